This design comes from an exercise in tuning for small area and a short achievable clock period on the open sky130 flow, not from production work.
In this exercise RTL edits were held to simulation tests only and were not proved equivalent to the original.
Runs are listed by start time; runs that overlapped did not see each other's results, and the first one shown may already differ from the original design.
Some runs may be left out. An edit can pass the tests and still lose a function that they never use.

--- flow/run.sh ---
#!/bin/bash
# synth_recipe.tcl (not shown) runs the flow's synth.tcl, then flattens the netlist and writes it again
# the make line also repeats each setting of config.mk as NAME=value (left out here)
make -C /OpenROAD-flow-scripts/flow DESIGN_CONFIG=/design/flow/config.mk WORK_HOME=/design/flow/orfs CLKGATE_MAP_FILE= SYNTH_SCRIPT=/design/flow/synth_recipe.tcl finish
--- flow/config.mk ---
export PLATFORM = sky130hd
export DESIGN_NAME = cmvCaptureTop
export DESIGN_NICKNAME = cmvCaptureTop
export VERILOG_FILES = /design/flow/design.v
export SDC_FILE = /design/flow/constraint.sdc
export NUM_CORES = 4
export LEC_CHECK = 0
export CAP_MARGIN = 20
export CORE_MARGIN = 2
export CORE_UTILIZATION = 40
export SLEW_MARGIN = 20
export SYNTH_MEMORY_MAX_BITS = 4096
--- flow/constraint.sdc ---
create_clock -name core_clock -period 10.0 [get_ports {clk}]
set_input_delay 2.0000 -clock core_clock [delete_from_list [all_inputs] [get_ports {clk}]]
set_output_delay 2.0000 -clock core_clock [all_outputs]
set_load 0.01 [all_outputs]
--- flow/design.v ---
package cmvPkg;
    typedef struct packed {
        logic                   write;  
        logic [7-1:0] addr;
        logic [8-1:0] data;  
    } spiCmdT;
    typedef enum logic [2:0] {
        SPI_IDLE,
        SPI_ENABLE,   
        SPI_SHIFT,    
        SPI_TAIL,     
        SPI_DISABLE   
    } spiStateT;
    typedef enum logic [1:0] {
        SEQ_IDLE,
        SEQ_SETTLE,
        SEQ_REQUEST,  
        SEQ_STREAM
    } seqStateT;
    typedef struct packed {
        logic                   valid;
        logic [8-1:0] data;
    } pixelBeatT;
    typedef struct packed {
        logic                    dataValid;
        logic [10-1:0] data;
    } sensorInT;
endpackage
module spiRegPort (
    input  logic                   clk,
    input  logic                   rstN,
    input  logic                   spiStart,
    input  cmvPkg::spiCmdT         spiCmd,
    input  logic                   spiMiso,
    output logic                   spiBusy,
    output logic                   spiDone,
    output logic [8-1:0] readData,
    output logic                   sysResN,
    output logic                   spiEn,
    output logic                   spiSck,
    output logic                   spiMosi
);
    localparam int CMD_W = 1 + 7 + 8;  
    localparam int IDX_W = $clog2(CMD_W);
    localparam int DATA_FIRST = 1 + 7;  
    cmvPkg::spiStateT state;
    logic             phase;  
    logic [IDX_W-1:0] bitIdx;
    logic [CMD_W-1:0]       shiftReg;  
    logic [8-1:0] rxShift;
    logic                   writeOp;
    always_ff @(posedge clk or negedge rstN) begin
        if (!rstN) begin
            state    <= cmvPkg::SPI_IDLE;
            phase    <= 1'b0;
            bitIdx   <= '0;
            sysResN  <= 1'b0;  
            readData <= '0;
        end else begin
            case (state)
                cmvPkg::SPI_IDLE: begin
                    if (spiStart) begin
                        state   <= cmvPkg::SPI_ENABLE;
                        sysResN <= 1'b1;  
                    end
                end
                cmvPkg::SPI_ENABLE: begin
                    state  <= cmvPkg::SPI_SHIFT;
                    phase  <= 1'b0;
                    bitIdx <= '0;
                end
                cmvPkg::SPI_SHIFT: begin
                    if (!phase) begin
                        phase <= 1'b1;
                    end else begin
                        phase <= 1'b0;
                        if (bitIdx == IDX_W'(CMD_W - 1)) begin
                            state <= cmvPkg::SPI_TAIL;  
                        end else begin
                            bitIdx <= bitIdx + 1'b1;
                        end
                    end
                end
                cmvPkg::SPI_TAIL: begin
                    state <= cmvPkg::SPI_DISABLE;
                    if (!writeOp) readData <= rxShift;  
                end
                cmvPkg::SPI_DISABLE: state <= cmvPkg::SPI_IDLE;
                default:             state <= cmvPkg::SPI_IDLE;
            endcase
        end
    end
    always_ff @(posedge clk) begin
        if (state == cmvPkg::SPI_IDLE && spiStart) begin
            shiftReg <= {spiCmd.write, spiCmd.addr,
                         spiCmd.data & {8{spiCmd.write}}};
            writeOp  <= spiCmd.write;
        end else if (state == cmvPkg::SPI_SHIFT && phase) begin
            shiftReg <= {shiftReg[CMD_W-2:0], 1'b0};  
            if (bitIdx >= IDX_W'(DATA_FIRST)) begin
                rxShift <= {rxShift[8-2:0], spiMiso};  
            end
        end
    end
    assign spiBusy = (state != cmvPkg::SPI_IDLE);
    assign spiDone = (state == cmvPkg::SPI_DISABLE);
    assign spiEn   = (state == cmvPkg::SPI_ENABLE) || (state == cmvPkg::SPI_SHIFT) ||
                     (state == cmvPkg::SPI_TAIL);
    assign spiSck  = (state == cmvPkg::SPI_SHIFT) && phase;
    assign spiMosi = spiEn && shiftReg[CMD_W-1];  
endmodule
module frameSequencer #(
    parameter int frameRows = 480
) (
    input  logic clk,
    input  logic rstN,
    input  logic frameStart,
    input  logic rowDone,
    output logic frameBusy,
    output logic frameReq,
    output logic streamEn,
    output logic frameDone
);
    localparam int SETTLE_W = $clog2(2500);
    localparam int ROW_W = $clog2(frameRows + 1);
    cmvPkg::seqStateT    state;
    logic [SETTLE_W-1:0] settleCnt;
    logic [ROW_W-1:0]    rowCnt;  
    always_ff @(posedge clk or negedge rstN) begin
        if (!rstN) begin
            state     <= cmvPkg::SEQ_IDLE;
            settleCnt <= '0;
            rowCnt    <= '0;
            frameDone <= 1'b0;
        end else begin
            frameDone <= 1'b0;  
            case (state)
                cmvPkg::SEQ_IDLE: begin
                    if (frameStart) begin
                        state     <= cmvPkg::SEQ_SETTLE;
                        settleCnt <= '0;
                    end
                end
                cmvPkg::SEQ_SETTLE: begin
                    if (settleCnt == SETTLE_W'(2500 - 1)) begin
                        state <= cmvPkg::SEQ_REQUEST;
                    end else begin
                        settleCnt <= settleCnt + 1'b1;
                    end
                end
                cmvPkg::SEQ_REQUEST: begin
                    state  <= cmvPkg::SEQ_STREAM;
                    rowCnt <= '0;
                end
                cmvPkg::SEQ_STREAM: begin
                    if (rowDone) begin
                        if (rowCnt == ROW_W'(frameRows - 1)) begin
                            state     <= cmvPkg::SEQ_IDLE;  
                            frameDone <= 1'b1;
                        end else begin
                            rowCnt <= rowCnt + 1'b1;
                        end
                    end
                end
            endcase
        end
    end
    assign frameBusy = (state != cmvPkg::SEQ_IDLE);
    assign frameReq  = (state == cmvPkg::SEQ_REQUEST);
    assign streamEn  = (state == cmvPkg::SEQ_STREAM);
endmodule
module rowCropper (
    input  logic                clk,
    input  logic                rstN,
    input  logic                streamEn,
    input  cmvPkg::sensorInT    sensorIn,
    output cmvPkg::pixelBeatT   pixelBeat,
    output logic                rowDone
);
    localparam int CNT_W = $clog2(648 + 1);
    localparam int FIRST_PIX = 4;
    localparam int LAST_PIX = 648 - 4 - 1;
    logic [CNT_W-1:0]       pixCnt;  
    logic                   dvPrev;
    logic                   beatValid;
    logic [8-1:0] beatData;
    logic                   inWindow;
    logic                   rowFull;
    logic                   dvFall;
    assign inWindow = (pixCnt >= CNT_W'(FIRST_PIX)) && (pixCnt <= CNT_W'(LAST_PIX));
    assign rowFull  = (pixCnt == CNT_W'(648));
    assign dvFall   = dvPrev && !sensorIn.dataValid;
    always_ff @(posedge clk or negedge rstN) begin
        if (!rstN) begin
            pixCnt    <= '0;
            dvPrev    <= 1'b0;
            beatValid <= 1'b0;
            rowDone   <= 1'b0;
        end else begin
            dvPrev    <= sensorIn.dataValid;
            beatValid <= 1'b0;
            rowDone   <= 1'b0;
            if (!streamEn) begin
                pixCnt <= '0;  
            end else if (dvFall && rowFull) begin
                pixCnt  <= '0;
                rowDone <= 1'b1;
            end else if (sensorIn.dataValid) begin
                beatValid <= inWindow;  
                if (!rowFull) pixCnt <= pixCnt + 1'b1;
            end
        end
    end
    always_ff @(posedge clk) begin
        beatData <= sensorIn.data[10-1 -: 8];
    end
    assign pixelBeat.valid = beatValid;
    assign pixelBeat.data  = beatData;
endmodule
module pixelFifo (
    input  logic                   clk,
    input  logic                   rstN,
    input  cmvPkg::pixelBeatT      pixelBeat,
    input  logic                   pixelRd,
    input  logic                   frameBusy,
    output logic [8-1:0] pixelData,
    output logic                   pixelAvail,
    output logic                   almostFull,
    output logic                   overflow
);
    localparam int AW = $clog2(256);
    logic [8-1:0] mem [256];
    logic [AW-1:0]          wrPtr;
    logic [AW-1:0]          rdPtr;
    logic [AW:0]            fillCount;  
    logic                   full;
    logic                   wrEn;
    logic                   rdEn;
    logic                   frameBusyPrev;
    logic                   clearOverflow;
    assign full          = (fillCount == (AW+1)'(256));
    assign wrEn          = pixelBeat.valid && !full;  
    assign rdEn          = pixelRd && pixelAvail;     
    assign clearOverflow = frameBusy && !frameBusyPrev;  
    always_ff @(posedge clk or negedge rstN) begin
        if (!rstN) begin
            wrPtr         <= '0;
            rdPtr         <= '0;
            fillCount     <= '0;
            overflow      <= 1'b0;
            frameBusyPrev <= 1'b0;
        end else begin
            frameBusyPrev <= frameBusy;
            if (wrEn) wrPtr <= wrPtr + 1'b1;  
            if (rdEn) rdPtr <= rdPtr + 1'b1;
            fillCount <= fillCount + (AW+1)'(wrEn) - (AW+1)'(rdEn);
            if (pixelBeat.valid && full) begin
                overflow <= 1'b1;  
            end else if (clearOverflow) begin
                overflow <= 1'b0;
            end
        end
    end
    always_ff @(posedge clk) begin
        if (wrEn) mem[wrPtr] <= pixelBeat.data;
    end
    assign pixelData  = mem[rdPtr];
    assign pixelAvail = (fillCount != '0);
    assign almostFull = (fillCount >= (AW+1)'(224));
endmodule
module cmvCaptureTop #(
    parameter int frameRows = 480
) (
    input  logic                   clk,
    input  logic                   rstN,
    input  logic                   spiStart,
    input  logic [15:0]            spiCmd,    
    output logic                   spiBusy,
    output logic                   spiDone,
    output logic [8-1:0] readData,
    input  logic                   spiMiso,
    output logic                   sysResN,
    output logic                   spiEn,
    output logic                   spiSck,
    output logic                   spiMosi,
    output logic                   frameReq,
    input  logic [10:0]            sensorIn,  
    input  logic                   frameStart,
    output logic                   frameBusy,
    output logic                   frameDone,
    input  logic                   pixelRd,
    output logic [8-1:0] pixelData,
    output logic                   pixelAvail,
    output logic                   almostFull,
    output logic                   overflow
);
    logic              streamEn;
    logic              rowDone;
    cmvPkg::pixelBeatT pixelBeat;
    spiRegPort i_spi (
        .clk(clk), .rstN(rstN),
        .spiStart(spiStart), .spiCmd(spiCmd), .spiMiso(spiMiso),
        .spiBusy(spiBusy), .spiDone(spiDone), .readData(readData),
        .sysResN(sysResN), .spiEn(spiEn), .spiSck(spiSck), .spiMosi(spiMosi)
    );
    frameSequencer #(.frameRows(frameRows)) i_seq (
        .clk(clk), .rstN(rstN),
        .frameStart(frameStart), .rowDone(rowDone),
        .frameBusy(frameBusy), .frameReq(frameReq),
        .streamEn(streamEn), .frameDone(frameDone)
    );
    rowCropper i_crop (
        .clk(clk), .rstN(rstN),
        .streamEn(streamEn), .sensorIn(sensorIn),
        .pixelBeat(pixelBeat), .rowDone(rowDone)
    );
    pixelFifo i_fifo (
        .clk(clk), .rstN(rstN),
        .pixelBeat(pixelBeat), .pixelRd(pixelRd),
        .frameBusy(frameBusy),  
        .pixelData(pixelData), .pixelAvail(pixelAvail),
        .almostFull(almostFull), .overflow(overflow)
    );
endmodule
==> results of run 1 <==
[routing by layer]
layer  vias up  routed length [um]  share of wire (%)
met5         -                   0                  0
met1     22146               86700                 41
li1      17156                   -                  -
met2      1595              102000                 48
met3       337               15600                7.4
met4         0                6470                3.1
[through the flow]
step	hold slack, ps	instances	setup slack, ps	util, %	area, um^2
after floorplan	420	4100	5680	-	84500
after global placement	427	6827	2860	42.1	88300
after detailed placement	433	6828	2850	42.1	88300
after CTS	447	7222	1910	45.4	95300
after global routing	462	7224	1820	45.4	95300
final	442	7228	1980	45.4	95300
[Yosys cell counts, drive strengths merged, types with 20 or more instances]
cell type / number
xnor2: 20
clkbuf: 99
buf: 124
edfxtp: 2073
nand2: 129
o22ai: 35
nor2: 337
o21ai: 55
mux4: 515
ha: 31
dfrtp: 81
nor3: 20
mux2: 21
nand3: 47
a221oi: 23
a22oi: 52
xor2: 23
mux2i: 146
inv: 35
a21oi: 50
[worst max-delay path by stage]
stage / start / end / slack (ps)
detailed placement: i_fifo.rdPtr[0] / pixelData[2] / 2850
CTS: i_fifo.rdPtr[0] / pixelData[2] / 1910
finish: i_fifo.rdPtr[0] / pixelData[7] / 1980
floorplan: i_fifo.rdPtr[0] / pixelData[6] / 5680
global placement: i_fifo.rdPtr[0] / pixelData[2] / 2860
global route: i_fifo.rdPtr[0] / pixelData[2] / 1820
[kinds of logic after synthesis]
group           after synthesis  share of synthesized area [%]
fa+ha+maj                    32                          0.483
compound gates              301                           2.41
simple gates                621                           3.15
buf+inv                     259                           1.55
xor+xnor                     43                          0.446
flops                      2162                           76.2
mux                         682                           15.7
[layout by cell type, fill, tap and decap left out, drive strengths merged, types with 5 or more instances in the layout]
| cell type | n |
|---|---|
| nand4 | 14 |
| bufinv | 17 |
| nor3 | 20 |
| nand3 | 47 |
| inv | 43 |
| and3 | 10 |
| o2111ai | 6 |
| o211ai | 17 |
| mux2i | 146 |
| dfrtp | 81 |
| a221oi | 23 |
| nor2b | 14 |
| nand2b | 13 |
| o22ai | 35 |
| nor2 | 337 |
| clkinv | 96 |
| o21ai | 55 |
| mux4 | 515 |
| a21oi | 50 |
| and2 | 15 |
| a31oi | 8 |
| xor2 | 23 |
| ha | 31 |
| o31ai | 5 |
| clkbuf | 267 |
| mux2 | 21 |
| nand2 | 129 |
| a211oi | 10 |
| a22o | 9 |
| buf | 91 |
| edfxtp | 2073 |
| clkinvlp | 7 |
| xnor2 | 20 |
| a22oi | 52 |
| dfxtp | 8 |
| clkdlybuf4s50 | 57 |
[registers in the layout (all words and copies together) (netlist names), 2 cells and up]
register,cells
i_fifo.rdPtr,8
i_fifo.wrPtr,8
i_spi.state,3
i_seq.settleCnt,12
i_fifo.fillCount,9
i_spi.rxShift,8
i_spi.readData,8
i_crop.beatData,8
i_spi.shiftReg,16
i_spi.bitIdx,4
i_fifo.mem,2048
i_crop.pixCnt,10
i_seq.rowCnt,9
i_seq.state,2
[layout make-up]
| class | instances | area, um^2 | area share, % |
|---|---|---|---|
| sequential | 2162 | 64500 | 67.6 |
| multi-input combinational | 1679 | 18800 | 19.7 |
| clock buffer | 267 | 5620 | 5.89 |
| tap | 2805 | 3510 | 3.68 |
| timing repair buffer | 148 | 1420 | 1.49 |
| clock inverter | 127 | 1330 | 1.40 |
| inverter | 36 | 144 | 0.151 |
| antenna | 4 | 10.0 | 0.0105 |
==> reports/qor.csv, run 1 <==
stage;metric;value;unit
sta;skew;61.3;ps
worst_hold_path;hold_end;i_spi.rxShift[4];
setup_path;required;8000;ps
routing;drt_iter0_markers;5233;
setup_path;reg2reg_to;i_fifo.mem[45][2];
grt;grt_use_met3;3.33;%
sta;period_share;80.2;%
sta;rsz0062_at_grt;false;
cts;clk_latency;870;ps
sta;setup_viol;0;
worst_hold_path;hold_class;flop to flop;
setup_path;cp-end-kind;primary output;
sta;fin_crit;8020;ps
setup_path;cp_cell_sequence;buf_4 > mux4_2 > a22o_1 > a221oi_1 > o21ai_0 > buf_4 > a2111oi_0 > o31ai_1 > clkdlybuf4s50_1;
final_layout;drive_gt1_share;21.9;%
grt;grt_pass1_wl;303;mm
final_layout;layout.filler_cells;17677;
sta;finalHoldViolations;0;
grt;use_met2;31.2;%
setup_path;cp_max_fo;32;
worst_hold_path;hold_path.startpoint;i_spi.rxShift[3];
grt;grt_max_degree;205;
cts;cts_buffer_depth;3;
floorplan;num_rows;168;
setup_path;r2r-start;i_fifo.fillCount[3];
yosys;ys_seq_area_share;76.2;%
routing;wl;210;mm
final_layout;final_nets;4307;
grt;grt.busiest_layer;met2;
worst_hold_path;whs_path_depth;0;
cts;post-cts-setup-buffers;0;
cts;cts-root-buf;clkbuf_16;
sta;setup_tns;0;ps
cts;cts_buffers;215;
yosys;ys_ff_latch;2162;
yosys;synth_area_leaders;edfxtp_1 74%, mux4_2 14%, dfrtp_1 2.4%;
routing;drt_pre_antenna_iters;6;
yosys;synthArstFlopShare;3.75;%
flow_run;cap_violations;0;
setup_path;critPathTopFamily;compound AO/OA/AOI/OAI gates;
yosys;synth_top_area_share;73.6;%
yosys;synth_flop_cell;edfxtp_1;
setup_path;r2r_slack;5790;ps
sta;drv_slew;0;
setup_path;path_buf_inv;3;
setup_path;critPathSlowestCell;dfrtp_4;
routing;viasPerCell;5.70;
sta;fmax;125;MHz
place;gp_congestion;0.836;
yosys;synth_edf_count;2073;
cts;clkSinkCount;2162;
grt;track_usage;19.4;%
yosys;yosysUniqueCellTypes;67;
cts;postCtsHoldBufs;0;
setup_path;arrival;6020;ps
yosys;synth.avg_cell_area;20.6;um^2
setup_path;crit_cells;9;
cts;cts.htree.levels;4;
floorplan;ios;61;
cts;clkSlewWorstSetupHoldPaths;60;ps
place;hpwlAfterDp;125;mm
setup_path;crit_top_cell;buf_4;
yosys;yosysWarnings;4;
place;numPortBuffers;58;
cts;cts_resized;0;
grt;grt.met1_usage;27.2;%
floorplan;die_y;464;um
yosys;syn_inst;4100;
setup_path;reg2regPathDepth;9;
status;status;timing/DRC/antenna clean;
routing;avgRoutedWirePerCell;29.1;um
cts;tritoncts;done;
routing;postRouteAntennaNets;0;
grt;grt_pass1_vias;41783;
yosys;synthesis.area;84500;um^2
yosys;synth_nets;4165;
grt;grt.overflow.total;0;
yosys;yosys.area.top_type;edfxtp_1;
sta;tightestPinTransition;1240;ps
final_layout;area_growth;12.8;%
routing;vias;41234;
floorplan;fp.dieArea;215000;um^2
grt;grt_antenna_before_repair;7;
floorplan;core;210000;um^2
sta;worst_slew_margin_rel;16.5;%
setup_path;path_class;flop to primary output;
setup_path;start_kind;flop;
floorplan;start_util;40.3;%
setup_path;critical-path-max-stage-delay;980;ps
floorplan;die_w;464;um
routing;drc;0;
Power of run 1 is not shown: the default activity estimate is doubtful for this run.
==> run 2, diff against run 1 <==
==> flow/design.v (replaced) <==
package cmvPkg;
    typedef struct packed {
        logic                   write;  
        logic [7-1:0] addr;
        logic [8-1:0] data;  
    } spiCmdT;
    typedef enum logic [2:0] {
        SPI_IDLE,
        SPI_ENABLE,   
        SPI_SHIFT,    
        SPI_TAIL,     
        SPI_DISABLE   
    } spiStateT;
    typedef enum logic [1:0] {
        SEQ_IDLE,
        SEQ_SETTLE,
        SEQ_REQUEST,  
        SEQ_STREAM
    } seqStateT;
    typedef struct packed {
        logic                   valid;
        logic [8-1:0] data;
    } pixelBeatT;
    typedef struct packed {
        logic                    dataValid;
        logic [10-1:0] data;
    } sensorInT;
endpackage
module spiRegPort (
    input  logic                   clk,
    input  logic                   rstN,
    input  logic                   spiStart,
    input  cmvPkg::spiCmdT         spiCmd,
    input  logic                   spiMiso,
    output logic                   spiBusy,
    output logic                   spiDone,
    output logic [8-1:0] readData,
    output logic                   sysResN,
    output logic                   spiEn,
    output logic                   spiSck,
    output logic                   spiMosi
);
    localparam int CMD_W = 1 + 7 + 8;  
    logic [5:0]       step;
    logic [CMD_W-1:0] shiftReg;  
    logic             writeOp;
    logic             shiftNow;   
    logic [5:0]       stepNext;
    logic             busyNext;
    logic             enNext;
    logic [CMD_W-1:0] shiftNext;
    assign shiftNow = spiBusy && !step[0] && (step >= 6'd2) && (step <= 6'd32);
    assign busyNext = spiBusy ? (step != 6'd34) : spiStart;
    assign stepNext = spiBusy ? step + 1'b1 : 6'd0;
    assign enNext   = spiBusy ? (step <= 6'd32) : spiStart;
    always_comb begin
        shiftNext = shiftReg;
        if (!spiBusy && spiStart) begin
            shiftNext = {spiCmd.write, spiCmd.addr,
                         spiCmd.data & {8{spiCmd.write}}};
        end else if (shiftNow) begin
            shiftNext = {shiftReg[CMD_W-2:0], spiMiso && (step != 6'd2)};
        end
    end
    always_ff @(posedge clk or negedge rstN) begin
        if (!rstN) begin
            spiBusy  <= 1'b0;
            step     <= '0;
            spiEn    <= 1'b0;
            spiSck   <= 1'b0;
            spiMosi  <= 1'b0;
            spiDone  <= 1'b0;
            sysResN  <= 1'b0;  
            readData <= '0;
        end else begin
            spiBusy <= busyNext;
            step    <= stepNext;
            spiEn   <= enNext;
            spiSck  <= spiBusy && step[0] && (step <= 6'd31);
            spiMosi <= enNext && shiftNext[CMD_W-1];
            spiDone <= spiBusy && (step == 6'd33);
            if (!spiBusy && spiStart) sysResN <= 1'b1;  
            if (spiBusy && (step == 6'd33) && !writeOp) begin
                readData <= shiftReg[8-1:0];  
            end
        end
    end
    always_ff @(posedge clk) begin
        shiftReg <= shiftNext;
        if (!spiBusy && spiStart) writeOp <= spiCmd.write;
    end
endmodule
module frameSequencer #(
    parameter int frameRows = 480
) (
    input  logic clk,
    input  logic rstN,
    input  logic frameStart,
    input  logic rowDone,
    output logic frameBusy,
    output logic frameReq,
    output logic streamEn,
    output logic frameDone,
    output logic frameBusyRose  
);
    localparam int SETTLE_W = $clog2(2500);
    localparam int ROW_W = $clog2(frameRows + 1);
    localparam int CNT_W = (SETTLE_W > ROW_W) ? SETTLE_W : ROW_W;
    logic [CNT_W-1:0] cnt;
    logic             settle;
    assign settle = frameBusy && !frameReq && !streamEn;
    always_ff @(posedge clk or negedge rstN) begin
        if (!rstN) begin
            frameBusy     <= 1'b0;
            frameReq      <= 1'b0;
            streamEn      <= 1'b0;
            frameDone     <= 1'b0;
            frameBusyRose <= 1'b0;
            cnt           <= '0;
        end else begin
            frameDone     <= 1'b0;  
            frameBusyRose <= 1'b0;
            frameReq      <= 1'b0;
            if (!frameBusy) begin
                if (frameStart) begin
                    frameBusy     <= 1'b1;
                    frameBusyRose <= 1'b1;
                    cnt           <= '0;
                end
            end else if (settle) begin
                if (cnt == CNT_W'(2500 - 1)) begin
                    frameReq <= 1'b1;
                end else begin
                    cnt <= cnt + 1'b1;
                end
            end else if (frameReq) begin
                streamEn <= 1'b1;
                cnt      <= '0;
            end else if (rowDone) begin
                if (cnt == CNT_W'(frameRows - 1)) begin
                    frameBusy <= 1'b0;  
                    streamEn  <= 1'b0;
                    frameDone <= 1'b1;
                end else begin
                    cnt <= cnt + 1'b1;
                end
            end
        end
    end
endmodule
module rowCropper (
    input  logic                clk,
    input  logic                rstN,
    input  logic                streamEn,
    input  cmvPkg::sensorInT    sensorIn,
    output cmvPkg::pixelBeatT   pixelBeat,
    output logic                rowDone
);
    localparam int CNT_W = $clog2(648 + 1);
    localparam int FIRST_PIX = 4;
    localparam int LAST_PIX = 648 - 4 - 1;
    logic [CNT_W-1:0]       pixCnt;  
    logic                   dvPrev;
    logic                   beatValid;
    logic [8-1:0] beatData;
    logic                   inWindow;
    logic                   rowFull;
    logic                   dvFall;
    assign inWindow = (pixCnt >= CNT_W'(FIRST_PIX)) && (pixCnt <= CNT_W'(LAST_PIX));
    assign rowFull  = (pixCnt == CNT_W'(648));
    assign dvFall   = dvPrev && !sensorIn.dataValid;
    always_ff @(posedge clk or negedge rstN) begin
        if (!rstN) begin
            pixCnt    <= '0;
            dvPrev    <= 1'b0;
            beatValid <= 1'b0;
            rowDone   <= 1'b0;
        end else begin
            dvPrev    <= sensorIn.dataValid;
            beatValid <= 1'b0;
            rowDone   <= 1'b0;
            if (!streamEn) begin
                pixCnt <= '0;  
            end else if (dvFall && rowFull) begin
                pixCnt  <= '0;
                rowDone <= 1'b1;
            end else if (sensorIn.dataValid) begin
                beatValid <= inWindow;  
                if (!rowFull) pixCnt <= pixCnt + 1'b1;
            end
        end
    end
    always_ff @(posedge clk) begin
        beatData <= sensorIn.data[10-1 -: 8];
    end
    assign pixelBeat.valid = beatValid;
    assign pixelBeat.data  = beatData;
endmodule
module pixelFifo (
    input  logic                   clk,
    input  logic                   rstN,
    input  cmvPkg::pixelBeatT      pixelBeat,
    input  logic                   pixelRd,
    input  logic                   clearOverflow,  
    output logic [8-1:0] pixelData,
    output logic                   pixelAvail,
    output logic                   almostFull,
    output logic                   overflow
);
    localparam int AW = $clog2(256);
    localparam int DW = 8;
    logic [DW-1:0] mem [256];
    logic [AW-1:0] wrPtr;      
    logic [AW-1:0] fetchPtr;   
    logic [AW:0]   fillCount;  
    logic          full;
    logic          avail;
    logic [DW-1:0] outQ [3];
    logic [1:0]    qCnt;       
    logic [DW-1:0] fetchData;  
    logic          fetchValid;
    logic          wrEn;
    logic          rdEn;
    logic          caughtUp;
    logic          room;
    logic          takeW;
    logic          issue;
    logic [DW-1:0] app0;       
    logic [1:0]    nApp;       
    logic [DW-1:0] keepQ [3];  
    logic [DW-1:0] popQ [3];   
    assign wrEn     = pixelBeat.valid && !full;  
    assign rdEn     = pixelRd && avail;          
    assign caughtUp = (fetchPtr == wrPtr);       
    assign room     = ({1'b0, qCnt} + 3'(fetchValid)) < 3'd3;
    assign takeW    = wrEn && caughtUp && room;   
    assign issue    = !caughtUp && room;          
    assign app0     = fetchValid ? fetchData : pixelBeat.data;
    assign nApp     = 2'(fetchValid) + 2'(takeW);
    always_comb begin
        for (int i = 0; i < 3; i++) begin
            if (i < int'(qCnt))          keepQ[i] = outQ[i];
            else if (i == int'(qCnt))    keepQ[i] = app0;
            else                         keepQ[i] = pixelBeat.data;
            if (i + 1 < int'(qCnt))      popQ[i] = outQ[(i + 1) % 3];
            else if (i + 1 == int'(qCnt)) popQ[i] = app0;
            else                         popQ[i] = pixelBeat.data;
        end
    end
    always_ff @(posedge clk) begin
        for (int i = 0; i < 3; i++) outQ[i] <= rdEn ? popQ[i] : keepQ[i];
        fetchData <= mem[fetchPtr];
    end
    always_ff @(posedge clk or negedge rstN) begin
        if (!rstN) begin
            wrPtr      <= '0;
            fetchPtr   <= '0;
            fillCount  <= '0;
            qCnt       <= '0;
            fetchValid <= 1'b0;
            full       <= 1'b0;
            avail      <= 1'b0;
            almostFull <= 1'b0;
            overflow   <= 1'b0;
        end else begin
            if (wrEn) wrPtr <= wrPtr + 1'b1;  
            fetchPtr   <= fetchPtr + AW'(issue || takeW);
            fetchValid <= issue;
            qCnt       <= qCnt + nApp - 2'(rdEn);
            if (wrEn && !rdEn) begin
                fillCount  <= fillCount + 1'b1;
                avail      <= 1'b1;
                full       <= (fillCount == (AW+1)'(256 - 1));
                if (fillCount == (AW+1)'(224 - 1)) almostFull <= 1'b1;
            end else if (rdEn && !wrEn) begin
                fillCount  <= fillCount - 1'b1;
                full       <= 1'b0;
                if (fillCount == (AW+1)'(1)) avail <= 1'b0;
                if (fillCount == (AW+1)'(224)) almostFull <= 1'b0;
            end
            if (pixelBeat.valid && full) begin
                overflow <= 1'b1;  
            end else if (clearOverflow) begin
                overflow <= 1'b0;
            end
        end
    end
    always_ff @(posedge clk) begin
        if (wrEn) mem[wrPtr] <= pixelBeat.data;
    end
    assign pixelData  = outQ[0];
    assign pixelAvail = avail;
endmodule
module cmvCaptureTop #(
    parameter int frameRows = 480
) (
    input  logic                   clk,
    input  logic                   rstN,
    input  logic                   spiStart,
    input  logic [15:0]            spiCmd,    
    output logic                   spiBusy,
    output logic                   spiDone,
    output logic [8-1:0] readData,
    input  logic                   spiMiso,
    output logic                   sysResN,
    output logic                   spiEn,
    output logic                   spiSck,
    output logic                   spiMosi,
    output logic                   frameReq,
    input  logic [10:0]            sensorIn,  
    input  logic                   frameStart,
    output logic                   frameBusy,
    output logic                   frameDone,
    input  logic                   pixelRd,
    output logic [8-1:0] pixelData,
    output logic                   pixelAvail,
    output logic                   almostFull,
    output logic                   overflow
);
    logic              streamEn;
    logic              frameBusyRose;
    logic              rowDone;
    cmvPkg::pixelBeatT pixelBeat;
    spiRegPort i_spi (
        .clk(clk), .rstN(rstN),
        .spiStart(spiStart), .spiCmd(spiCmd), .spiMiso(spiMiso),
        .spiBusy(spiBusy), .spiDone(spiDone), .readData(readData),
        .sysResN(sysResN), .spiEn(spiEn), .spiSck(spiSck), .spiMosi(spiMosi)
    );
    frameSequencer #(.frameRows(frameRows)) i_seq (
        .clk(clk), .rstN(rstN),
        .frameStart(frameStart), .rowDone(rowDone),
        .frameBusy(frameBusy), .frameReq(frameReq),
        .streamEn(streamEn), .frameDone(frameDone),
        .frameBusyRose(frameBusyRose)
    );
    rowCropper i_crop (
        .clk(clk), .rstN(rstN),
        .streamEn(streamEn), .sensorIn(sensorIn),
        .pixelBeat(pixelBeat), .rowDone(rowDone)
    );
    pixelFifo i_fifo (
        .clk(clk), .rstN(rstN),
        .pixelBeat(pixelBeat), .pixelRd(pixelRd),
        .clearOverflow(frameBusyRose),  
        .pixelData(pixelData), .pixelAvail(pixelAvail),
        .almostFull(almostFull), .overflow(overflow)
    );
endmodule
==> reports/qor.csv, run 2 <==
stage;metric;value;unit
floorplan;core;214000;um^2
final_layout;layout_common_cells;2072 x edfxtp_1, 419 x mux4_2, 327 x nor2_1;
yosys;synthArstFlopShare;3.75;%
final_layout;layout.filler_cells;17923;
flow_run;cap_violations;0;
sta;fin_crit;5040;ps
sta;fmax;199;MHz
setup_path;required;10720;ps
place;hpwlAfterDp;136;mm
yosys;synth_flop_cell;edfxtp_1;
routing;drt_iter0_markers;5790;
final_layout;largest_register_ff_count;2048;
routing;vias;44395;
status;status;timing/DRC/antenna clean;
final_layout;area_growth;12.9;%
routing;drt_pre_antenna_iters;6;
yosys;synth_area_leaders;edfxtp_1 72%, mux4_2 11%, mux2i_1 2.7%;
worst_hold_path;hold_class;flop to flop;
sta;period_share;50.4;%
yosys;synth_edf_count;2072;
sta;drv_slew;0;
grt;grt_antenna_before_repair;10;
place;numPortBuffers;58;
yosys;synthesis.area;86000;um^2
floorplan;ios;61;
routing;viasPerCell;5.87;
grt;grt_max_degree;117;
setup_path;start_kind;flop;
setup_path;cp-end-kind;flop;
cts;clk_latency;870;ps
sta;skew;34.4;ps
cts;cts_buffer_depth;3;
cts;cts-root-buf;clkbuf_16;
cts;tritoncts;done;
yosys;syn_inst;4424;
floorplan;start_util;40.2;%
yosys;synth.avg_cell_area;19.4;um^2
cts;clkSinkCount;2187;
yosys;yosys.area.top_type;edfxtp_1;
floorplan;fp.dieArea;219000;um^2
yosys;yosysWarnings;7;
routing;avgRoutedWirePerCell;30.3;um
final_layout;drive_gt1_share;19.9;%
final_layout;final_nets;4586;
sta;setup_tns;0;ps
cts;postCtsHoldBufs;0;
setup_path;arrival;5750;ps
sta;rsz0062_at_grt;false;
setup_path;cp_max_fo;46;
routing;postRouteAntennaNets;0;
cts;clkSlewWorstSetupHoldPaths;70;ps
yosys;yosysUniqueCellTypes;72;
grt;track_usage;20.8;%
floorplan;die_w;468;um
sta;setup_viol;0;
cts;cts_resized;0;
sta;tightestPinTransition;1260;ps
yosys;synth_top_area_share;72.3;%
yosys;ys_seq_area_share;75.5;%
sta;worst_slew_margin_rel;16.3;%
grt;grt.overflow.total;0;
yosys;synth_nets;4480;
cts;cts.htree.levels;4;
cts;post-cts-setup-buffers;0;
yosys;synth_commonest_cells;2072 x edfxtp_1, 419 x mux4_2, 329 x nor2_1, 233 x mux2i_1, 134 x clkbuf_1;
floorplan;num_rows;170;
routing;drc;0;
setup_path;path_class;flop to flop;
cts;cts_buffers;221;
floorplan;die_y;468;um
grt;grt_pass1_wl;326;mm
final_layout;mostFrequentLayoutCell;edfxtp_1;
yosys;ys_ff_latch;2187;
place;gp_congestion;0.836;
sta;finalHoldViolations;0;
yosys;yosysMostFrequentCell;edfxtp_1;
routing;wl;229;mm
grt;grt_pass1_vias;43797;
run 2: cell type report:
cell class                      count  area [um^2]  area share [%]
Multi-Input combinational cell   1947        19600            20.2
Clock inverter                    153         1640            1.69
Sequential cell                  2187        65000            66.9
Antenna cell                        3         7.51         0.00773
Timing Repair Buffer              149         1360            1.40
Clock buffer                      266         5910            6.08
Inverter                           24         95.1          0.0979
Tap cell                         2838         3550            3.66
run 2: critical path, cell delays in order, from the launching register on:
cell and delay, ps:
dfrtp_4 870, buf_4 690, nor2b_2 750, buf_4 520
a22oi_1 130, a31oi_1 650, nand3_1 380, o32ai_1 630
a211oi_1 150
run 2: logic make-up after synthesis:
kind of cell               count (synthesis)  synth area share (%)
DFF                                     2187                  75.5
muxes                                    696                  14.3
and+or+nand+nor                          671                  3.47
AOI/OAI and AO/OA                        513                  4.10
buffers and inverters                    290                  1.80
xor gates and xnor gates                  44                 0.448
adders and majority gates                 23                 0.343
run 2: path summary, 6_finish.rpt:
path | startpoint | to | slack (ps) | depth (start not counted)
setup / recovery | i_fifo.fetchPtr[1] | i_fifo.fetchData[5] | 4960 | 8
hold / removal | i_seq.frameBusyRose | i_fifo.overflow | 440 | 1
setup reg to reg | i_fifo.fetchPtr[1] | i_fifo.fetchData[5] | 4960 | 8
hold reg to reg | i_seq.frameBusyRose | i_fifo.overflow | 440 | 1
max in group asynchronous | rstN | i_seq.frameReq | 7840 | 2
min in group asynchronous | rstN | i_fifo.fillCount[7] | 1100 | 1
run 2: metrics by stage:
step	cells	worst slack [ps]	util (%)	cell area (um^2)	hold WS [ps]
floorplan	4424	5700	-	86000	410
global placement	7144	5180	41.8	89500	428
detailed placement	7145	5180	41.8	89600	445
CTS	7564	5130	45.3	97100	449
global route	7566	4990	45.3	97100	483
finish	7567	4960	45.3	97100	438
run 2: routing by layer:
| metal | wire (um) | up-vias | global-route usage (%) |
|---|---|---|---|
| met5 | 55 | - | 0 |
| li1 | - | 18371 | - |
| met3 | 18900 | 383 | 4.11 |
| met1 | 94800 | 23664 | 29.5 |
| met2 | 108000 | 1969 | 32.5 |
| met4 | 7120 | 8 | 6.53 |
Power of run 2 is not shown: the default activity estimate is doubtful for this run.
==> run 3, diff against run 2 <==
--- a/flow/design.v
+++ b/flow/design.v
@@ -209,72 +209,100 @@
 );
     localparam int AW = $clog2(256);
     localparam int DW = 8;
-    logic [DW-1:0] mem [256];
-    logic [AW-1:0] wrPtr;      
-    logic [AW-1:0] fetchPtr;   
-    logic [AW:0]   fillCount;  
+    localparam int NB = 4;                
+    localparam int SW = AW - 2;           
+    localparam int QN = 2;                
+    logic [1:0]    wrBank;      
+    logic [1:0]    fetchBank;   
+    logic [SW-1:0] headIdx [NB];
+    logic [AW:0]   pending;     
+    logic          lastWrote;   
+    logic [DW-1:0] lastData;    
+    logic [AW:0]   fillCount;   
     logic          full;
     logic          avail;
-    logic [DW-1:0] outQ [3];
-    logic [1:0]    qCnt;       
-    logic [DW-1:0] fetchData;  
-    logic          fetchValid;
+    logic [DW-1:0] bankHead [NB];
+    logic [DW-1:0] outQ [QN];
+    logic [1:0]    qCnt;
     logic          wrEn;
     logic          rdEn;
-    logic          caughtUp;
-    logic          room;
-    logic          takeW;
+    logic          pendZero;
+    logic          fetchOk;
+    logic          fresh;
+    logic          qRoom;
     logic          issue;
-    logic [DW-1:0] app0;       
-    logic [1:0]    nApp;       
-    logic [DW-1:0] keepQ [3];  
-    logic [DW-1:0] popQ [3];   
+    logic          takeW;
+    logic          app;
+    logic [DW-1:0] appData;
+    logic [DW-1:0] keepQ [QN];
+    logic [DW-1:0] popQ [QN];
     assign wrEn     = pixelBeat.valid && !full;  
     assign rdEn     = pixelRd && avail;          
-    assign caughtUp = (fetchPtr == wrPtr);       
-    assign room     = ({1'b0, qCnt} + 3'(fetchValid)) < 3'd3;
-    assign takeW    = wrEn && caughtUp && room;   
-    assign issue    = !caughtUp && room;          
-    assign app0     = fetchValid ? fetchData : pixelBeat.data;
-    assign nApp     = 2'(fetchValid) + 2'(takeW);
+    assign pendZero = (pending == '0);
+    assign fetchOk  = !pendZero;
+    assign fresh    = (pending == (AW+1)'(1)) && lastWrote;
+    assign qRoom    = (qCnt != 2'(QN));
+    assign issue    = fetchOk && qRoom;
+    assign takeW    = wrEn && pendZero && qRoom;  
+    assign app      = issue || takeW;
+    assign appData  = !issue ? pixelBeat.data : fresh ? lastData : bankHead[fetchBank];
+    for (genvar b = 0; b < NB; b++) begin : g_bank
+        logic [DW-1:0] line [1 << SW];  
+        logic          push;
+        logic          take;
+        assign push = wrEn && (wrBank == 2'(b));
+        assign take = app && (fetchBank == 2'(b));
+        always_ff @(posedge clk) begin
+            if (push) begin
+                line[0] <= pixelBeat.data;
+                for (int i = 1; i < (1 << SW); i++) line[i] <= line[i - 1];
+            end
+            bankHead[b] <= line[headIdx[b]];
+        end
+        always_ff @(posedge clk or negedge rstN) begin
+            if (!rstN) begin
+                headIdx[b] <= '1;
+            end else if (push != take) begin
+                headIdx[b] <= push ? headIdx[b] + 1'b1 : headIdx[b] - 1'b1;
+            end
+        end
+    end
     always_comb begin
-        for (int i = 0; i < 3; i++) begin
-            if (i < int'(qCnt))          keepQ[i] = outQ[i];
-            else if (i == int'(qCnt))    keepQ[i] = app0;
-            else                         keepQ[i] = pixelBeat.data;
-            if (i + 1 < int'(qCnt))      popQ[i] = outQ[(i + 1) % 3];
-            else if (i + 1 == int'(qCnt)) popQ[i] = app0;
-            else                         popQ[i] = pixelBeat.data;
+        for (int i = 0; i < QN; i++) begin
+            keepQ[i] = (i < int'(qCnt)) ? outQ[i] : appData;
+            popQ[i]  = (i + 1 < int'(qCnt)) ? outQ[(i + 1) % QN] : appData;
         end
     end
     always_ff @(posedge clk) begin
-        for (int i = 0; i < 3; i++) outQ[i] <= rdEn ? popQ[i] : keepQ[i];
-        fetchData <= mem[fetchPtr];
+        for (int i = 0; i < QN; i++) outQ[i] <= rdEn ? popQ[i] : keepQ[i];
+        lastData <= pixelBeat.data;
     end
     always_ff @(posedge clk or negedge rstN) begin
         if (!rstN) begin
-            wrPtr      <= '0;
-            fetchPtr   <= '0;
-            fillCount  <= '0;
+            wrBank     <= '0;
+            fetchBank  <= '0;
+            pending    <= '0;
+            lastWrote  <= 1'b0;
             qCnt       <= '0;
-            fetchValid <= 1'b0;
+            fillCount  <= '0;
             full       <= 1'b0;
             avail      <= 1'b0;
             almostFull <= 1'b0;
             overflow   <= 1'b0;
         end else begin
-            if (wrEn) wrPtr <= wrPtr + 1'b1;  
-            fetchPtr   <= fetchPtr + AW'(issue || takeW);
-            fetchValid <= issue;
-            qCnt       <= qCnt + nApp - 2'(rdEn);
+            if (wrEn) wrBank <= wrBank + 1'b1;
+            if (app) fetchBank <= fetchBank + 1'b1;
+            pending   <= pending + (AW+1)'(wrEn) - (AW+1)'(app);
+            lastWrote <= wrEn && !takeW;
+            qCnt      <= qCnt + 2'(app) - 2'(rdEn);
             if (wrEn && !rdEn) begin
-                fillCount  <= fillCount + 1'b1;
-                avail      <= 1'b1;
-                full       <= (fillCount == (AW+1)'(256 - 1));
+                fillCount <= fillCount + 1'b1;
+                avail     <= 1'b1;
+                full      <= (fillCount == (AW+1)'(256 - 1));
                 if (fillCount == (AW+1)'(224 - 1)) almostFull <= 1'b1;
             end else if (rdEn && !wrEn) begin
-                fillCount  <= fillCount - 1'b1;
-                full       <= 1'b0;
+                fillCount <= fillCount - 1'b1;
+                full      <= 1'b0;
                 if (fillCount == (AW+1)'(1)) avail <= 1'b0;
                 if (fillCount == (AW+1)'(224)) almostFull <= 1'b0;
             end
@@ -285,9 +313,6 @@
             end
         end
     end
-    always_ff @(posedge clk) begin
-        if (wrEn) mem[wrPtr] <= pixelBeat.data;
-    end
     assign pixelData  = outQ[0];
     assign pixelAvail = avail;
 endmodule
==> flow/flow/run.sh (new file) <==
#!/bin/bash
# The standard layout (standard.sh: standard synthesis through finish),
# with one change: the ports are buffered with a plain buf_2 rather than the
# delay buffer buffer_ports picks by default. Every port still gets its own
# buffer; the clock period and constraints are the design's.
set -euo pipefail
export BUFFER_PORTS_ARGS="-buffer_cell sky130_fd_sc_hd__buf_2"
bash standard.sh "BUFFER_PORTS_ARGS=$BUFFER_PORTS_ARGS" finish > standard_sh.log 2>&1
==> flow/standard.sh (new file) <==
#!/bin/bash
# synth_recipe.tcl (not shown) runs the flow's synth.tcl, then flattens the netlist and writes it again
# the make line also repeats each setting of config.mk as NAME=value (left out here)
make -C /OpenROAD-flow-scripts/flow DESIGN_CONFIG=/design/flow/config.mk WORK_HOME=/design/flow/orfs CLKGATE_MAP_FILE= SYNTH_SCRIPT=/design/flow/synth_recipe.tcl "${@:-finish}"
removed: flow/run.sh
==> reports/qor.csv, run 3 <==
stage;metric;value;unit
final_layout;layout_common_cells;2072 x edfxtp_1, 825 x a22oi_1, 301 x nand2_1;
cts;clkSinkCount;2232;
cts;clkSlewWorstSetupHoldPaths;60;ps
final_layout;drive_gt1_share;13.5;%
setup_path;cp_max_fo;33;
cts;clk_latency;890;ps
sta;skew;48.3;ps
yosys;synthesis.area;84500;um^2
final_layout;instances_no_fill;8503;
setup_path;start_kind;flop;
yosys;yosys.area.top_type;edfxtp_1;
setup_path;critical_path.endpoint;i_fifo.bankHead[2][6];
grt;grt_antenna_before_repair;7;
worst_hold_path;whs_path_depth;0;
yosys;syn_inst;5162;
sta;setup_viol;0;
floorplan;fp.dieArea;215000;um^2
yosys;synth_nets;5252;
worst_hold_path;hold_class;flop to flop;
setup_path;reg2reg_to;i_fifo.bankHead[2][6];
routing;viasPerCell;6.33;
yosys;yosysUniqueCellTypes;87;
place;hpwlAfterDp;178;mm
floorplan;core;210000;um^2
setup_path;arrival;5030;ps
sta;period_share;42.6;%
setup_path;r2r-start;i_fifo.headIdx[2][2];
sta;timing.hold.ws;425;ps
yosys;ys_ff_latch;2232;
routing;wl;274;mm
final_layout;ff_latch_area;66000;um^2
yosys;synth.avg_cell_area;16.4;um^2
grt;track_usage;24.6;%
setup_path;cp-end-kind;flop;
setup_path;reg2regPathDepth;9;
yosys;synth_flop_cell;edfxtp_1;
final_layout;largest_register_ff_count;2048;
setup_path;critPathSlowestCell;nand2b_1;
status;status;timing/DRC/antenna clean;
flow_run;cap_violations;0;
setup_path;required;10770;ps
floorplan;ios;61;
cts;cts_buffer_depth;3;
sta;drv_slew;0;
routing;avgRoutedWirePerCell;32.2;um
final_layout;final_nets;5589;
routing;postRouteAntennaNets;0;
yosys;synth_commonest_cells;2072 x edfxtp_1, 825 x a22oi_1, 351 x nor2_1, 301 x nand2_1, 146 x nand4_1;
floorplan;die_y;464;um
yosys;synth_area_leaders;edfxtp_1 74%, a22oi_1 7.3%, dfrtp_1 2.3%;
final_layout;area_growth;14.8;%
setup_path;cp_cell_sequence;buf_4 > nand2b_1 > nor2_2 > buf_4 > a22oi_1 > nand4_1 > or4_1 > or4_1 > mux2_2;
yosys;synth_edf_count;2072;
yosys;yosysMostFrequentCell;edfxtp_1;
grt;grt.overflow.total;0;
floorplan;num_rows;168;
sta;fin_crit;4260;ps
yosys;synthArstFlopShare;4.61;%
final_layout;mostFrequentLayoutCell;edfxtp_1;
sta;fmax;235;MHz
yosys;yosysWarnings;13;
final_layout;layout.filler_cells;18112;
routing;drt_iter0_markers;10058;
setup_path;cp-startpoint;i_fifo.headIdx[2][2];
place;numPortBuffers;58;
cts;postCtsHoldBufs;0;
yosys;ys_seq_area_share;78.1;%
cts;tritoncts;done;
cts;post-cts-setup-buffers;0;
cts;cts-root-buf;clkbuf_16;
sta;setup_tns;0;ps
floorplan;start_util;40.3;%
yosys;synth_top_area_share;73.6;%
grt;grt_max_degree;191;
routing;vias;53848;
cts;cts.htree.levels;4;
sta;worst_slew_margin_rel;15.5;%
grt;grt_pass1_wl;380;mm
setup_path;critical-path-max-stage-delay;910;ps
cts;cts_resized;0;
place;placed_cells;8082;
cts;cts_buffers;220;
sta;tightestPinTransition;1260;ps
grt;grt_pass1_vias;51186;
routing;drc;0;
setup_path;r2r_slack;5740;ps
place;gp_congestion;0.972;
routing;drt_pre_antenna_iters;9;
setup_path;path_class;flop to flop;
final_layout;multiInputGateArea;17900;um^2
sta;rsz0062_at_grt;false;
sta;finalHoldViolations;0;
floorplan;die_w;464;um
[run 3: cell count changes after synthesis, moves of 34 or more]
cell      previous run  this run
mux4_2             419         0
inv_1               22        67
nand3_1             57        95
o221ai_1            50         4
nand4_1             18       146
and3_1               6        44
mux2i_1            233        36
nand3b_1             3        38
ha_1                22        56
a21oi_1            114        80
nand2_1            122       301
clkbuf_1           134        78
nor3_1              31        89
a22oi_1             67       825
[run 3: logic make-up after synthesis]
| logic type | count (synthesis) | share of synthesized area (%) |
|---|---|---|
| compound gates | 1270 | 11.1 |
| simple gates | 1263 | 7.40 |
| flops | 2232 | 78.1 |
| fa+ha+maj | 57 | 0.853 |
| buf+inv | 207 | 1.04 |
| mux | 76 | 0.960 |
| xor+xnor | 57 | 0.591 |
[run 3: worst max-delay path, delay by kind of cell (launching register included)]
kind,cells,cell delay (ps)
AOI/OAI and AO/OA,1,250
DFF,1,510
buffers and inverters,2,700
muxes,1,290
and+or+nand+nor,5,2360
[run 3: worst min path at each step]
stage | start | to
global route | i_fifo.g_bank[1].line[5][1] | i_fifo.g_bank[1].line[6][1]
global placement | i_fifo.g_bank[2].line[44][3] | i_fifo.g_bank[2].line[45][3]
floorplan | i_crop.beatData[0] | i_fifo.lastData[0]
detailed placement | i_seq.frameBusyRose | i_fifo.overflow
finish | i_fifo.g_bank[1].line[9][1] | i_fifo.g_bank[1].line[10][1]
CTS | i_fifo.g_bank[1].line[9][1] | i_fifo.g_bank[1].line[10][1]
[run 3: final cells by class]
class                   instances  share of cell area (%)
diodes                          5                  0.0129
clock buffers                 273                    6.01
clock inverters               143                    1.70
inverters                      69                   0.283
multi-input cells            2723                    18.5
flip-flops and latches       2232                    68.0
well taps                    2805                    3.62
repair buffers                253                    1.89
[run 3: per-stage QoR]
stage               cell area, um^2  util [%]  setup slack, ps
floorplan                     84500         -              122
global placement              89400      42.6             6000
detailed placement            89500      42.6             5960
CTS                           96900      46.2             5910
global route                  97000      46.2             5720
finish                        97000      46.2             5740
[run 3: per-layer routing]
metal / wire (um) / track usage [%] / vias to the layer above
li1: - / - / 21771
met1: 102000 / 33.0 / 26987
met2: 121000 / 36.4 / 4211
met3: 36100 / 7.23 / 873
met4: 15300 / 12.4 / 6
met5: 43 / 0 / -
Power of run 3 is not shown: the default activity estimate is doubtful for this run.
==> run 4, diff against run 3 <==
--- a/flow/design.v
+++ b/flow/design.v
@@ -49,13 +49,14 @@
     logic             busyNext;
     logic             enNext;
     logic [CMD_W-1:0] shiftNext;
-    assign shiftNow = spiBusy && !step[0] && (step >= 6'd2) && (step <= 6'd32);
-    assign busyNext = spiBusy ? (step != 6'd34) : spiStart;
-    assign stepNext = spiBusy ? step + 1'b1 : 6'd0;
-    assign enNext   = spiBusy ? (step <= 6'd32) : spiStart;
+    logic             idle;       
+    assign shiftNow = !idle && !step[0] && (step >= 6'd2) && (step <= 6'd32);
+    assign busyNext = !idle ? (step != 6'd34) : spiStart;
+    assign stepNext = !idle ? step + 1'b1 : 6'd0;
+    assign enNext   = !idle ? (step <= 6'd32) : spiStart;
     always_comb begin
         shiftNext = shiftReg;
-        if (!spiBusy && spiStart) begin
+        if (idle && spiStart) begin
             shiftNext = {spiCmd.write, spiCmd.addr,
                          spiCmd.data & {8{spiCmd.write}}};
         end else if (shiftNow) begin
@@ -65,6 +66,7 @@
     always_ff @(posedge clk or negedge rstN) begin
         if (!rstN) begin
             spiBusy  <= 1'b0;
+            idle     <= 1'b1;
             step     <= '0;
             spiEn    <= 1'b0;
             spiSck   <= 1'b0;
@@ -74,20 +76,21 @@
             readData <= '0;
         end else begin
             spiBusy <= busyNext;
+            idle    <= !busyNext;
             step    <= stepNext;
             spiEn   <= enNext;
-            spiSck  <= spiBusy && step[0] && (step <= 6'd31);
+            spiSck  <= !idle && step[0] && (step <= 6'd31);
             spiMosi <= enNext && shiftNext[CMD_W-1];
-            spiDone <= spiBusy && (step == 6'd33);
-            if (!spiBusy && spiStart) sysResN <= 1'b1;  
-            if (spiBusy && (step == 6'd33) && !writeOp) begin
+            spiDone <= !idle && (step == 6'd33);
+            if (idle && spiStart) sysResN <= 1'b1;  
+            if (!idle && (step == 6'd33) && !writeOp) begin
                 readData <= shiftReg[8-1:0];  
             end
         end
     end
     always_ff @(posedge clk) begin
         shiftReg <= shiftNext;
-        if (!spiBusy && spiStart) writeOp <= spiCmd.write;
+        if (idle && spiStart) writeOp <= spiCmd.write;
     end
 endmodule
 module frameSequencer #(
@@ -106,44 +109,46 @@
     localparam int SETTLE_W = $clog2(2500);
     localparam int ROW_W = $clog2(frameRows + 1);
     localparam int CNT_W = (SETTLE_W > ROW_W) ? SETTLE_W : ROW_W;
-    logic [CNT_W-1:0] cnt;
+    logic             idle;
     logic             settle;
-    assign settle = frameBusy && !frameReq && !streamEn;
+    logic             request;  
+    logic [CNT_W-1:0] cnt;
+    logic             idleNext;
+    logic             settleNext;
+    logic             requestNext;
+    logic             streamNext;
+    logic             settleEnd;
+    logic             lastRow;
+    assign settleEnd   = settle && (cnt == CNT_W'(2500 - 1));
+    assign lastRow     = streamEn && rowDone && (cnt == CNT_W'(frameRows - 1));
+    assign idleNext    = idle ? !frameStart : lastRow;
+    assign settleNext  = idle ? frameStart : (settle && !settleEnd);
+    assign requestNext = settleEnd;
+    assign streamNext  = request || (streamEn && !lastRow);
     always_ff @(posedge clk or negedge rstN) begin
         if (!rstN) begin
+            idle          <= 1'b1;
+            settle        <= 1'b0;
+            request       <= 1'b0;
+            streamEn      <= 1'b0;
             frameBusy     <= 1'b0;
             frameReq      <= 1'b0;
-            streamEn      <= 1'b0;
             frameDone     <= 1'b0;
             frameBusyRose <= 1'b0;
             cnt           <= '0;
         end else begin
-            frameDone     <= 1'b0;  
-            frameBusyRose <= 1'b0;
-            frameReq      <= 1'b0;
-            if (!frameBusy) begin
-                if (frameStart) begin
-                    frameBusy     <= 1'b1;
-                    frameBusyRose <= 1'b1;
-                    cnt           <= '0;
-                end
-            end else if (settle) begin
-                if (cnt == CNT_W'(2500 - 1)) begin
-                    frameReq <= 1'b1;
-                end else begin
-                    cnt <= cnt + 1'b1;
-                end
-            end else if (frameReq) begin
-                streamEn <= 1'b1;
-                cnt      <= '0;
-            end else if (rowDone) begin
-                if (cnt == CNT_W'(frameRows - 1)) begin
-                    frameBusy <= 1'b0;  
-                    streamEn  <= 1'b0;
-                    frameDone <= 1'b1;
-                end else begin
-                    cnt <= cnt + 1'b1;
-                end
+            idle          <= idleNext;
+            settle        <= settleNext;
+            request       <= requestNext;
+            streamEn      <= streamNext;
+            frameBusy     <= !idleNext;
+            frameReq      <= requestNext;
+            frameDone     <= lastRow;  
+            frameBusyRose <= idle && frameStart;
+            if (idle || request) begin
+                cnt <= '0;
+            end else if (settle ? !settleEnd : (rowDone && !lastRow)) begin
+                cnt <= cnt + 1'b1;
             end
         end
     end
@@ -220,7 +225,9 @@
     logic [DW-1:0] lastData;    
     logic [AW:0]   fillCount;   
     logic          full;
-    logic          avail;
+    logic          avail;       
+    logic          empty;       
+    logic          availNext;
     logic [DW-1:0] bankHead [NB];
     logic [DW-1:0] outQ [QN];
     logic [1:0]    qCnt;
@@ -237,7 +244,9 @@
     logic [DW-1:0] keepQ [QN];
     logic [DW-1:0] popQ [QN];
     assign wrEn     = pixelBeat.valid && !full;  
-    assign rdEn     = pixelRd && avail;          
+    assign rdEn     = pixelRd && !empty;         
+    assign availNext = (wrEn && !rdEn) ? 1'b1 :
+                       (rdEn && !wrEn) ? (fillCount != (AW+1)'(1)) : !empty;
     assign pendZero = (pending == '0);
     assign fetchOk  = !pendZero;
     assign fresh    = (pending == (AW+1)'(1)) && lastWrote;
@@ -287,6 +296,7 @@
             fillCount  <= '0;
             full       <= 1'b0;
             avail      <= 1'b0;
+            empty      <= 1'b1;
             almostFull <= 1'b0;
             overflow   <= 1'b0;
         end else begin
@@ -295,15 +305,15 @@
             pending   <= pending + (AW+1)'(wrEn) - (AW+1)'(app);
             lastWrote <= wrEn && !takeW;
             qCnt      <= qCnt + 2'(app) - 2'(rdEn);
+            avail     <= availNext;
+            empty     <= !availNext;
             if (wrEn && !rdEn) begin
                 fillCount <= fillCount + 1'b1;
-                avail     <= 1'b1;
                 full      <= (fillCount == (AW+1)'(256 - 1));
                 if (fillCount == (AW+1)'(224 - 1)) almostFull <= 1'b1;
             end else if (rdEn && !wrEn) begin
                 fillCount <= fillCount - 1'b1;
                 full      <= 1'b0;
-                if (fillCount == (AW+1)'(1)) avail <= 1'b0;
                 if (fillCount == (AW+1)'(224)) almostFull <= 1'b0;
             end
             if (pixelBeat.valid && full) begin
==> flow/flow/run.sh (replaced) <==
#!/bin/bash
# The standard layout (standard.sh: standard synthesis through finish)
# with two changes to how the layout is made:
#  - the ports are buffered with a plain buf_2 rather than the delay buffer
#    buffer_ports picks by default (every port still gets its own buffer);
#  - ORFS's timing repair aims for a larger setup margin, so that it works
#    on the paths that set the achieved period. The clock period and the
#    constraints are the design's.
set -euo pipefail
export BUFFER_PORTS_ARGS="-buffer_cell sky130_fd_sc_hd__buf_2"
bash standard.sh "BUFFER_PORTS_ARGS=$BUFFER_PORTS_ARGS" SETUP_SLACK_MARGIN=6.5 finish > standard_sh.log 2>&1
==> reports/qor.csv, run 4 <==
stage;metric;value;unit
sta;timing.hold.ws;432;ps
sta;tightestPinTransition;1330;ps
yosys;yosysWarnings;13;
final_layout;instances_no_fill;8389;
sta;fin_crit;3560;ps
cts;clkSlewWorstSetupHoldPaths;60;ps
routing;drt_pre_antenna_iters;6;
sta;skew;45.0;ps
yosys;ys_ff_latch;2236;
setup_path;critical-path-max-stage-delay;600;ps
routing;avgRoutedWirePerCell;31.8;um
yosys;synth_nets;5141;
floorplan;ios;61;
sta;drv_slew;0;
sta;worst_slew_margin_rel;11.3;%
final_layout;drive_gt1_share;14.5;%
grt;grt_max_degree;210;
floorplan;fp.dieArea;213000;um^2
yosys;synth_flop_cell;edfxtp_1;
setup_path;critPathTopFamily;simple AND/OR/NAND/NOR gates;
setup_path;start_kind;flop;
routing;drt_iter0_markers;9582;
yosys;yosys.area.top_type;edfxtp_1;
floorplan;num_rows;168;
place;gp_congestion;0.950;
cts;postCtsHoldBufs;0;
cts;cts_buffers;215;
place;placed_cells;7966;
yosys;synth_area_leaders;edfxtp_1 74%, a22oi_1 7.7%, dfrtp_1 2.4%;
final_layout;area_growth;15.1;%
yosys;ys_seq_area_share;78.7;%
sta;setup_tns;0;ps
floorplan;die_y;462;um
yosys;synthArstFlopShare;4.79;%
sta;finalHoldViolations;0;
grt;grt.overflow.total;0;
yosys;syn_inst;5050;
grt;grt_antenna_before_repair;5;
routing;viasPerCell;6.28;
setup_path;crit_top_cell;and3_1;
setup_path;arrival;4300;ps
worst_hold_path;hold_class;flop to flop;
place;numPortBuffers;58;
yosys;synth.avg_cell_area;16.6;um^2
floorplan;start_util;40.2;%
setup_path;path_buf_inv;1;
yosys;yosysUniqueCellTypes;73;
cts;cts-root-buf;clkbuf_16;
routing;drc;0;
sta;setup_viol;0;
yosys;synth_commonest_cells;2072 x edfxtp_1, 859 x a22oi_1, 333 x nor2_1, 296 x nand2_1, 144 x nand4_1;
routing;vias;52690;
routing;wl;267;mm
yosys;synth_edf_count;2072;
setup_path;cp-end-kind;flop;
setup_path;cp_cell_sequence;inv_1 > ha_2 > and3_1 > and3_1 > a2111oi_2 > nand3_1 > or4_1 > or4_4 > mux2_2;
final_layout;layout_common_cells;2072 x edfxtp_1, 859 x a22oi_1, 291 x nand2_1;
status;status;timing/DRC/antenna clean;
cts;cts_buffer_depth;3;
cts;clk_latency;870;ps
cts;clkSinkCount;2236;
place;hpwlAfterDp;170;mm
setup_path;path_class;flop to flop;
floorplan;core;209000;um^2
final_layout;post-route-util;46.2;%
yosys;synthesis.area;83900;um^2
yosys;yosysMostFrequentCell;edfxtp_1;
setup_path;cp_max_fo;14;
setup_path;required;10740;ps
sta;period_share;35.6;%
cts;tritoncts;done;
grt;track_usage;24.3;%
routing;postRouteAntennaNets;0;
setup_path;critPathSlowestCell;or4_4;
grt;grt_pass1_vias;49534;
cts;cts.htree.levels;4;
sta;fmax;281;MHz
final_layout;largest_register_ff_count;2048;
floorplan;die_w;462;um
final_layout;mostFrequentLayoutCell;edfxtp_1;
sta;rsz0062_at_grt;true;
yosys;synth_top_area_share;74.2;%
flow_run;cap_violations;0;
final_layout;final_nets;5485;
grt;grt_pass1_wl;369;mm
-- run 4: cell count changes after synthesis, moves of 11 or more --
cell / delta
o21ai_0: -39
nor3_1: -20
a22oi_1: +34
nor2_1: -18
a32oi_1: -12
inv_1: +18
buf_2: -18
or4_1: +11
-- run 4: what timing repair did --
item	in CTS	in global routing
resized for setup	37	43
setup buffers	10	2
pin swaps	3	2
cloned	0	3
setup endpoints to repair	601	431
-- run 4: worst reg2reg max path, stage by stage, from the launching register on --
cell and delay [ps]:
dfstp_2 570, inv_1 110, ha_2 300, and3_1 290, and3_1 210, a2111oi_2 410, nand3_1 140, or4_1 520
or4_4 600, mux2_2 290
-- run 4: layout make-up --
cell class | count | area [um^2]
clock buffer | 291 | 5990
timing repair inverter | 2 | 10.0
tap | 2805 | 3510
multi-input combinational | 2610 | 17500
sequential | 2236 | 66100
inverter | 88 | 350
fill | 17899 | 112000
clock inverter | 115 | 1200
timing repair buffer | 241 | 1860
antenna | 1 | 2.50
-- run 4: per-layer routing --
layer,GRT usage (%),routed length [um]
met1,34.0,100000
met2,35.2,116000
met3,6.64,35900
met4,11.4,14500
met5,0.294,81
-- run 4: cell families (layout without fill, tap and decap cells) --
group,after synthesis,after routing,share of synthesized area (%)
DFF,2236,2236,78.7
AOI/OAI and AO/OA,1237,1237,11.0
and+or+nand+nor,1177,1177,6.87
buffers and inverters,204,737,0.957
muxes,70,70,0.877
xor gates and xnor gates,67,67,0.699
adders and majority gates,59,59,0.886
other,0,1,0
-- run 4: per-stage QoR --
step | worst slack (ps) | instance area (um^2)
global placement | 5930 | 88900
global route | 6410 | 96600
floorplan | 833 | 84000
CTS | 6290 | 96300
detailed placement | 5930 | 88900
finish | 6440 | 96600
-- run 4: path summary, 6_finish.rpt --
check | start | to | slack, ps | cells after the start
max | i_fifo.headIdx[3][1] | i_fifo.bankHead[3][6] | 6440 | 9
min reg2reg | i_fifo.g_bank[1].line[29][5] | i_fifo.g_bank[1].line[30][5] | 430 | 0
min in group asynchronous | rstN | i_fifo.avail | 1090 | 1
min | i_fifo.g_bank[1].line[29][5] | i_fifo.g_bank[1].line[30][5] | 430 | 0
max in group asynchronous | rstN | i_crop.pixCnt[4] | 7720 | 2
max reg2reg | i_fifo.headIdx[3][1] | i_fifo.bankHead[3][6] | 6440 | 9
Power of run 4 is not shown: the default activity estimate is doubtful for this run.
==> run 5, diff against run 4 <==
--- a/flow/design.v
+++ b/flow/design.v
@@ -217,9 +217,9 @@
     localparam int NB = 4;                
     localparam int SW = AW - 2;           
     localparam int QN = 2;                
-    logic [1:0]    wrBank;      
+    logic [AW-1:0] wrPtr;       
     logic [1:0]    fetchBank;   
-    logic [SW-1:0] headIdx [NB];
+    logic [SW-1:0] rdSlot [NB];
     logic [AW:0]   pending;     
     logic          lastWrote;   
     logic [DW-1:0] lastData;    
@@ -256,23 +256,16 @@
     assign app      = issue || takeW;
     assign appData  = !issue ? pixelBeat.data : fresh ? lastData : bankHead[fetchBank];
     for (genvar b = 0; b < NB; b++) begin : g_bank
-        logic [DW-1:0] line [1 << SW];  
-        logic          push;
-        logic          take;
-        assign push = wrEn && (wrBank == 2'(b));
-        assign take = app && (fetchBank == 2'(b));
+        logic [DW-1:0] mem [1 << SW];
         always_ff @(posedge clk) begin
-            if (push) begin
-                line[0] <= pixelBeat.data;
-                for (int i = 1; i < (1 << SW); i++) line[i] <= line[i - 1];
-            end
-            bankHead[b] <= line[headIdx[b]];
+            if (wrEn && wrPtr[1:0] == 2'(b)) mem[wrPtr[AW-1:2]] <= pixelBeat.data;
+            bankHead[b] <= mem[rdSlot[b]];
         end
         always_ff @(posedge clk or negedge rstN) begin
             if (!rstN) begin
-                headIdx[b] <= '1;
-            end else if (push != take) begin
-                headIdx[b] <= push ? headIdx[b] + 1'b1 : headIdx[b] - 1'b1;
+                rdSlot[b] <= '0;
+            end else if (app && fetchBank == 2'(b)) begin
+                rdSlot[b] <= rdSlot[b] + 1'b1;
             end
         end
     end
@@ -288,7 +281,7 @@
     end
     always_ff @(posedge clk or negedge rstN) begin
         if (!rstN) begin
-            wrBank     <= '0;
+            wrPtr      <= '0;
             fetchBank  <= '0;
             pending    <= '0;
             lastWrote  <= 1'b0;
@@ -300,7 +293,7 @@
             almostFull <= 1'b0;
             overflow   <= 1'b0;
         end else begin
-            if (wrEn) wrBank <= wrBank + 1'b1;
+            if (wrEn) wrPtr <= wrPtr + 1'b1;  
             if (app) fetchBank <= fetchBank + 1'b1;
             pending   <= pending + (AW+1)'(wrEn) - (AW+1)'(app);
             lastWrote <= wrEn && !takeW;
==> reports/qor.csv, run 5 <==
stage;metric;value;unit
routing;drt_iter0_markers;4972;
setup_path;r2r_slack;6500;ps
cts;clkSlewWorstSetupHoldPaths;60;ps
sta;period_share;35.0;%
yosys;synth.avg_cell_area;19.2;um^2
floorplan;die_w;473;um
cts;clk_latency;880;ps
cts;tritoncts;done;
setup_path;cp_max_fo;10;
floorplan;die_y;473;um
cts;cts_buffers;219;
grt;track_usage;18.8;%
sta;setup_viol;0;
routing;vias;43938;
setup_path;cp-end-kind;flop;
flow_run;cap_violations;0;
yosys;synthArstFlopShare;5.04;%
routing;avgRoutedWirePerCell;27.6;um
cts;cts.htree.levels;4;
yosys;synth_top_area_share;70.8;%
cts;cts_buffer_depth;3;
final_layout;final_nets;4753;
sta;setup_tns;0;ps
grt;grt_pass1_vias;43418;
routing;wl;213;mm
floorplan;start_util;40.1;%
worst_hold_path;hold_class;flop to flop;
setup_path;critical_path.endpoint;i_fifo.g_bank[1].mem[34][4];
final_layout;instances_no_fill;7733;
yosys;synth_nets;4659;
final_layout;largest_register_ff_count;2048;
setup_path;reg2reg_to;i_fifo.g_bank[1].mem[34][4];
yosys;synth_area_leaders;edfxtp_1 71%, mux4_2 11%, dfrtp_1 3.1%;
setup_path;required;10480;ps
sta;timing.hold.ws;450;ps
sta;rsz0062_at_grt;true;
yosys;synthesis.area;87900;um^2
floorplan;num_rows;172;
yosys;yosysWarnings;9;
grt;grt_max_degree;129;
yosys;synth_flop_cell;edfxtp_1;
setup_path;start_kind;flop;
routing;drc;0;
floorplan;ios;61;
yosys;yosysMostFrequentCell;edfxtp_1;
cts;cts-root-buf;clkbuf_16;
yosys;yosysUniqueCellTypes;74;
cts;postCtsHoldBufs;0;
yosys;yosys.area.top_type;edfxtp_1;
status;status;timing/DRC/antenna clean;
setup_path;r2r-start;i_fifo.wrPtr[3];
cts;clkSinkCount;2242;
sta;fin_crit;3500;ps
sta;drv_slew;0;
setup_path;path_class;flop to flop;
floorplan;core;219000;um^2
floorplan;fp.dieArea;224000;um^2
final_layout;mostFrequentLayoutCell;edfxtp_1;
sta;worst_slew_margin_rel;21.8;%
sta;skew;66.8;ps
place;hpwlAfterDp;131;mm
yosys;syn_inst;4584;
place;numPortBuffers;58;
final_layout;area_growth;12.2;%
yosys;synth_edf_count;2072;
setup_path;arrival;3980;ps
place;gp_congestion;0.822;
sta;finalHoldViolations;0;
routing;postRouteAntennaNets;0;
final_layout;layout_common_cells;2072 x edfxtp_1, 426 x mux4_2, 313 x nor2_1;
yosys;synth_commonest_cells;2072 x edfxtp_1, 426 x mux4_2, 320 x nor2_1, 270 x mux2i_1, 189 x nand2_1;
routing;viasPerCell;5.68;
sta;fmax;286;MHz
setup_path;reg2regPathDepth;3;
final_layout;drive_gt1_share;19.9;%
yosys;ys_ff_latch;2242;
grt;grt.overflow.total;0;
yosys;ys_seq_area_share;75.3;%
grt;grt_pass1_wl;307;mm
place;placed_cells;7318;
setup_path;cp-startpoint;i_fifo.wrPtr[3];
sta;tightestPinTransition;1170;ps
routing;drt_pre_antenna_iters;6;
grt;grt_antenna_before_repair;5;
-- run 5: cell types whose count changed after synthesis, sizes merged, moves of 33 or more --
cell	previous run	this run
a22o	58	25
mux2i	42	270
o221ai	6	39
nand2	296	189
nand3	86	45
a22oi	859	52
nand4	144	9
nor4	46	13
mux4	0	426
inv	86	45
buf	33	143
nor3	69	18
-- run 5: worst max-delay path: stages (launching register included) --
cell     delay [ps]
dfrtp_1         540
nor3b_2         920
nand2_1         720
nor2_1          920
-- run 5: what timing repair did --
action,CTS,global route
setup buffers,5,2
resized for setup,11,7
gates cloned,0,2
pin swaps,1,1
endpoints found under the setup margin,459,12
-- run 5: final cells by class --
| class | count | area (um^2) |
|---|---|---|
| flip-flops and latches | 2242 | 66300 |
| clock inverters | 140 | 1560 |
| diodes | 2 | 5.00 |
| fillers | 18459 | 120000 |
| clock buffers | 263 | 5680 |
| multi-input cells | 2040 | 20400 |
| repair buffers | 130 | 1020 |
| inverters | 45 | 169 |
| well taps | 2871 | 3590 |
-- run 5: through the flow --
step	utilization, %	area, um^2	setup WS (ps)
2_1_floorplan	-	87900	6530
3_3_place_gp	41.6	91200	5870
3_5_place_dp	41.6	91200	5890
4_1_cts	45.0	98600	6450
5_1_grt	45.0	98700	6480
6_report	45.0	98700	6500
-- run 5: worst min path at each step --
stage	from	to	slack, ps	depth (start not counted)
6_report	i_seq.frameBusyRose	i_fifo.overflow	450	1
3_5_place_dp	i_seq.frameBusyRose	i_fifo.overflow	460	1
2_1_floorplan	i_seq.frameBusyRose	i_fifo.overflow	410	1
3_3_place_gp	i_seq.frameBusyRose	i_fifo.overflow	450	1
5_1_grt	i_spi.sysResN	i_spi.sysResN	510	1
4_1_cts	i_seq.frameBusyRose	i_fifo.overflow	460	1
-- run 5: cell families after synthesis --
| family | synth area share (%) |
|---|---|
| flip-flops | 75.3 |
| multiplexers | 14.5 |
| AO/OA/AOI/OAI | 3.68 |
| XOR/XNOR | 0.588 |
| buffers and inverters | 1.61 |
| adder cells (fa/ha/maj) | 0.606 |
| AND/OR/NAND/NOR | 3.78 |
-- run 5: metal layers --
layer  up-vias  routed length (um)  track usage (%)
met4         2                5860             5.61
met2      1569               99400             28.9
met5         -                  13                0
met3       302               14200             3.28
li1      18724                   -                -
met1     23341               93800             27.4
Power of run 5 is not shown: the default activity estimate is doubtful for this run.
==> run 6, diff against run 5 <==
--- a/flow/design.v
+++ b/flow/design.v
@@ -216,11 +216,8 @@
     localparam int DW = 8;
     localparam int NB = 4;                
     localparam int SW = AW - 2;           
-    localparam int QN = 2;                
-    logic [AW-1:0] wrPtr;       
+    logic [1:0]    wrBank;      
     logic [1:0]    fetchBank;   
-    logic [SW-1:0] rdSlot [NB];
-    logic [AW:0]   pending;     
     logic          lastWrote;   
     logic [DW-1:0] lastData;    
     logic [AW:0]   fillCount;   
@@ -228,64 +225,71 @@
     logic          avail;       
     logic          empty;       
     logic          availNext;
+    logic [DW-1:0] head;
     logic [DW-1:0] bankHead [NB];
-    logic [DW-1:0] outQ [QN];
-    logic [1:0]    qCnt;
     logic          wrEn;
     logic          rdEn;
-    logic          pendZero;
-    logic          fetchOk;
-    logic          fresh;
-    logic          qRoom;
-    logic          issue;
-    logic          takeW;
-    logic          app;
+    logic          pendZero;    
+    logic          fresh;       
+    logic          appW;        
+    logic          app;         
     logic [DW-1:0] appData;
-    logic [DW-1:0] keepQ [QN];
-    logic [DW-1:0] popQ [QN];
-    assign wrEn     = pixelBeat.valid && !full;  
-    assign rdEn     = pixelRd && !empty;         
+    assign wrEn      = pixelBeat.valid && !full;  
+    assign rdEn      = pixelRd && !empty;         
     assign availNext = (wrEn && !rdEn) ? 1'b1 :
                        (rdEn && !wrEn) ? (fillCount != (AW+1)'(1)) : !empty;
-    assign pendZero = (pending == '0);
-    assign fetchOk  = !pendZero;
-    assign fresh    = (pending == (AW+1)'(1)) && lastWrote;
-    assign qRoom    = (qCnt != 2'(QN));
-    assign issue    = fetchOk && qRoom;
-    assign takeW    = wrEn && pendZero && qRoom;  
-    assign app      = issue || takeW;
-    assign appData  = !issue ? pixelBeat.data : fresh ? lastData : bankHead[fetchBank];
+    assign pendZero  = (fillCount[AW:1] == '0);
+    assign fresh     = (fillCount == (AW+1)'(2)) && lastWrote;
+    assign appW      = wrEn && pendZero && (empty || rdEn);
+    assign app       = appW || (!pendZero && rdEn);
+    assign appData   = pendZero ? pixelBeat.data : fresh ? lastData : bankHead[fetchBank];
     for (genvar b = 0; b < NB; b++) begin : g_bank
-        logic [DW-1:0] mem [1 << SW];
+        logic [DW-1:0] line [1 << SW];  
+        logic          push;
+        logic          take;
+        logic [7:0]    lo;
+        logic [7:0]    hi;
+        logic [DW-1:0] grp [8];
+        logic [DW-1:0] rd;
+        assign push = wrEn && (wrBank == 2'(b));
+        assign take = app && (fetchBank == 2'(b));
+        always_comb begin
+            rd = '0;
+            for (int g = 0; g < 8; g++) begin
+                grp[g] = '0;
+                for (int j = 0; j < 8; j++) grp[g] = grp[g] | (line[8 * g + j] & {DW{lo[j]}});
+                rd = rd | (grp[g] & {DW{hi[g]}});
+            end
+        end
         always_ff @(posedge clk) begin
-            if (wrEn && wrPtr[1:0] == 2'(b)) mem[wrPtr[AW-1:2]] <= pixelBeat.data;
-            bankHead[b] <= mem[rdSlot[b]];
+            if (push) begin
+                line[0] <= pixelBeat.data;
+                for (int i = 1; i < (1 << SW); i++) line[i] <= line[i - 1];
+            end
+            bankHead[b] <= rd;
         end
         always_ff @(posedge clk or negedge rstN) begin
             if (!rstN) begin
-                rdSlot[b] <= '0;
-            end else if (app && fetchBank == 2'(b)) begin
-                rdSlot[b] <= rdSlot[b] + 1'b1;
+                lo <= 8'h80;  
+                hi <= 8'h80;
+            end else if (push && !take) begin
+                lo <= {lo[6:0], lo[7]};
+                if (lo[7]) hi <= {hi[6:0], hi[7]};
+            end else if (take && !push) begin
+                lo <= {lo[0], lo[7:1]};
+                if (lo[0]) hi <= {hi[0], hi[7:1]};
             end
         end
     end
-    always_comb begin
-        for (int i = 0; i < QN; i++) begin
-            keepQ[i] = (i < int'(qCnt)) ? outQ[i] : appData;
-            popQ[i]  = (i + 1 < int'(qCnt)) ? outQ[(i + 1) % QN] : appData;
-        end
-    end
     always_ff @(posedge clk) begin
-        for (int i = 0; i < QN; i++) outQ[i] <= rdEn ? popQ[i] : keepQ[i];
+        if (app) head <= appData;
         lastData <= pixelBeat.data;
     end
     always_ff @(posedge clk or negedge rstN) begin
         if (!rstN) begin
-            wrPtr      <= '0;
+            wrBank     <= '0;
             fetchBank  <= '0;
-            pending    <= '0;
             lastWrote  <= 1'b0;
-            qCnt       <= '0;
             fillCount  <= '0;
             full       <= 1'b0;
             avail      <= 1'b0;
@@ -293,11 +297,9 @@
             almostFull <= 1'b0;
             overflow   <= 1'b0;
         end else begin
-            if (wrEn) wrPtr <= wrPtr + 1'b1;  
+            if (wrEn) wrBank <= wrBank + 1'b1;
             if (app) fetchBank <= fetchBank + 1'b1;
-            pending   <= pending + (AW+1)'(wrEn) - (AW+1)'(app);
-            lastWrote <= wrEn && !takeW;
-            qCnt      <= qCnt + 2'(app) - 2'(rdEn);
+            lastWrote <= wrEn && !appW;
             avail     <= availNext;
             empty     <= !availNext;
             if (wrEn && !rdEn) begin
@@ -316,7 +318,7 @@
             end
         end
     end
-    assign pixelData  = outQ[0];
+    assign pixelData  = head;
     assign pixelAvail = avail;
 endmodule
 module cmvCaptureTop #(
--- a/flow/config.mk
+++ b/flow/config.mk
@@ -8,5 +8,7 @@
 export CAP_MARGIN = 20
 export CORE_MARGIN = 2
 export CORE_UTILIZATION = 40
+export CTS_CLUSTER_DIAMETER = 100
+export CTS_CLUSTER_SIZE = 30
 export SLEW_MARGIN = 20
 export SYNTH_MEMORY_MAX_BITS = 4096
==> reports/qor.csv, run 6 <==
stage;metric;value;unit
setup_path;required;8000;ps
yosys;synth_commonest_cells;2072 x edfxtp_1, 1152 x a22oi_1, 299 x nand4_1, 225 x clkbuf_1, 125 x dfrtp_1;
sta;worst_slew_margin_rel;24.8;%
yosys;synthesis.area;82000;um^2
sta;timing.hold.ws;439;ps
setup_path;cp-end-kind;primary output;
routing;vias;43193;
grt;grt_max_degree;207;
sta;tightestPinTransition;1130;ps
sta;skew;45.4;ps
setup_path;r2r-start;i_fifo.full;
yosys;synth_edf_count;2072;
routing;drc;0;
floorplan;num_rows;166;
grt;grt_pass1_vias;42229;
sta;fmax;291;MHz
cts;cts_buffer_depth;3;
setup_path;critPathSlowestCell;edfxtp_1;
cts;tritoncts;done;
sta;layout_setup_ws;6570;ps
yosys;ys_seq_area_share;81.2;%
final_layout;drive_gt1_share;6.82;%
yosys;syn_inst;4563;
final_layout;multiInputGateArea;14200;um^2
yosys;yosysWarnings;13;
setup_path;cp_cell_sequence;buf_2;
setup_path;cp_max_fo;1;
status;status;timing/DRC/antenna clean;
sta;rsz0062_at_grt;false;
setup_path;critPathTopFamily;flip-flops;
setup_path;arrival;1430;ps
final_layout;ff_latch_area;66700;um^2
final_layout;post-route-util;43.1;%
routing;drt_pre_antenna_iters;9;
setup_path;start_kind;flop;
cts;postCtsHoldBufs;0;
place;hpwlAfterDp;93.7;mm
cts;clkSinkCount;2257;
sta;finalHoldViolations;0;
final_layout;mostFrequentLayoutCell;edfxtp_1;
worst_hold_path;hold_path.startpoint;i_fifo.g_bank[2].line[45][5];
yosys;synth.avg_cell_area;18.0;um^2
final_layout;area_growth;7.30;%
yosys;synth_top_area_share;75.9;%
routing;drt_iter0_markers;5474;
setup_path;cp-startpoint;i_fifo.head[5];
flow_run;cap_violations;0;
grt;grt.overflow.total;0;
yosys;yosysMostFrequentCell;edfxtp_1;
cts;clkSlewWorstSetupHoldPaths;110;ps
cts;clk_latency;750;ps
place;numPortBuffers;58;
floorplan;ios;61;
yosys;synth_flop_cell;edfxtp_1;
final_layout;layout_common_cells;2072 x edfxtp_1, 1152 x a22oi_1, 299 x nand4_1;
yosys;yosysUniqueCellTypes;63;
sta;period_share;34.3;%
sta;fin_crit;3430;ps
yosys;ys_ff_latch;2257;
cts;cts-root-buf;clkbuf_16;
yosys;yosys.area.top_type;edfxtp_1;
yosys;synth_nets;4624;
setup_path;critical-path-max-stage-delay;510;ps
worst_hold_path;whs_path_depth;0;
routing;wl;178;mm
setup_path;crit_cells;1;
cts;cts.htree.levels;3;
cts;cts_buffers;89;
grt;grt_antenna_before_repair;9;
setup_path;reg2regPathDepth;5;
routing;viasPerCell;5.97;
floorplan;die_w;457;um
sta;setup_viol;0;
worst_hold_path;hold_class;flop to flop;
yosys;synth_area_leaders;edfxtp_1 76%, a22oi_1 11%, dfrtp_1 3.8%;
yosys;synthArstFlopShare;6.03;%
sta;setup_tns;0;ps
grt;track_usage;16.4;%
place;pre_cts_slack;5490;ps
setup_path;path_buf_inv;1;
sta;drv_slew;0;
final_layout;largest_register_ff_count;2048;
final_layout;final_nets;4535;
grt;grt_pass1_wl;269;mm
final_layout;layout.filler_cells;17615;
routing;avgRoutedWirePerCell;24.6;um
routing;postRouteAntennaNets;0;
floorplan;core;204000;um^2
setup_path;path_class;flop to primary output;
floorplan;die_y;457;um
place;gp_congestion;0.772;
floorplan;fp.dieArea;209000;um^2
floorplan;start_util;40.2;%
-- run 6: metrics by stage --
step	area, um^2	std cells
final	88000	7238
after global routing	88000	7236
after CTS	87900	7233
after detailed placement	85100	7068
after global placement	85100	7068
after floorplan	82200	4563
-- run 6: path summary, 6_finish.rpt --
check | end | slack [ps]
max | pixelData[5] | 6570
min | i_fifo.g_bank[2].line[46][5] | 440
max reg2reg | i_fifo.g_bank[1].line[59][3] | 6740
min reg2reg | i_fifo.g_bank[2].line[46][5] | 440
max in group asynchronous | i_fifo.g_bank[2].lo[1] | 7200
min in group asynchronous | i_spi.readData[0] | 1240
-- run 6: final cells by class --
class                           count  area share (%)
Sequential cell                  2257            75.7
Multi-Input combinational cell   1980            16.2
Tap cell                         2688            3.82
Clock buffer                      149            2.87
Timing Repair Buffer              124            1.01
Clock inverter                     15           0.270
Inverter                           22          0.0938
Antenna cell                        3         0.00853
-- run 6: routing by layer --
layer,GRT usage (%),vias up,routed length (um)
li1,-,18784,-
met1,24.9,22609,79800
met2,25.1,1610,81800
met3,2.25,188,12300
met4,3.85,2,3780
met5,0,-,13
-- run 6: cell families (layout without fill, tap and decap cells) --
kind of cell / count (synthesis) / in the layout / synth area share (%)
compound gates: 1309 / 1309 / 11.8
xor+xnor: 23 / 23 / 0.246
fa+ha+maj: 28 / 28 / 0.427
buf+inv: 328 / 310 / 1.53
flops: 2257 / 2257 / 81.2
mux: 85 / 85 / 1.05
other cells: 0 / 3 / 0
simple gates: 533 / 535 / 3.70
-- run 6: what timing repair did --
item,in CTS,in global routing
endpoints found under the hold margin,0,0
gates resized for setup,16,9
pin swaps,1,1
setup buffers,0,0
gates cloned,1,1
endpoints found under the setup margin,465,369
Power of run 6 is not shown: the default activity estimate is doubtful for this run.
==> run 7, diff against run 6 <==
--- a/flow/design.v
+++ b/flow/design.v
@@ -111,7 +111,7 @@
     localparam int CNT_W = (SETTLE_W > ROW_W) ? SETTLE_W : ROW_W;
     logic             idle;
     logic             settle;
-    logic             request;  
+    logic             requestN;  
     logic [CNT_W-1:0] cnt;
     logic             idleNext;
     logic             settleNext;
@@ -124,12 +124,12 @@
     assign idleNext    = idle ? !frameStart : lastRow;
     assign settleNext  = idle ? frameStart : (settle && !settleEnd);
     assign requestNext = settleEnd;
-    assign streamNext  = request || (streamEn && !lastRow);
+    assign streamNext  = !requestN || (streamEn && !lastRow);
     always_ff @(posedge clk or negedge rstN) begin
         if (!rstN) begin
             idle          <= 1'b1;
             settle        <= 1'b0;
-            request       <= 1'b0;
+            requestN      <= 1'b1;
             streamEn      <= 1'b0;
             frameBusy     <= 1'b0;
             frameReq      <= 1'b0;
@@ -139,13 +139,13 @@
         end else begin
             idle          <= idleNext;
             settle        <= settleNext;
-            request       <= requestNext;
+            requestN      <= !requestNext;
             streamEn      <= streamNext;
             frameBusy     <= !idleNext;
             frameReq      <= requestNext;
             frameDone     <= lastRow;  
             frameBusyRose <= idle && frameStart;
-            if (idle || request) begin
+            if (idle || !requestN) begin
                 cnt <= '0;
             end else if (settle ? !settleEnd : (rowDone && !lastRow)) begin
                 cnt <= cnt + 1'b1;
@@ -214,10 +214,13 @@
 );
     localparam int AW = $clog2(256);
     localparam int DW = 8;
-    localparam int NB = 4;                
-    localparam int SW = AW - 2;           
-    logic [1:0]    wrBank;      
-    logic [1:0]    fetchBank;   
+    localparam int NB = 2;                
+    localparam int BW = $clog2(NB);
+    localparam int BD = 256 / NB;  
+    localparam int LN = 16;               
+    localparam int HN = BD / LN;          
+    logic [BW-1:0] wrBank;      
+    logic [BW-1:0] fetchBank;   
     logic          lastWrote;   
     logic [DW-1:0] lastData;    
     logic [AW:0]   fillCount;   
@@ -230,6 +233,7 @@
     logic          wrEn;
     logic          rdEn;
     logic          pendZero;    
+    logic          fillIs2;     
     logic          fresh;       
     logic          appW;        
     logic          app;         
@@ -238,46 +242,45 @@
     assign rdEn      = pixelRd && !empty;         
     assign availNext = (wrEn && !rdEn) ? 1'b1 :
                        (rdEn && !wrEn) ? (fillCount != (AW+1)'(1)) : !empty;
-    assign pendZero  = (fillCount[AW:1] == '0);
-    assign fresh     = (fillCount == (AW+1)'(2)) && lastWrote;
+    assign fresh     = fillIs2 && lastWrote;
     assign appW      = wrEn && pendZero && (empty || rdEn);
     assign app       = appW || (!pendZero && rdEn);
     assign appData   = pendZero ? pixelBeat.data : fresh ? lastData : bankHead[fetchBank];
     for (genvar b = 0; b < NB; b++) begin : g_bank
-        logic [DW-1:0] line [1 << SW];  
+        logic [DW-1:0] line [BD];   
         logic          push;
         logic          take;
-        logic [7:0]    lo;
-        logic [7:0]    hi;
-        logic [DW-1:0] grp [8];
+        logic [LN-1:0] lo;
+        logic [HN-1:0] hi;
+        logic [DW-1:0] grp [HN];
         logic [DW-1:0] rd;
-        assign push = wrEn && (wrBank == 2'(b));
-        assign take = app && (fetchBank == 2'(b));
+        assign push = wrEn && (wrBank == BW'(b));
+        assign take = app && (fetchBank == BW'(b));
         always_comb begin
             rd = '0;
-            for (int g = 0; g < 8; g++) begin
+            for (int g = 0; g < HN; g++) begin
                 grp[g] = '0;
-                for (int j = 0; j < 8; j++) grp[g] = grp[g] | (line[8 * g + j] & {DW{lo[j]}});
+                for (int j = 0; j < LN; j++) grp[g] = grp[g] | (line[LN * g + j] & {DW{lo[j]}});
                 rd = rd | (grp[g] & {DW{hi[g]}});
             end
         end
         always_ff @(posedge clk) begin
             if (push) begin
                 line[0] <= pixelBeat.data;
-                for (int i = 1; i < (1 << SW); i++) line[i] <= line[i - 1];
+                for (int i = 1; i < BD; i++) line[i] <= line[i - 1];
             end
             bankHead[b] <= rd;
         end
         always_ff @(posedge clk or negedge rstN) begin
             if (!rstN) begin
-                lo <= 8'h80;  
-                hi <= 8'h80;
+                lo <= LN'(1) << (LN - 1);  
+                hi <= HN'(1) << (HN - 1);
             end else if (push && !take) begin
-                lo <= {lo[6:0], lo[7]};
-                if (lo[7]) hi <= {hi[6:0], hi[7]};
+                lo <= {lo[LN-2:0], lo[LN-1]};
+                if (lo[LN-1]) hi <= {hi[HN-2:0], hi[HN-1]};
             end else if (take && !push) begin
-                lo <= {lo[0], lo[7:1]};
-                if (lo[0]) hi <= {hi[0], hi[7:1]};
+                lo <= {lo[0], lo[LN-1:1]};
+                if (lo[0]) hi <= {hi[0], hi[HN-1:1]};
             end
         end
     end
@@ -291,6 +294,8 @@
             fetchBank  <= '0;
             lastWrote  <= 1'b0;
             fillCount  <= '0;
+            pendZero   <= 1'b1;
+            fillIs2    <= 1'b0;
             full       <= 1'b0;
             avail      <= 1'b0;
             empty      <= 1'b1;
@@ -304,10 +309,14 @@
             empty     <= !availNext;
             if (wrEn && !rdEn) begin
                 fillCount <= fillCount + 1'b1;
+                pendZero  <= (fillCount == '0);
+                fillIs2   <= (fillCount == (AW+1)'(1));
                 full      <= (fillCount == (AW+1)'(256 - 1));
                 if (fillCount == (AW+1)'(224 - 1)) almostFull <= 1'b1;
             end else if (rdEn && !wrEn) begin
                 fillCount <= fillCount - 1'b1;
+                pendZero  <= (fillCount <= (AW+1)'(2));
+                fillIs2   <= (fillCount == (AW+1)'(3));
                 full      <= 1'b0;
                 if (fillCount == (AW+1)'(224)) almostFull <= 1'b0;
             end
--- a/flow/flow/run.sh
+++ b/flow/flow/run.sh
@@ -8,4 +8,4 @@
 #    constraints are the design's.
 set -euo pipefail
 export BUFFER_PORTS_ARGS="-buffer_cell sky130_fd_sc_hd__buf_2"
-bash standard.sh "BUFFER_PORTS_ARGS=$BUFFER_PORTS_ARGS" SETUP_SLACK_MARGIN=6.5 finish > standard_sh.log 2>&1
+bash standard.sh "BUFFER_PORTS_ARGS=$BUFFER_PORTS_ARGS" SETUP_SLACK_MARGIN=6.8 finish > standard_sh.log 2>&1
--- a/flow/config.mk
+++ b/flow/config.mk
@@ -8,7 +8,7 @@
 export CAP_MARGIN = 20
 export CORE_MARGIN = 2
 export CORE_UTILIZATION = 40
-export CTS_CLUSTER_DIAMETER = 100
-export CTS_CLUSTER_SIZE = 30
+export CTS_CLUSTER_DIAMETER = 80
+export CTS_CLUSTER_SIZE = 24
 export SLEW_MARGIN = 20
 export SYNTH_MEMORY_MAX_BITS = 4096
==> reports/qor.csv, run 7 <==
stage;metric;value;unit
cts;cts.htree.levels;3;
sta;skew;36.4;ps
sta;period_share;33.4;%
yosys;synthesis.area;80300;um^2
setup_path;cp-startpoint;i_fifo.almostFull;
setup_path;cp-end-kind;primary output;
floorplan;num_rows;164;
setup_path;r2r-start;i_fifo.full;
yosys;ys_seq_area_share;82.1;%
sta;fmax;300;MHz
worst_hold_path;hold_path.startpoint;i_crop.beatData[5];
setup_path;required;8000;ps
floorplan;ios;61;
floorplan;fp.dieArea;204000;um^2
routing;drt_pre_antenna_iters;5;
sta;worst_slew_margin_rel;25.3;%
routing;drt_iter0_markers;5320;
grt;grt_antenna_before_repair;4;
cts;tritoncts;done;
grt;grt_pass1_wl;275;mm
cts;clkSinkCount;2226;
final_layout;mostFrequentLayoutCell;edfxtp_1;
cts;clk_latency;770;ps
place;numPortBuffers;58;
worst_hold_path;hold_class;flop to flop;
yosys;synth_top_area_share;77.5;%
final_layout;area_growth;8.07;%
sta;fin_crit;3340;ps
sta;tightestPinTransition;1110;ps
setup_path;start_kind;flop;
status;status;timing/DRC/antenna clean;
setup_path;arrival;1340;ps
routing;drc;0;
final_layout;layout_common_cells;2072 x edfxtp_1, 527 x a22o_1, 512 x a221oi_1;
flow_run;cap_violations;0;
cts;cts_buffers;102;
routing;vias;41724;
yosys;synth.avg_cell_area;19.1;um^2
yosys;yosysUniqueCellTypes;49;
routing;wl;186;mm
routing;viasPerCell;6.06;
sta;setup_tns;0;ps
final_layout;layout.filler_cells;17193;
floorplan;die_y;452;um
sta;timing.hold.ws;424;ps
setup_path;cp_max_fo;3;
yosys;synthArstFlopShare;5.44;%
yosys;yosysWarnings;9;
routing;postRouteAntennaNets;0;
floorplan;start_util;40.2;%
setup_path;path_class;flop to primary output;
yosys;syn_inst;4203;
yosys;synth_flop_cell;edfxtp_1;
sta;rsz0062_at_grt;true;
setup_path;critPathSlowestCell;dfrtp_1;
final_layout;final_nets;4204;
setup_path;path_buf_inv;1;
setup_path;cp_cell_sequence;buf_6;
setup_path;critPathTopFamily;flip-flops;
cts;clkSlewWorstSetupHoldPaths;100;ps
yosys;yosysMostFrequentCell;edfxtp_1;
final_layout;drive_gt1_share;7.03;%
cts;cts_buffer_depth;3;
yosys;synth_area_leaders;edfxtp_1 77%, a22o_1 5.7%, a221oi_1 5.6%;
sta;drv_slew;0;
place;gp_congestion;0.762;
yosys;yosys.area.top_type;edfxtp_1;
floorplan;die_w;452;um
grt;track_usage;17.6;%
sta;finalHoldViolations;0;
routing;avgRoutedWirePerCell;27.0;um
place;hpwlAfterDp;95.1;mm
grt;grt_max_degree;203;
yosys;synth_nets;4253;
floorplan;core;200000;um^2
yosys;synth_edf_count;2072;
final_layout;largest_register_ff_count;2048;
setup_path;critical-path-max-stage-delay;410;ps
cts;cts-root-buf;clkbuf_16;
yosys;ys_ff_latch;2226;
grt;grt.overflow.total;0;
grt;grt_pass1_vias;41152;
yosys;synth_commonest_cells;2072 x edfxtp_1, 527 x a22o_1, 512 x a221oi_1, 206 x clkbuf_1, 153 x nand4_1;
sta;setup_viol;0;
-- run 7: kinds of logic (layout without fill, tap and decap cells) --
| logic type | after synthesis | count (layout) | synth area share, % |
|---|---|---|---|
| other | 0 | 2 | 0 |
| buffers and inverters | 304 | 323 | 1.46 |
| and+or+nand+nor | 337 | 337 | 2.22 |
| adders and majority gates | 17 | 17 | 0.265 |
| DFF | 2226 | 2226 | 82.1 |
| muxes | 70 | 70 | 0.885 |
| AOI/OAI and AO/OA | 1218 | 1218 | 12.8 |
| xor gates and xnor gates | 31 | 31 | 0.338 |
-- run 7: final cells by class --
type                       count  area [um^2]  share of cell area, %
sequential                  2226        66000                   76.1
timing repair buffer         127         1160                   1.34
tap                         2656         3320                   3.83
inverter                      24         90.1                  0.104
antenna                        2         5.00                0.00577
clock buffer                 167         2840                   3.27
multi-input combinational   1673        13300                   15.3
clock inverter                 5         50.0                 0.0577
-- run 7: path summary, 6_finish.rpt --
path	cells after the start	slack [ps]	end
worst max-delay path	1	6660	almostFull
worst min-delay path	0	420	i_fifo.lastData[5]
worst max register to register	6	6940	i_fifo.g_bank[1].line[126][0]
worst min register to register	0	420	i_fifo.lastData[5]
max in group asynchronous	2	7340	i_fifo.g_bank[1].lo[9]
min in group asynchronous	1	1240	i_seq.cnt[0]
-- run 7: layer usage --
| metal | routed length (um) | vias to the layer above | GRT usage, % |
|---|---|---|---|
| met3 | 14100 | 242 | 2.89 |
| li1 | - | 17759 | - |
| met1 | 79900 | 21947 | 25.6 |
| met2 | 87900 | 1776 | 28.0 |
| met5 | 0 | - | 0 |
| met4 | 4190 | 0 | 3.91 |
-- run 7: per-stage QoR --
| stage | worst slack [ps] | instances | util (%) | area, um^2 |
|---|---|---|---|---|
| after floorplan | -7720 | 4203 | - | 80400 |
| after global placement | 5410 | 6693 | 41.8 | 83500 |
| after detailed placement | 5470 | 6693 | 41.8 | 83500 |
| after CTS | 6590 | 6867 | 43.3 | 86500 |
| after global routing | 6590 | 6879 | 43.5 | 86800 |
| final | 6660 | 6880 | 43.5 | 86800 |
-- run 7: timing repair --
action	in CTS	in global routing
setup buffers	0	9
gates cloned	2	2
setup endpoints to repair	880	699
hold buffers	0	0
resized for setup	23	28
pin swaps	0	2
Power of run 7 is not shown: the default activity estimate is doubtful for this run.
==> run 8, diff against run 7 <==
--- a/flow/config.mk
+++ b/flow/config.mk
@@ -7,8 +7,9 @@
 export LEC_CHECK = 0
 export CAP_MARGIN = 20
 export CORE_MARGIN = 2
-export CORE_UTILIZATION = 40
+export CORE_UTILIZATION = 60
 export CTS_CLUSTER_DIAMETER = 80
 export CTS_CLUSTER_SIZE = 24
+export PLACE_DENSITY = 0.7
 export SLEW_MARGIN = 20
 export SYNTH_MEMORY_MAX_BITS = 4096
==> reports/qor.csv, run 8 <==
stage;metric;value;unit
status;status;timing/DRC/antenna clean;
setup_path;critical-path-max-stage-delay;460;ps
sta;setup_tns;0;ps
place;numPortBuffers;58;
yosys;syn_inst;4203;
setup_path;critPathTopFamily;flip-flops;
cts;clk_latency;750;ps
sta;rsz0062_at_grt;true;
setup_path;cp-startpoint;i_fifo.avail;
final_layout;n_antenna_cell;0;
yosys;yosysWarnings;9;
routing;avgRoutedWirePerCell;29.6;um
floorplan;core;133000;um^2
final_layout;mostFrequentLayoutCell;edfxtp_1;
yosys;synth_nets;4253;
place;gp_congestion;0.776;
final_layout;area_growth;6.93;%
cts;tritoncts;done;
yosys;synth.avg_cell_area;19.1;um^2
setup_path;r2r-start;i_fifo.full;
sta;period_share;33.9;%
final_layout;final_nets;4209;
final_layout;layout_common_cells;2072 x edfxtp_1, 527 x a22o_1, 512 x a221oi_1;
sta;skew;28.0;ps
yosys;synthArstFlopShare;5.44;%
floorplan;num_rows;134;
cts;cts_buffer_depth;3;
place;placed_area;82400;um^2
floorplan;ios;61;
sta;timing.hold.ws;396;ps
routing;wl;178;mm
worst_hold_path;whs_path_depth;0;
yosys;synth_commonest_cells;2072 x edfxtp_1, 527 x a22o_1, 512 x a221oi_1, 206 x clkbuf_1, 153 x nand4_1;
setup_path;path_class;flop to primary output;
place;placed_cells;5802;
grt;grt_max_degree;202;
sta;fmax;295;MHz
yosys;synth_flop_cell;edfxtp_1;
setup_path;crit_cells;1;
floorplan;die_w;370;um
setup_path;cp-end-kind;primary output;
setup_path;cp_cell_sequence;buf_2;
cts;postCtsHoldBufs;0;
worst_hold_path;hold_path.startpoint;i_crop.beatData[0];
place;hpwlAfterDp;91.3;mm
yosys;synth_area_leaders;edfxtp_1 77%, a22o_1 5.7%, a221oi_1 5.6%;
final_layout;drive_gt1_share;7.30;%
floorplan;start_util;60.3;%
grt;grt_pass1_vias;40981;
setup_path;required;8000;ps
routing;vias;42142;
routing;viasPerCell;7.02;
final_layout;layout.filler_cells;8958;
cts;cts_buffers;104;
setup_path;path_buf_inv;1;
setup_path;start_kind;flop;
yosys;ys_ff_latch;2226;
setup_path;reg2reg_to;i_fifo.g_bank[0].line[110][3];
setup_path;reg2regPathDepth;5;
sta;worst_slew_margin_rel;31.9;%
floorplan;die_y;370;um
grt;track_usage;25.4;%
final_layout;instances_no_fill;6001;
yosys;synth_top_area_share;77.5;%
routing;drc;0;
routing;drt_pre_antenna_iters;6;
sta;setup_viol;0;
worst_hold_path;hold_class;flop to flop;
yosys;yosysUniqueCellTypes;49;
grt;grt_antenna_before_repair;1;
flow_run;cap_violations;0;
cts;cts.htree.levels;3;
yosys;yosys.area.top_type;edfxtp_1;
routing;postRouteAntennaNets;0;
yosys;yosysMostFrequentCell;edfxtp_1;
final_layout;largest_register_ff_count;2048;
setup_path;critical_path.endpoint;pixelAvail;
final_layout;stdcell_area;85900;um^2
setup_path;cp_max_fo;1;
sta;drv_slew;0;
yosys;synthesis.area;80300;um^2
setup_path;critPathSlowestCell;dfrtp_1;
sta;finalHoldViolations;0;
yosys;synth_edf_count;2072;
cts;clkSinkCount;2226;
cts;clkSlewWorstSetupHoldPaths;90;ps
setup_path;r2r_slack;6900;ps
yosys;ys_seq_area_share;82.1;%
floorplan;fp.dieArea;137000;um^2
grt;grt_pass1_wl;260;mm
sta;fin_crit;3390;ps
routing;drt_iter0_markers;5884;
cts;cts-root-buf;clkbuf_16;
setup_path;arrival;1390;ps
sta;tightestPinTransition;1020;ps
grt;grt.overflow.total;0;
-- run 8: area by class of cell --
cell class	instances	area, um^2	area share (%)
Clock buffer	171	2950	3.43
Clock inverter	9	85.1	0.0991
Inverter	24	90.1	0.105
Multi-Input combinational cell	1675	13300	15.5
Sequential cell	2226	66000	76.9
Tap cell	1768	2210	2.58
Timing Repair Buffer	128	1190	1.38
-- run 8: worst min-delay path by stage --
| stage | to | slack, ps |
|---|---|---|
| 2_1_floorplan | i_fifo.lastData[0] | 360 |
| 3_3_place_gp | i_fifo.lastData[0] | 380 |
| 3_5_place_dp | i_fifo.lastData[0] | 390 |
| 4_1_cts | i_fifo.lastData[0] | 400 |
| 5_1_grt | i_fifo.lastData[0] | 400 |
| 6_report | i_fifo.lastData[0] | 400 |
-- run 8: cells by family (layout without fill, tap and decap cells) --
group / count (synthesis) / after routing / share of synthesized area [%]
flip-flops: 2226 / 2226 / 82.1
adder cells (fa/ha/maj): 17 / 17 / 0.265
buffers and inverters: 304 / 332 / 1.46
AO/OA/AOI/OAI: 1218 / 1218 / 12.8
AND/OR/NAND/NOR: 337 / 339 / 2.22
multiplexers: 70 / 70 / 0.885
XOR/XNOR: 31 / 31 / 0.338
-- run 8: timing repair --
item	in CTS	in global routing
pin swaps	1	2
setup buffers	3	9
resized for setup	24	21
setup endpoints to repair	1343	834
cloned	4	3
-- run 8: through the flow --
stage               worst slack (ps)  utilization, %
detailed placement              5640            61.9
global route                    6590            64.5
floorplan                      -7720               -
global placement                5660            61.9
finish                          6610            64.5
CTS                             6590            64.4
-- run 8: layer usage --
layer  track usage, %  share of wire [%]  wire length, um  vias up
met4             6.05                2.0             3540        2
met1             39.6                 42            74200    21714
met5            0.420              0.046               81        -
met2             37.1                 45            79600     2412
li1                 -                  -                -    17761
met3             5.62                 11            20300      253
Power of run 8 is not shown: the default activity estimate is doubtful for this run.
==> run 9, diff against run 8 <==
--- a/flow/design.v
+++ b/flow/design.v
@@ -106,9 +106,16 @@
     output logic frameDone,
     output logic frameBusyRose  
 );
-    localparam int SETTLE_W = $clog2(2500);
-    localparam int ROW_W = $clog2(frameRows + 1);
-    localparam int CNT_W = (SETTLE_W > ROW_W) ? SETTLE_W : ROW_W;
+    localparam int CNT_W = 12;
+    function automatic logic [CNT_W-1:0] cntAfter(input int n);
+        cntAfter = CNT_W'(1);
+        for (int i = 0; i < n; i++) begin
+            cntAfter = {cntAfter[10:0], cntAfter[11] ^ cntAfter[5] ^ cntAfter[3] ^ cntAfter[0]};
+        end
+    endfunction
+    localparam logic [CNT_W-1:0] CNT_0      = cntAfter(0);
+    localparam logic [CNT_W-1:0] CNT_SETTLE = cntAfter(2500 - 1);  
+    localparam logic [CNT_W-1:0] CNT_ROWS   = cntAfter(frameRows - 1);  
     logic             idle;
     logic             settle;
     logic             requestN;  
@@ -119,8 +126,8 @@
     logic             streamNext;
     logic             settleEnd;
     logic             lastRow;
-    assign settleEnd   = settle && (cnt == CNT_W'(2500 - 1));
-    assign lastRow     = streamEn && rowDone && (cnt == CNT_W'(frameRows - 1));
+    assign settleEnd   = settle && (cnt == CNT_SETTLE);
+    assign lastRow     = streamEn && rowDone && (cnt == CNT_ROWS);
     assign idleNext    = idle ? !frameStart : lastRow;
     assign settleNext  = idle ? frameStart : (settle && !settleEnd);
     assign requestNext = settleEnd;
@@ -135,7 +142,7 @@
             frameReq      <= 1'b0;
             frameDone     <= 1'b0;
             frameBusyRose <= 1'b0;
-            cnt           <= '0;
+            cnt           <= CNT_0;
         end else begin
             idle          <= idleNext;
             settle        <= settleNext;
@@ -146,9 +153,9 @@
             frameDone     <= lastRow;  
             frameBusyRose <= idle && frameStart;
             if (idle || !requestN) begin
-                cnt <= '0;
+                cnt <= CNT_0;
             end else if (settle ? !settleEnd : (rowDone && !lastRow)) begin
-                cnt <= cnt + 1'b1;
+                cnt <= {cnt[10:0], cnt[11] ^ cnt[5] ^ cnt[3] ^ cnt[0]};
             end
         end
     end
@@ -159,24 +166,32 @@
     input  logic                streamEn,
     input  cmvPkg::sensorInT    sensorIn,
     output cmvPkg::pixelBeatT   pixelBeat,
+    output logic                beatValidNext,  
     output logic                rowDone
 );
-    localparam int CNT_W = $clog2(648 + 1);
     localparam int FIRST_PIX = 4;
     localparam int LAST_PIX = 648 - 4 - 1;
-    logic [CNT_W-1:0]       pixCnt;  
+    function automatic logic [9:0] pixAfter(input int n);
+        pixAfter = 10'd1;
+        for (int i = 0; i < n; i++) pixAfter = {pixAfter[8:0], pixAfter[9] ^ pixAfter[6]};
+    endfunction
+    localparam logic [9:0] PIX_0    = pixAfter(0);
+    localparam logic [9:0] PIX_OPEN = pixAfter(FIRST_PIX - 1);       
+    localparam logic [9:0] PIX_LAST = pixAfter(LAST_PIX);            
+    localparam logic [9:0] PIX_FULL = pixAfter(648);     
+    logic [9:0]             pixCnt;    
+    logic                   inWindow;  
     logic                   dvPrev;
     logic                   beatValid;
     logic [8-1:0] beatData;
-    logic                   inWindow;
     logic                   rowFull;
     logic                   dvFall;
-    assign inWindow = (pixCnt >= CNT_W'(FIRST_PIX)) && (pixCnt <= CNT_W'(LAST_PIX));
-    assign rowFull  = (pixCnt == CNT_W'(648));
+    assign rowFull  = (pixCnt == PIX_FULL);
     assign dvFall   = dvPrev && !sensorIn.dataValid;
     always_ff @(posedge clk or negedge rstN) begin
         if (!rstN) begin
-            pixCnt    <= '0;
+            pixCnt    <= PIX_0;
+            inWindow  <= 1'b0;
             dvPrev    <= 1'b0;
             beatValid <= 1'b0;
             rowDone   <= 1'b0;
@@ -185,19 +200,26 @@
             beatValid <= 1'b0;
             rowDone   <= 1'b0;
             if (!streamEn) begin
-                pixCnt <= '0;  
+                pixCnt   <= PIX_0;  
+                inWindow <= 1'b0;
             end else if (dvFall && rowFull) begin
-                pixCnt  <= '0;
-                rowDone <= 1'b1;
+                pixCnt   <= PIX_0;
+                inWindow <= 1'b0;
+                rowDone  <= 1'b1;
             end else if (sensorIn.dataValid) begin
                 beatValid <= inWindow;  
-                if (!rowFull) pixCnt <= pixCnt + 1'b1;
+                if (!rowFull) begin
+                    pixCnt <= {pixCnt[8:0], pixCnt[9] ^ pixCnt[6]};
+                    if (pixCnt == PIX_OPEN) inWindow <= 1'b1;
+                    else if (pixCnt == PIX_LAST) inWindow <= 1'b0;
+                end
             end
         end
     end
     always_ff @(posedge clk) begin
         beatData <= sensorIn.data[10-1 -: 8];
     end
+    assign beatValidNext   = streamEn && sensorIn.dataValid && inWindow;
     assign pixelBeat.valid = beatValid;
     assign pixelBeat.data  = beatData;
 endmodule
@@ -205,6 +227,7 @@
     input  logic                   clk,
     input  logic                   rstN,
     input  cmvPkg::pixelBeatT      pixelBeat,
+    input  logic                   beatValidNext,  
     input  logic                   pixelRd,
     input  logic                   clearOverflow,  
     output logic [8-1:0] pixelData,
@@ -225,6 +248,9 @@
     logic [DW-1:0] lastData;    
     logic [AW:0]   fillCount;   
     logic          full;
+    logic          fullNext;
+    logic [BW-1:0] wrBankNext;
+    logic [NB-1:0] pushQ;       
     logic          avail;       
     logic          empty;       
     logic          availNext;
@@ -239,6 +265,9 @@
     logic          app;         
     logic [DW-1:0] appData;
     assign wrEn      = pixelBeat.valid && !full;  
+    assign fullNext  = (wrEn && !rdEn) ? (fillCount == (AW+1)'(256 - 1)) :
+                       (rdEn && !wrEn) ? 1'b0 : full;
+    assign wrBankNext = wrEn ? wrBank + 1'b1 : wrBank;
     assign rdEn      = pixelRd && !empty;         
     assign availNext = (wrEn && !rdEn) ? 1'b1 :
                        (rdEn && !wrEn) ? (fillCount != (AW+1)'(1)) : !empty;
@@ -254,7 +283,7 @@
         logic [HN-1:0] hi;
         logic [DW-1:0] grp [HN];
         logic [DW-1:0] rd;
-        assign push = wrEn && (wrBank == BW'(b));
+        assign push = pushQ[b];  
         assign take = app && (fetchBank == BW'(b));
         always_comb begin
             rd = '0;
@@ -297,12 +326,17 @@
             pendZero   <= 1'b1;
             fillIs2    <= 1'b0;
             full       <= 1'b0;
+            pushQ      <= '0;
             avail      <= 1'b0;
             empty      <= 1'b1;
             almostFull <= 1'b0;
             overflow   <= 1'b0;
         end else begin
-            if (wrEn) wrBank <= wrBank + 1'b1;
+            wrBank    <= wrBankNext;
+            full      <= fullNext;
+            for (int b = 0; b < NB; b++) begin
+                pushQ[b] <= beatValidNext && !fullNext && (wrBankNext == BW'(b));
+            end
             if (app) fetchBank <= fetchBank + 1'b1;
             lastWrote <= wrEn && !appW;
             avail     <= availNext;
@@ -311,13 +345,11 @@
                 fillCount <= fillCount + 1'b1;
                 pendZero  <= (fillCount == '0);
                 fillIs2   <= (fillCount == (AW+1)'(1));
-                full      <= (fillCount == (AW+1)'(256 - 1));
                 if (fillCount == (AW+1)'(224 - 1)) almostFull <= 1'b1;
             end else if (rdEn && !wrEn) begin
                 fillCount <= fillCount - 1'b1;
                 pendZero  <= (fillCount <= (AW+1)'(2));
                 fillIs2   <= (fillCount == (AW+1)'(3));
-                full      <= 1'b0;
                 if (fillCount == (AW+1)'(224)) almostFull <= 1'b0;
             end
             if (pixelBeat.valid && full) begin
@@ -358,6 +390,7 @@
 );
     logic              streamEn;
     logic              frameBusyRose;
+    logic              beatValidNext;
     logic              rowDone;
     cmvPkg::pixelBeatT pixelBeat;
     spiRegPort i_spi (
@@ -376,11 +409,11 @@
     rowCropper i_crop (
         .clk(clk), .rstN(rstN),
         .streamEn(streamEn), .sensorIn(sensorIn),
-        .pixelBeat(pixelBeat), .rowDone(rowDone)
+        .pixelBeat(pixelBeat), .beatValidNext(beatValidNext), .rowDone(rowDone)
     );
     pixelFifo i_fifo (
         .clk(clk), .rstN(rstN),
-        .pixelBeat(pixelBeat), .pixelRd(pixelRd),
+        .pixelBeat(pixelBeat), .beatValidNext(beatValidNext), .pixelRd(pixelRd),
         .clearOverflow(frameBusyRose),  
         .pixelData(pixelData), .pixelAvail(pixelAvail),
         .almostFull(almostFull), .overflow(overflow)
--- a/flow/config.mk
+++ b/flow/config.mk
@@ -7,9 +7,8 @@
 export LEC_CHECK = 0
 export CAP_MARGIN = 20
 export CORE_MARGIN = 2
-export CORE_UTILIZATION = 60
+export CORE_UTILIZATION = 40
 export CTS_CLUSTER_DIAMETER = 80
 export CTS_CLUSTER_SIZE = 24
-export PLACE_DENSITY = 0.7
 export SLEW_MARGIN = 20
 export SYNTH_MEMORY_MAX_BITS = 4096
==> reports/qor.csv, run 9 <==
stage;metric;value;unit
status;status;timing/DRC/antenna clean;
sta;setup_tns;0;ps
setup_path;critPathTopFamily;flip-flops;
grt;track_usage;17.6;%
yosys;yosysMostFrequentCell;edfxtp_1;
cts;cts-root-buf;clkbuf_16;
final_layout;layout.filler_cells;17177;
setup_path;r2r_slack;6990;ps
worst_hold_path;hold_path.startpoint;i_crop.beatData[3];
yosys;yosysWarnings;9;
sta;finalHoldViolations;0;
yosys;synth_nets;4226;
floorplan;fp.dieArea;204000;um^2
yosys;synth_edf_count;2072;
yosys;ys_ff_latch;2229;
sta;tightestPinTransition;1120;ps
place;gp_congestion;0.762;
floorplan;ios;61;
setup_path;arrival;1340;ps
sta;skew;32.8;ps
cts;tritoncts;done;
routing;drc;0;
final_layout;largest_register_ff_count;2048;
routing;drt_pre_antenna_iters;5;
yosys;synth_commonest_cells;2072 x edfxtp_1, 527 x a22o_1, 512 x a221oi_1, 216 x clkbuf_1, 148 x nand4_1;
setup_path;start_kind;flop;
yosys;synth_flop_cell;edfxtp_1;
yosys;synth_top_area_share;77.5;%
sta;fin_crit;3340;ps
worst_hold_path;hold_end;i_fifo.lastData[3];
final_layout;multiInputGateArea;13200;um^2
cts;cts_buffer_depth;3;
yosys;synth_area_leaders;edfxtp_1 78%, a22o_1 5.8%, a221oi_1 5.6%;
setup_path;path_buf_inv;1;
cts;postCtsHoldBufs;0;
routing;wl;185;mm
floorplan;die_w;452;um
routing;avgRoutedWirePerCell;27.1;um
sta;worst_slew_margin_rel;25.4;%
place;hpwlAfterDp;95.3;mm
grt;grt_max_degree;191;
floorplan;die_y;452;um
setup_path;crit_cells;1;
grt;grt_antenna_before_repair;7;
setup_path;path_class;flop to primary output;
final_layout;layout_common_cells;2072 x edfxtp_1, 527 x a22o_1, 512 x a221oi_1;
worst_hold_path;whs_path_depth;0;
setup_path;cp-end-kind;primary output;
setup_path;r2r-start;i_fifo.g_bank[1].lo[13];
sta;setup_viol;0;
sta;period_share;33.4;%
floorplan;start_util;40.2;%
setup_path;reg2regPathDepth;6;
final_layout;ff_latch_area;66100;um^2
cts;clkSlewWorstSetupHoldPaths;100;ps
cts;clk_latency;760;ps
grt;grt.overflow.total;0;
routing;postRouteAntennaNets;0;
worst_hold_path;hold_class;flop to flop;
yosys;ys_seq_area_share;82.3;%
grt;grt_pass1_wl;273;mm
cts;clkSinkCount;2229;
setup_path;critical-path-max-stage-delay;450;ps
setup_path;critPathSlowestCell;dfrtp_2;
cts;cts_buffers;103;
sta;rsz0062_at_grt;true;
yosys;syn_inst;4179;
yosys;yosysUniqueCellTypes;50;
cts;cts.htree.levels;3;
setup_path;required;8000;ps
yosys;synth.avg_cell_area;19.2;um^2
routing;drt_iter0_markers;4810;
yosys;synthArstFlopShare;5.56;%
floorplan;num_rows;164;
yosys;yosys.area.top_type;edfxtp_1;
final_layout;final_nets;4170;
yosys;synthesis.area;80200;um^2
sta;fmax;299;MHz
flow_run;cap_violations;0;
routing;vias;41543;
sta;drv_slew;0;
setup_path;cp_cell_sequence;buf_6;
setup_path;reg2reg_to;i_fifo.bankHead[1][2];
final_layout;area_growth;7.91;%
grt;grt_pass1_vias;40594;
place;numPortBuffers;58;
final_layout;drive_gt1_share;7.08;%
setup_path;cp_max_fo;1;
routing;viasPerCell;6.06;
floorplan;core;199000;um^2
final_layout;mostFrequentLayoutCell;edfxtp_1;
[run 9: worst max-delay path by stage]
stage                    start  slack (ps)                     end
5_1_grt           i_fifo.avail        6580              pixelAvail
6_report          i_fifo.avail        6660              pixelAvail
2_1_floorplan  i_fifo.pushQ[1]        1220  i_fifo.g_bank[1].hi[5]
3_5_place_dp           pixelRd        5690  i_fifo.g_bank[1].hi[6]
4_1_cts           i_fifo.avail        6560              pixelAvail
3_3_place_gp           pixelRd        5640  i_fifo.g_bank[1].hi[0]
[run 9: final cells by class]
class                      instances  share of cell area, %
sequential                      2229                   76.4
multi-input combinational       1650                   15.2
tap                             2656                   3.84
clock buffer                     169                   3.38
timing repair buffer             119                   1.06
inverter                          20                 0.0867
clock inverter                     6                 0.0621
antenna                            1                0.00289
[run 9: layer usage]
metal	up-vias	GRT usage [%]	part of all wire, %
met2	1824	27.1	46
met1	21855	26.7	44
li1	17635	-	-
met4	2	3.80	2.1
met5	-	0	0.0070
met3	227	2.35	7.5
[run 9: stage by stage]
step	cells	area (um^2)	utilization, %	setup slack [ps]	hold slack [ps]
3_5_place_dp	6671	83500	41.8	5690	418
3_3_place_gp	6671	83500	41.8	5640	416
5_1_grt	6849	86600	43.4	6580	437
4_1_cts	6848	86500	43.4	6560	430
6_report	6850	86600	43.4	6660	428
2_1_floorplan	4179	80300	-	1220	358
[run 9: logic make-up after synthesis]
group                      Yosys count  share of synthesized area, %
DFF                               2229                          82.3
AOI/OAI and AO/OA                 1206                          12.6
and+or+nand+nor                    327                          2.19
buffers and inverters              300                          1.42
muxes                               86                          1.09
xor gates and xnor gates            17                         0.186
adders and majority gates           14                         0.218
[run 9: timing repair]
action / in CTS / in global routing
setup endpoints to repair: 198 / 1006
cloned: 0 / 0
setup buffers: 2 / 1
resized for setup: 10 / 14
pin swaps: 1 / 3
Power of run 9 is not shown: the default activity estimate is doubtful for this run.
==> run 10, diff against run 9 <==
--- a/flow/flow/run.sh
+++ b/flow/flow/run.sh
@@ -8,4 +8,4 @@
 #    constraints are the design's.
 set -euo pipefail
 export BUFFER_PORTS_ARGS="-buffer_cell sky130_fd_sc_hd__buf_2"
-bash standard.sh "BUFFER_PORTS_ARGS=$BUFFER_PORTS_ARGS" SETUP_SLACK_MARGIN=6.8 finish > standard_sh.log 2>&1
+bash standard.sh "BUFFER_PORTS_ARGS=$BUFFER_PORTS_ARGS" SETUP_SLACK_MARGIN=7.0 finish > standard_sh.log 2>&1
==> reports/qor.csv, run 10 <==
stage;metric;value;unit
status;status;timing/DRC/antenna clean;
setup_path;cp_cell_sequence;buf_6;
cts;clk_latency;760;ps
floorplan;core;199000;um^2
yosys;synth_edf_count;2072;
yosys;synth_top_area_share;77.5;%
setup_path;critPathTopFamily;flip-flops;
sta;fmax;299;MHz
sta;rsz0062_at_grt;true;
sta;finalHoldViolations;0;
final_layout;final_nets;4191;
cts;tritoncts;done;
cts;cts_buffer_depth;3;
grt;grt_pass1_vias;40592;
yosys;yosys.area_share.simple;2.19;%
sta;setup_tns;0;ps
cts;clkSinkCount;2229;
setup_path;critical-path-max-stage-delay;450;ps
final_layout;area_growth;8.37;%
yosys;synth_xor_area_share;0.186;%
routing;drt_pre_antenna_iters;6;
setup_path;reg2reg_to;i_fifo.bankHead[1][2];
setup_path;arrival;1350;ps
floorplan;fp.dieArea;204000;um^2
place;placed_cells;6671;
setup_path;start_kind;flop;
worst_hold_path;hold_path.startpoint;i_seq.settle;
floorplan;ios;61;
routing;drc;0;
setup_path;r2r-start;i_fifo.g_bank[1].lo[13];
floorplan;die_w;452;um
sta;skew;33.5;ps
yosys;synth_area_leaders;edfxtp_1 78%, a22o_1 5.8%, a221oi_1 5.6%;
routing;drt_iter0_markers;5049;
routing;vias;41630;
floorplan;die_y;452;um
setup_path;required;8000;ps
setup_path;path_buf_inv;1;
final_layout;post-route-util;43.6;%
routing;avgRoutedWirePerCell;27.2;um
setup_path;r2r_slack;6930;ps
floorplan;start_util;40.2;%
yosys;synth_nets;4226;
setup_path;cp_max_fo;1;
yosys;ys_ff_latch;2229;
setup_path;reg2regPathDepth;6;
final_layout;largest_register_ff_count;2048;
sta;period_share;33.5;%
yosys;synth.area.mux_share;1.09;%
cts;clkSlewWorstSetupHoldPaths;100;ps
yosys;synthArstFlopShare;5.56;%
yosys;synthesis.area;80200;um^2
worst_hold_path;hold_end;i_seq.requestN;
cts;cts-root-buf;clkbuf_16;
yosys;syn_inst;4179;
cts;postCtsHoldBufs;0;
sta;worst_slew_margin_rel;24.7;%
setup_path;critPathSlowestCell;dfrtp_2;
yosys;ys_seq_area_share;82.3;%
worst_hold_path;hold_class;flop to flop;
setup_path;cp-startpoint;i_fifo.avail;
yosys;synth_adder_area_share;0.218;%
yosys;synth_compound_area_share;12.6;%
yosys;synth_comb_area_leader;compound AO/OA/AOI/OAI gates;
place;numPortBuffers;58;
yosys;yosysMostFrequentCell;edfxtp_1;
grt;grt_max_degree;191;
flow_run;cap_violations;0;
cts;cts_buffers;103;
yosys;synth_commonest_cells;2072 x edfxtp_1, 527 x a22o_1, 512 x a221oi_1, 216 x clkbuf_1, 148 x nand4_1;
sta;fin_crit;3350;ps
grt;grt_pass1_wl;273;mm
yosys;yosysUniqueCellTypes;50;
yosys;yosysWarnings;9;
worst_hold_path;whs_path_depth;1;
floorplan;num_rows;164;
cts;cts.htree.levels;3;
yosys;yosys.area.top_type;edfxtp_1;
place;hpwlAfterDp;95.3;mm
grt;grt.overflow.total;0;
sta;drv_slew;0;
final_layout;multiInputGateArea;13200;um^2
sta;setup_viol;0;
routing;postRouteAntennaNets;0;
setup_path;path_class;flop to primary output;
grt;grt_antenna_before_repair;6;
final_layout;drive_gt1_share;7.74;%
yosys;synth_flop_cell;edfxtp_1;
final_layout;ff_latch_area;66100;um^2
yosys;synth.avg_cell_area;19.2;um^2
final_layout;layout.filler_cells;17137;
grt;track_usage;17.6;%
final_layout;mostFrequentLayoutCell;edfxtp_1;
final_layout;instances_no_fill;6871;
place;gp_congestion;0.762;
routing;wl;187;mm
routing;viasPerCell;6.06;
final_layout;layout_common_cells;2072 x edfxtp_1, 527 x a22o_1, 512 x a221oi_1;
setup_path;cp-end-kind;primary output;
sta;tightestPinTransition;1130;ps
-- run 10: timing repair --
| item | 4_1_cts | 5_1_grt |
|---|---|---|
| resized for setup | 23 | 19 |
| endpoints found under the setup margin | 1214 | 667 |
| setup buffers | 2 | 17 |
| cloned | 0 | 5 |
| pin swaps | 1 | 3 |
-- run 10: metrics by stage --
step	worst slack [ps]	hold slack (ps)	cell area, um^2
4_1_cts	6560	430	86600
5_1_grt	6580	437	86900
3_5_place_dp	5690	418	83500
2_1_floorplan	1220	358	80300
3_3_place_gp	5640	416	83500
6_report	6650	428	86900
-- run 10: how the worst max path moves through the flow --
| stage | end | slack (ps) | cells after the start |
|---|---|---|---|
| 2_1_floorplan | i_fifo.g_bank[1].hi[5] | 1220 | 7 |
| 3_3_place_gp | i_fifo.g_bank[1].hi[0] | 5640 | 9 |
| 3_5_place_dp | i_fifo.g_bank[1].hi[6] | 5690 | 9 |
| 4_1_cts | pixelAvail | 6560 | 1 |
| 5_1_grt | pixelAvail | 6580 | 1 |
| 6_report | pixelAvail | 6650 | 1 |
-- run 10: logic make-up after synthesis --
logic type,count (synthesis)
AOI/OAI and AO/OA,1206
xor gates and xnor gates,17
adders and majority gates,14
buffers and inverters,300
DFF,2229
muxes,86
and+or+nand+nor,327
-- run 10: layout make-up --
cell class | count | area share, %
Antenna cell | 1 | 0.00288
Clock buffer | 169 | 3.36
Clock inverter | 6 | 0.0619
Inverter | 20 | 0.0863
Multi-Input combinational cell | 1650 | 15.2
Sequential cell | 2229 | 76.1
Tap cell | 2656 | 3.82
Timing Repair Buffer | 140 | 1.43
-- run 10: metal layers --
metal | part of all wire (%) | track usage, % | up-vias
met5 | 0.0069 | 0 | -
met4 | 1.8 | 3.79 | 2
met3 | 7.4 | 2.35 | 200
met2 | 47 | 27.2 | 1768
met1 | 44 | 26.7 | 21980
li1 | - | - | 17680
Power of run 10 is not shown: the default activity estimate is doubtful for this run.
==> run 11, diff against run 10 <==
--- a/flow/design.v
+++ b/flow/design.v
@@ -245,7 +245,7 @@
     logic [BW-1:0] wrBank;      
     logic [BW-1:0] fetchBank;   
     logic          lastWrote;   
-    logic [DW-1:0] lastData;    
+    logic [DW-1:0] bankFront [NB];  
     logic [AW:0]   fillCount;   
     logic          full;
     logic          fullNext;
@@ -274,7 +274,7 @@
     assign fresh     = fillIs2 && lastWrote;
     assign appW      = wrEn && pendZero && (empty || rdEn);
     assign app       = appW || (!pendZero && rdEn);
-    assign appData   = pendZero ? pixelBeat.data : fresh ? lastData : bankHead[fetchBank];
+    assign appData   = pendZero ? pixelBeat.data : fresh ? bankFront[fetchBank] : bankHead[fetchBank];
     for (genvar b = 0; b < NB; b++) begin : g_bank
         logic [DW-1:0] line [BD];   
         logic          push;
@@ -284,6 +284,7 @@
         logic [DW-1:0] grp [HN];
         logic [DW-1:0] rd;
         assign push = pushQ[b];  
+        assign bankFront[b] = line[0];
         assign take = app && (fetchBank == BW'(b));
         always_comb begin
             rd = '0;
@@ -315,7 +316,6 @@
     end
     always_ff @(posedge clk) begin
         if (app) head <= appData;
-        lastData <= pixelBeat.data;
     end
     always_ff @(posedge clk or negedge rstN) begin
         if (!rstN) begin
--- a/flow/flow/run.sh
+++ b/flow/flow/run.sh
@@ -8,4 +8,4 @@
 #    constraints are the design's.
 set -euo pipefail
 export BUFFER_PORTS_ARGS="-buffer_cell sky130_fd_sc_hd__buf_2"
-bash standard.sh "BUFFER_PORTS_ARGS=$BUFFER_PORTS_ARGS" SETUP_SLACK_MARGIN=7.0 finish > standard_sh.log 2>&1
+bash standard.sh "BUFFER_PORTS_ARGS=$BUFFER_PORTS_ARGS" SETUP_SLACK_MARGIN=6.8 finish > standard_sh.log 2>&1
==> reports/qor.csv, run 11 <==
stage;metric;value;unit
setup_path;critical-path-max-stage-delay;420;ps
floorplan;core;199000;um^2
yosys;synthArstFlopShare;5.58;%
setup_path;reg2reg_to;i_fifo.g_bank[0].line[43][3];
final_layout;mostFrequentLayoutCell;edfxtp_1;
floorplan;ios;61;
setup_path;reg2regPathDepth;3;
place;gp_congestion;0.764;
yosys;synthesis.area;80100;um^2
final_layout;layout.filler_cells;17196;
grt;grt_pass1_vias;40591;
sta;fin_crit;3380;ps
routing;drt-met1-wl;79.8;mm
routing;wl;186;mm
cts;cts-root-buf;clkbuf_16;
final_layout;largest_register_ff_count;2048;
yosys;yosysMostFrequentCell;edfxtp_1;
cts;clk_latency;790;ps
floorplan;start_util;40.2;%
setup_path;arrival;1380;ps
floorplan;fp.dieArea;204000;um^2
final_layout;post-route-util;43.6;%
yosys;synth_area_leaders;edfxtp_1 78%, a22o_1 5.8%, a221oi_1 5.6%;
routing;viasPerCell;6.07;
sta;rsz0062_at_grt;true;
yosys;synth_nets;4193;
grt;track_usage;17.6;%
sta;timing.hold.ws;402;ps
yosys;yosys.area.top_type;edfxtp_1;
routing;wl_met3;15.8;mm
grt;grt_pass1_wl;272;mm
final_layout;ff_latch_area;66000;um^2
setup_path;critPathTopFamily;flip-flops;
cts;tritoncts;done;
final_layout;multiInputGateArea;13200;um^2
final_layout;drive_gt1_share;8.13;%
final_layout;final_nets;4156;
routing;drt_iter0_markers;5318;
sta;period_share;33.8;%
final_layout;area_growth;8.63;%
cts;cts.htree.levels;3;
yosys;syn_inst;4146;
yosys;yosysWarnings;10;
routing;drc;0;
grt;grt.overflow.total;0;
yosys;synth_top_area_share;77.7;%
routing;highest_layer;met5;
sta;setup_tns;0;ps
yosys;ys_ff_latch;2221;
grt;grt_max_degree;205;
place;hpwlAfterDp;95.5;mm
setup_path;cp-end-kind;primary output;
setup_path;path_class;flop to primary output;
sta;tightestPinTransition;1080;ps
routing;vias;41606;
yosys;synth_edf_count;2072;
floorplan;die_y;452;um
setup_path;path_buf_inv;1;
cts;postCtsHoldBufs;0;
setup_path;critPathSlowestCell;edfxtp_1;
routing;avgRoutedWirePerCell;27.2;um
place;numPortBuffers;58;
sta;drv_slew;0;
sta;skew;88.1;ps
flow_run;cap_violations;0;
yosys;synth_commonest_cells;2072 x edfxtp_1, 527 x a22o_1, 512 x a221oi_1, 224 x clkbuf_1, 146 x nand4_1;
yosys;synth_flop_cell;edfxtp_1;
sta;fmax;296;MHz
worst_hold_path;hold_class;flop to flop;
setup_path;cp_cell_sequence;buf_2;
worst_hold_path;whs_path_depth;0;
setup_path;r2r_slack;6940;ps
worst_hold_path;hold_path.startpoint;i_fifo.g_bank[0].line[108][0];
cts;clkSinkCount;2221;
setup_path;required;8000;ps
yosys;yosysUniqueCellTypes;55;
final_layout;layout_common_cells;2072 x edfxtp_1, 527 x a22o_1, 512 x a221oi_1;
grt;grt_antenna_before_repair;13;
cts;cts_buffer_depth;3;
floorplan;num_rows;164;
yosys;synth.avg_cell_area;19.3;um^2
routing;postRouteAntennaNets;0;
cts;cts_buffers;108;
routing;route.met2.wl;86.2;mm
floorplan;die_w;452;um
setup_path;r2r-start;i_fifo.pushQ[0];
setup_path;cp-startpoint;i_fifo.head[0];
status;status;timing/DRC/antenna clean;
yosys;ys_seq_area_share;82.2;%
sta;worst_slew_margin_rel;27.7;%
setup_path;cp_max_fo;1;
sta;finalHoldViolations;0;
setup_path;start_kind;flop;
cts;clkSlewWorstSetupHoldPaths;100;ps
sta;setup_viol;0;
routing;drt_pre_antenna_iters;5;
worst_hold_path;hold_end;i_fifo.g_bank[0].line[109][0];
## run 11: cell count changes in the layout (fill, tap and decap cells not counted), moves of 4 or more
cell	before	now
mux2_2	7	15
dfxtp_1	33	25
a21oi_1	29	34
nand2_1	72	57
mux4_2	0	8
clkinv_16	0	6
mux2i_1	76	66
o21ai_0	54	41
buf_4	54	50
## run 11: stage by stage
| stage | cell area, um^2 | instances | setup slack (ps) |
|---|---|---|---|
| final | 87000 | 6851 | 6620 |
| after global routing | 87000 | 6850 | 6570 |
| after CTS | 86900 | 6839 | 6540 |
| after detailed placement | 83400 | 6641 | 5840 |
| after global placement | 83400 | 6641 | 5830 |
| after floorplan | 80200 | 4146 | 1220 |
## run 11: final cells by class
cell class              instances  area share [%]
multi-input cells            1628            15.2
well taps                    2656            3.82
clock inverters                22           0.437
clock buffers                 172            3.44
repair buffers                130            1.25
flip-flops and latches       2221            75.8
diodes                          2         0.00575
inverters                      20          0.0863
## run 11: cell families after synthesis
kind of cell | synth area share (%)
compound gates | 12.6
simple gates | 2.12
fa+ha+maj | 0.219
flops | 82.2
xor+xnor | 0.186
mux | 1.30
buf+inv | 1.41
## run 11: per-layer routing
metal / GRT usage [%] / vias up
li1: - / 17607
met1: 25.6 / 21886
met2: 27.4 / 1854
met3: 3.27 / 253
met4: 4.64 / 6
met5: 0 / -
## run 11: worst max path at each step
stage / endpoint / depth (start not counted)
after floorplan: i_fifo.g_bank[1].hi[5] / 7
after global placement: i_fifo.g_bank[1].hi[5] / 9
after detailed placement: i_fifo.g_bank[0].hi[0] / 9
after CTS: pixelData[5] / 1
after global routing: pixelData[5] / 1
final: pixelData[0] / 1
## run 11: timing repair
item / 4_1_cts / 5_1_grt
gates cloned: 0 / 1
pin swaps: 1 / 1
endpoints found under the setup margin: 414 / 576
gates resized for setup: 18 / 11
setup buffers: 4 / 9
Power of run 11 is not shown: the default activity estimate is doubtful for this run.
==> run 12, diff against run 11 <==
--- a/flow/config.mk
+++ b/flow/config.mk
@@ -8,7 +8,7 @@
 export CAP_MARGIN = 20
 export CORE_MARGIN = 2
 export CORE_UTILIZATION = 40
-export CTS_CLUSTER_DIAMETER = 80
-export CTS_CLUSTER_SIZE = 24
+export CTS_CLUSTER_DIAMETER = 90
+export CTS_CLUSTER_SIZE = 26
 export SLEW_MARGIN = 20
 export SYNTH_MEMORY_MAX_BITS = 4096
==> reports/qor.csv, run 12 <==
stage;metric;value;unit
yosys;synthesis.area;80100;um^2
yosys;ys_seq_area_share;82.2;%
setup_path;critical-path-max-stage-delay;420;ps
flow_run;cap_violations;0;
status;status;timing/DRC/antenna clean;
final_layout;ff_latch_area;66000;um^2
yosys;ys_ff_latch;2221;
final_layout;layout.filler_cells;17241;
sta;period_share;33.6;%
sta;rsz0062_at_grt;true;
yosys;syn_inst;4146;
setup_path;critPathSlowestCell;edfxtp_1;
yosys;yosysUniqueCellTypes;55;
yosys;synth_area_leaders;edfxtp_1 78%, a22o_1 5.8%, a221oi_1 5.6%;
cts;clkSlewWorstSetupHoldPaths;90;ps
grt;grt_antenna_before_repair;15;
sta;worst_slew_margin_rel;19.4;%
cts;postCtsHoldBufs;0;
yosys;yosys.area.top_type;edfxtp_1;
floorplan;fp.dieArea;204000;um^2
setup_path;arrival;1360;ps
floorplan;num_rows;164;
cts;clkSinkCount;2221;
routing;wl;186;mm
floorplan;die_y;452;um
cts;cts.htree.levels;3;
yosys;synth.avg_cell_area;19.3;um^2
setup_path;cp-end-kind;primary output;
routing;drt_iter0_markers;5434;
yosys;yosysWarnings;10;
grt;track_usage;17.6;%
sta;fmax;298;MHz
final_layout;area_growth;8.07;%
worst_hold_path;hold_class;flop to flop;
yosys;synth_top_area_share;77.7;%
grt;grt_pass1_wl;272;mm
final_layout;mostFrequentLayoutCell;edfxtp_1;
sta;fin_crit;3360;ps
sta;drv_slew;0;
yosys;synthArstFlopShare;5.58;%
yosys;synth_flop_cell;edfxtp_1;
final_layout;drive_gt1_share;7.73;%
grt;grt_pass1_vias;40589;
cts;cts_buffers;98;
setup_path;required;8000;ps
sta;setup_viol;0;
yosys;yosysMostFrequentCell;edfxtp_1;
setup_path;cp_max_fo;1;
routing;drt_pre_antenna_iters;6;
sta;skew;111;ps
floorplan;ios;61;
place;gp_congestion;0.764;
place;hpwlAfterDp;95.5;mm
final_layout;final_nets;4144;
yosys;synth_edf_count;2072;
cts;cts-root-buf;clkbuf_16;
sta;tightestPinTransition;1210;ps
setup_path;path_buf_inv;1;
sta;setup_tns;0;ps
cts;tritoncts;done;
routing;viasPerCell;6.06;
grt;grt_max_degree;205;
cts;cts_buffer_depth;3;
setup_path;path_class;flop to primary output;
routing;avgRoutedWirePerCell;27.2;um
routing;postRouteAntennaNets;0;
routing;drc;0;
final_layout;layout_common_cells;2072 x edfxtp_1, 527 x a22o_1, 512 x a221oi_1;
setup_path;critPathTopFamily;flip-flops;
floorplan;core;199000;um^2
place;numPortBuffers;58;
final_layout;largest_register_ff_count;2048;
cts;clk_latency;790;ps
floorplan;die_w;452;um
floorplan;start_util;40.2;%
grt;grt.overflow.total;0;
yosys;synth_nets;4193;
setup_path;cp_cell_sequence;buf_2;
yosys;synth_commonest_cells;2072 x edfxtp_1, 527 x a22o_1, 512 x a221oi_1, 224 x clkbuf_1, 146 x nand4_1;
sta;finalHoldViolations;0;
setup_path;start_kind;flop;
final_layout;multiInputGateArea;13200;um^2
routing;vias;41368;
-- run 12: logic make-up after synthesis --
logic type,synth area share (%)
mux,1.30
fa+ha+maj,0.219
simple gates,2.12
buf+inv,1.41
xor+xnor,0.186
compound gates,12.6
flops,82.2
-- run 12: stage by stage --
stage	std cells	hold WS (ps)	setup WS, ps	util, %	area (um^2)
2_1_floorplan	4146	388	1220	-	80200
3_3_place_gp	6641	420	5830	41.8	83400
3_5_place_dp	6641	428	5840	41.8	83400
4_1_cts	6815	392	6550	43.3	86400
5_1_grt	6824	397	6590	43.4	86600
6_report	6824	393	6640	43.4	86600
-- run 12: worst paths after layout --
kind                                                 to  slack [ps]                         from  cells past startpoint
max                                        pixelData[0]        6640               i_fifo.head[0]                      1
min                         i_fifo.g_bank[0].line[3][4]         390  i_fifo.g_bank[0].line[2][4]                      0
max reg2reg                i_fifo.g_bank[0].line[62][6]        6940              i_fifo.pushQ[0]                      3
min reg2reg                 i_fifo.g_bank[0].line[3][4]         390  i_fifo.g_bank[0].line[2][4]                      0
max in group asynchronous               i_fifo.pushQ[0]        7340                         rstN                      2
min in group asynchronous        i_fifo.g_bank[1].hi[2]        1190                         rstN                      1
-- run 12: area by class of cell --
type	instances	area share [%]
flip-flops and latches	2221	76.2
multi-input cells	1628	15.2
well taps	2656	3.84
clock buffers	156	3.14
repair buffers	128	1.20
clock inverters	14	0.299
inverters	20	0.0867
diodes	1	0.00289
-- run 12: repair_timing --
action / in CTS / in global routing
setup endpoints to repair: 415 / 620
gates resized for setup: 16 / 9
pin swaps: 1 / 1
setup buffers: 4 / 8
-- run 12: layer usage --
layer	share of wire, %	wire length, um	up-vias	global-route usage [%]
met1	43	80100	21710	25.6
met4	2.2	4000	10	4.47
met3	8.4	15600	274	3.16
met5	0.029	54	-	0
met2	46	86200	1801	27.3
li1	-	-	17573	-
Power of run 12 is not shown: the default activity estimate is doubtful for this run.

==> separate check: timing with driven ports <==
Ports are ideal in the flow. The routed layouts listed here were re-timed in OpenROAD. Step 1 sets driving cells, clkbuf_16 on the clock port and buf_2 on the other inputs (assumed; they add their load-dependent delay and slew). Step 2 times the ports against the registers' clock, not the clock port: input delays grow and output delays shrink by t, the midpoint of the rising clock arrivals with the driver on. Slacks: ideal / step 1 / step 2; pairs: ideal / step 1.
| run | t, ns | slack for setup (ns) | worst register clock-pin slew, ns | worst data-port slew with drivers (ns) | cell pins on the clock port's net |
|---|---|---|---|---|---|
| run 1 | 0.932 | 1.980 / 1.891 / 2.823 | 0.07 / 0.07 | 0.06 | 1 |
| run 2 | 0.943 | 4.964 / 4.964 / 4.964 | 0.07 / 0.07 | 0.06 | 1 |
| run 3 | 0.952 | 5.745 / 5.745 / 5.745 | 0.07 / 0.07 | 0.05 | 1 |
| run 4 | 0.928 | 6.440 / 6.440 / 5.849 | 0.07 / 0.07 | 0.07 | 1 |
| run 5 | 0.933 | 6.500 / 6.477 / 6.115 | 0.07 / 0.07 | 0.12 | 1 |
| run 6 | 0.817 | 6.566 / 6.485 / 5.835 | 0.12 / 0.12 | 0.17 | 1 |
| run 7 | 0.835 | 6.663 / 6.576 / 6.133 | 0.10 / 0.10 | 0.05 | 1 |
| run 8 | 0.810 | 6.611 / 6.536 / 6.100 | 0.10 / 0.10 | 0.05 | 1 |
| run 9 | 0.826 | 6.655 / 6.576 / 5.951 | 0.10 / 0.10 | 0.20 | 1 |
| run 10 | 0.828 | 6.651 / 6.571 / 6.063 | 0.10 / 0.10 | 0.21 | 1 |
| run 11 | 0.839 | 6.618 / 6.533 / 6.120 | 0.10 / 0.10 | 0.19 | 1 |
| run 12 | 0.813 | 6.639 / 6.554 / 6.134 | 0.11 / 0.11 | 0.19 | 1 |
After both steps setup and hold are still met in every run listed. For run 6, which loses most, drivers alone change the setup slack by -0.081 ns; drivers and shift together by -0.731 ns.
